Context: an optimization exercise on an open-source flow, tuned for small area, a short achievable clock period and few clock cycles per item. The choices shown serve that exercise and are no tape-out recipe. Function was checked by simulation only, so behaviour that the tests miss may differ from the original. Runs are listed by start time; runs that overlapped did not see each other's results, and the first one shown may already differ from the original design. The series may have gaps, and a smaller design here may also do less where the tests do not look.

`design/flow/config.mk`:
```
export PLATFORM = sky130hd
export DESIGN_NAME = set_of_stacks_with_pop_at
export DESIGN_NICKNAME = set_of_stacks_with_pop_at
export VERILOG_FILES = /design/flow/design.v
export SDC_FILE = /design/flow/constraint.sdc
export NUM_CORES = 4
export LEC_CHECK = 0
export CAP_MARGIN = 20
export CORE_MARGIN = 2
export CORE_UTILIZATION = 40
export CTS_CLUSTER_DIAMETER = 100
export CTS_CLUSTER_SIZE = 24
export SETUP_SLACK_MARGIN = 3.5
export SLEW_MARGIN = 20
export TNS_END_PERCENT = 5
```
`design/flow/constraint.sdc`:
```
create_clock -name core_clock -period 8.0 [get_ports {clock}]
set_input_delay 1.6000 -clock core_clock [delete_from_list [all_inputs] [get_ports {clock}]]
set_output_delay 1.6000 -clock core_clock [all_outputs]
set_load 0.01 [all_outputs]
```
`design/flow/run.sh`:
```
#!/bin/bash
# synth_recipe.tcl (not shown) runs the flow's synth.tcl, then flattens the netlist and writes it again
# the make line also repeats each setting of config.mk as NAME=value (left out here)
make -C /OpenROAD-flow-scripts/flow DESIGN_CONFIG=/design/flow/config.mk WORK_HOME=/design/flow/orfs CLKGATE_MAP_FILE= SYNTH_SCRIPT=/design/flow/synth_recipe.tcl finish
```
`design/flow/design.v`:
```
`default_nettype none
package sos_pkg;
   localparam logic [1:0] ACT_PUSH   = 2'd0;
   localparam logic [1:0] ACT_POP    = 2'd1;
   localparam logic [1:0] ACT_POP_AT = 2'd2;
   localparam logic [1:0] ACT_TOP    = 2'd3;
   localparam logic [1:0] ST_OK    = 2'd0;
   localparam logic [1:0] ST_UNDER = 2'd1;
   localparam logic [1:0] ST_OVER  = 2'd2;
   localparam logic [4:0] CAPACITY_RESET = 5'd16;
endpackage
`default_nettype wire
`default_nettype none
module sos_csr (
   input  wire logic        clock,
   input  wire logic        reset,
   input  wire logic        psel,
   input  wire logic        penable,
   input  wire logic        pwrite,
   input  wire logic [2:0]  paddr,
   input  wire logic [31:0] pwdata,
   output logic      [31:0] prdata,
   output logic             pready,
   output logic      [4:0]  eff_cap,        
   output logic      [4:0]  eff_cap_m1      
);
   logic [4:0] capacity_ff;
   logic [4:0] eff_cap_ff, eff_cap_m1_ff;
   logic       cap_we;
   logic [4:0] cap_wdata;
   logic [4:0] wr_cap;
   assign wr_cap    = pwdata[4:0];
   assign cap_we    = psel && penable && pwrite && !paddr[2];
   assign cap_wdata = (wr_cap == 5'd0) ? 5'd1 : ((wr_cap > 5'd16) ? 5'd16 : wr_cap);
   always_ff @(posedge clock) begin
      if (reset) begin
         capacity_ff   <= sos_pkg::CAPACITY_RESET;
         eff_cap_ff    <= 5'd16;
         eff_cap_m1_ff <= 5'd15;
      end else if (cap_we) begin
         capacity_ff   <= wr_cap;
         eff_cap_ff    <= cap_wdata;
         eff_cap_m1_ff <= cap_wdata - 5'd1;
      end
   end
   assign pready     = 1'b1;
   assign prdata     = {27'd0, capacity_ff & {5{~paddr[2]}}};
   assign eff_cap    = eff_cap_ff;
   assign eff_cap_m1 = eff_cap_m1_ff;
endmodule
`default_nettype wire
`default_nettype none
module sos_ctrl (
   input  wire logic        clock,
   input  wire logic        reset,
   input  wire logic        accept,
   input  wire logic [36:0] req_data,
   input  wire logic [4:0]  eff_cap,
   input  wire logic [4:0]  eff_cap_m1,
   output logic [127:0]     push_sel,
   output logic [1:0]       status,
   output logic             all_empty,
   output logic             current_full,
   output logic [2:0]       current_stack,
   output logic [7:0]       top_stack,       
   output logic [15:0]      top_pos          
);
   logic [4:0] fill_ff [8];
   logic [7:0] cur_ff;               
   logic [1:0] act;
   logic [2:0] idx;
   assign act = req_data[36:35];
   assign idx = req_data[2:0];
   logic [7:0] ne, one, ge_m1, ge_0, ge_p1, full_ff, almost_ff;
   logic [15:0] pos [8];             
   logic [15:0] pos_m1 [8];          
   assign full_ff   = ge_0;      
   assign almost_ff = ge_m1;     
   always_comb begin
      for (int i = 0; i < 8; i++) begin
         ne[i]        = (fill_ff[i] != 5'd0);
         one[i]       = (fill_ff[i] == 5'd1);
         ge_m1[i]     = (fill_ff[i] >= eff_cap_m1);
         ge_0[i]      = (fill_ff[i] >= eff_cap);
         ge_p1[i]     = ge_0[i] && (fill_ff[i] != eff_cap);
         for (int p = 0; p < 16; p++) begin
            pos[i][p]    = (fill_ff[i] == 5'(p));
            pos_m1[i][p] = (fill_ff[i] == 5'(p + 1));
         end
      end
   end
   logic [7:0] cur_nxt, cur_le;
   logic       cur_full, nxt_full, nxt_almost, cur_almost, at_last;
   always_comb begin
      cur_nxt = {cur_ff[6:0], 1'b0};
      for (int i = 0; i < 8; i++) begin
         cur_le[i] = |(cur_ff >> i);           
      end
   end
   assign cur_full   = |(cur_ff & full_ff);
   assign cur_almost = |(cur_ff & almost_ff);
   assign nxt_full   = |(cur_nxt & full_ff);
   assign nxt_almost = |(cur_nxt & almost_ff);
   assign at_last    = cur_ff[7];
   logic is_push, is_pop, is_popat, is_top;
   assign is_push  = (act == sos_pkg::ACT_PUSH);
   assign is_pop   = (act == sos_pkg::ACT_POP);
   assign is_popat = (act == sos_pkg::ACT_POP_AT);
   assign is_top   = (act == sos_pkg::ACT_TOP);
   logic       over;
   logic [7:0] tgt;
   assign over = cur_full && (at_last || nxt_full);
   assign tgt  = cur_full ? cur_nxt : cur_ff;
   logic [7:0] le, cand, s;
   logic       under;
   always_comb begin
      for (int i = 0; i < 8; i++) begin
         le[i] = is_popat ? (3'(i) <= idx) : cur_le[i];
      end
      cand = le & ne;
      for (int i = 0; i < 8; i++) begin
         s[i] = (i == 0) ? !(|cand[7:1]) : (cand[i] && !(|(cand >> (i + 1))));
      end
   end
   assign under = !(|cand);
   logic       push_ok, pop_ok;
   logic [7:0] inc, dec;
   assign push_ok = is_push && !over;
   assign pop_ok  = (is_pop || is_popat) && !under;
   assign inc     = push_ok ? tgt : 8'd0;
   assign dec     = pop_ok ? s : 8'd0;
   logic [4:0] fill_nx [8];
   logic [7:0] ne_nx, cur_nx;
   always_comb begin
      for (int i = 0; i < 8; i++) begin
         fill_nx[i]   = inc[i] ? (fill_ff[i] + 5'd1) : (dec[i] ? (fill_ff[i] - 5'd1) : fill_ff[i]);
         ne_nx[i]     = inc[i] || (ne[i] && !(dec[i] && one[i]));
      end
      if (is_push) begin
         cur_nx = push_ok ? tgt : cur_ff;
      end else if (is_popat) begin
         cur_nx = cur_ff;
      end else begin
         cur_nx = s;
      end
   end
   always_ff @(posedge clock) begin
      if (reset) begin
         for (int i = 0; i < 8; i++) begin
            fill_ff[i] <= 5'd0;
         end
         cur_ff    <= 8'd1;
      end else if (accept) begin
         for (int i = 0; i < 8; i++) begin
            fill_ff[i] <= fill_nx[i];
         end
         cur_ff    <= cur_nx;
      end
   end
   logic [127:0] slot;
   always_comb begin
      for (int i = 0; i < 8; i++) begin
         for (int p = 0; p < 16; p++) begin
            slot[i * 16 + p] = !over && tgt[i] && pos[i][p];
         end
      end
      push_sel = slot & {128{accept && is_push}};
   end
   logic top_ok;
   assign top_ok    = is_top && !under;
   assign top_stack = top_ok ? s : 8'd0;
   always_comb begin
      top_pos = '0;
      for (int i = 0; i < 8; i++) begin
         top_pos = top_pos | (pos_m1[i] & {16{s[i]}});
      end
   end
   function automatic logic [2:0] enc(input logic [7:0] oh);
      enc = {|oh[7:4], |{oh[7:6], oh[3:2]}, |{oh[7], oh[5], oh[3], oh[1]}};
   endfunction
   always_comb begin
      status = sos_pkg::ST_OK;
      if (is_push && over) begin
         status = sos_pkg::ST_OVER;
      end else if (!is_push && under) begin
         status = sos_pkg::ST_UNDER;
      end
      all_empty     = !(|ne_nx);
      if (is_push) begin
         current_full = over || (cur_full ? nxt_almost : cur_almost);
      end else if (is_popat) begin
         current_full = |(cur_ff & ((dec & ge_p1) | (~dec & full_ff)));
      end else begin
         current_full = |(s & ((dec & ge_p1) | (~dec & full_ff)));
      end
      current_stack = enc(cur_nx);
   end
endmodule
`default_nettype wire
`default_nettype none
module sos_dp (
   input  wire logic        clock,
   input  wire logic        reset,
   input  wire logic        accept,
   input  wire logic [31:0] push_value,
   input  wire logic [127:0] push_sel,
   input  wire logic [1:0]  status,
   input  wire logic        all_empty,
   input  wire logic        current_full,
   input  wire logic [2:0]  current_stack,
   input  wire logic [7:0]  top_stack,
   input  wire logic [15:0] top_pos,
   input  wire logic        rsp_stall,
   output logic             s1_hold,
   output logic             rsp_valid,
   output logic [38:0]      rsp_data
);
   logic [31:0] mem [128];
   always_ff @(posedge clock) begin
      for (int w = 0; w < 128; w++) begin
         if (push_sel[w]) begin
            mem[w] <= push_value;
         end
      end
   end
   logic       s1_valid_ff;
   logic [1:0] s1_status_ff;
   logic       s1_all_empty_ff, s1_full_ff;
   logic [2:0] s1_cur_ff;
   logic [7:0] s1_stack_ff;
   logic [15:0] s1_pos_ff;
   logic       r_valid_ff;
   logic [38:0] r_data_ff;
   logic       r_hold;
   logic [31:0] stack_word [8];
   logic [31:0] top_word;
   always_comb begin
      top_word = '0;
      for (int i = 0; i < 8; i++) begin
         stack_word[i] = '0;
         for (int p = 0; p < 16; p++) begin
            stack_word[i] = stack_word[i] | (mem[i * 16 + p] & {32{s1_pos_ff[p]}});
         end
         top_word = top_word | (stack_word[i] & {32{s1_stack_ff[i]}});
      end
   end
   assign r_hold  = r_valid_ff && rsp_stall;
   assign s1_hold = s1_valid_ff && r_hold;
   always_ff @(posedge clock) begin
      if (reset) begin
         s1_valid_ff <= 1'b0;
         r_valid_ff  <= 1'b0;
      end else begin
         if (!s1_hold) s1_valid_ff <= accept;
         if (!r_hold)  r_valid_ff  <= s1_valid_ff;
      end
   end
   always_ff @(posedge clock) begin
      if (!s1_hold) begin
         s1_status_ff    <= status;
         s1_all_empty_ff <= all_empty;
         s1_full_ff      <= current_full;
         s1_cur_ff       <= current_stack;
         s1_stack_ff     <= top_stack;
         s1_pos_ff       <= top_pos;
      end
      if (!r_hold) begin
         r_data_ff <= {top_word, s1_status_ff, s1_all_empty_ff, s1_full_ff, s1_cur_ff};
      end
   end
   assign rsp_valid = r_valid_ff;
   assign rsp_data  = r_data_ff;
endmodule
`default_nettype wire
`default_nettype none
module set_of_stacks_with_pop_at #(
   parameter int NUM_STACKS  = 8,
   parameter int STACK_DEPTH = 16,
   parameter int DATA_WIDTH  = 32
) (
   input  wire logic                  clock,
   input  wire logic                  reset,
   input  wire logic                  req_valid,
   output logic                       req_stall,
   input  wire logic [36:0]           req_data,
   output logic                       rsp_valid,
   input  wire logic                  rsp_stall,
   output logic      [38:0]           rsp_data,
   input  wire logic                  psel,
   input  wire logic                  penable,
   input  wire logic                  pwrite,
   input  wire logic [2:0]            paddr,
   input  wire logic [31:0]           pwdata,
   output logic      [31:0]           prdata,
   output logic                       pready
);
   logic [4:0] eff_cap, eff_cap_m1;
   logic       accept, s1_hold;
   logic       all_empty, current_full;
   logic [7:0] top_stack;
   logic [15:0] top_pos;
   logic [127:0] push_sel;
   logic [1:0] status;
   logic [2:0] current_stack;
   assign req_stall = s1_hold;
   assign accept    = req_valid && !s1_hold && !reset;
   sos_csr u_csr (
      .clock    (clock),
      .reset    (reset),
      .psel     (psel),
      .penable  (penable),
      .pwrite   (pwrite),
      .paddr    (paddr),
      .pwdata   (pwdata),
      .prdata   (prdata),
      .pready   (pready),
      .eff_cap    (eff_cap),
      .eff_cap_m1 (eff_cap_m1)
   );
   sos_ctrl u_ctrl (
      .clock         (clock),
      .reset         (reset),
      .accept        (accept),
      .req_data      (req_data),
      .eff_cap       (eff_cap),
      .eff_cap_m1    (eff_cap_m1),
      .push_sel      (push_sel),
      .status        (status),
      .all_empty     (all_empty),
      .current_full  (current_full),
      .current_stack (current_stack),
      .top_stack     (top_stack),
      .top_pos       (top_pos)
   );
   sos_dp u_dp (
      .clock         (clock),
      .reset         (reset),
      .accept        (accept),
      .push_value    (req_data[34:3]),
      .push_sel      (push_sel),
      .status        (status),
      .all_empty     (all_empty),
      .current_full  (current_full),
      .current_stack (current_stack),
      .top_stack     (top_stack),
      .top_pos       (top_pos),
      .rsp_stall     (rsp_stall),
      .s1_hold       (s1_hold),
      .rsp_valid     (rsp_valid),
      .rsp_data      (rsp_data)
   );
endmodule
`default_nettype wire
```
==> results of run 1 <==
## cell type report
class	instances	area share, %
clock buffer	217	2.99
tap	5220	3.74
clock inverter	23	0.234
sequential	4231	72.5
timing repair inverter	1	0.00430
multi-input combinational	3760	17.2
antenna	19	0.0272
inverter	51	0.120
timing repair buffer	600	3.24
## registers in the layout, indices dropped and copies added (netlist names), 5 cells and up
name,cells
u_csr.eff_cap_m1_ff,5
u_ctrl.cur_ff,8
u_dp.r_data_ff,39
u_csr.eff_cap_ff,5
u_dp.s1_pos_ff,16
u_dp.mem,4096
u_dp.s1_stack_ff,8
u_ctrl.fill_ff,40
u_csr.capacity_ff,5
## placed cells by master, fill, tap and decap left out, drive strengths merged, types with 61 or more instances in the layout
master / Yosys / final
a22o: 890 / 890
edfxtp: 4166 / 4166
a21oi: 82 / 82
nand3: 134 / 135
dfxtp: 65 / 65
nor2: 149 / 161
nand4: 321 / 321
nand2: 142 / 142
clkbuf: 380 / 218
buf: 200 / 536
o21ai: 117 / 117
a221oi: 898 / 898
ha: 132 / 132
a22oi: 387 / 387
clkdlybuf4s50: 0 / 61
nor3: 80 / 80
## final timing paths
check / start / to / slack, ns / depth (start not counted)
worst min register to register: u_dp.s1_cur_ff[1] / u_dp.r_data_ff[1] / 0.44 / 0
worst max-delay path: req_data[35] / u_dp.s1_full_ff / 3.08 / 11
worst max register to register: u_csr.eff_cap_ff[4] / u_dp.mem[36][20] / 3.17 / 11
worst min-delay path: u_dp.s1_cur_ff[1] / u_dp.r_data_ff[1] / 0.44 / 0
## metrics by stage
| stage | hold slack [ns] | setup slack [ns] | cell area (um2) |
|---|---|---|---|
| 4_1_cts | 0.440 | 2.94 | 174000 |
| 3_3_place_gp | 0.421 | 1.59 | 167000 |
| 6_report | 0.438 | 3.08 | 174000 |
| 5_1_grt | 0.454 | 2.99 | 174000 |
| 3_5_place_dp | 0.412 | 1.52 | 167000 |
| 2_1_floorplan | 0.400 | 3.11 | 158000 |
## repair_timing
action	4_1_cts	5_1_grt
setup endpoints to repair	3938	4057
pin swaps	39	17
hold buffers	0	0
cloned	17	6
setup buffers	74	69
gates resized for setup	46	77
## metal layers
metal / wire length [um] / vias to the layer above / share of wire (%) / GRT usage, %
met1: 204000 / 49600 / 38 / 36.6
li1: - / 37000 / - / -
met5: 69 / - / 0.013 / 0
met2: 245000 / 6918 / 46 / 40.6
met4: 18900 / 12 / 3.5 / 8.16
met3: 70100 / 796 / 13 / 5.83
## worst register-to-register path, cell delays in order, from the launching register on
cell and delay (ns):
dfxtp_2 0.39, clkinvlp_4 0.22, ha_1 0.41, a21o_1 0.21, a221oi_2 0.37, nand4_1 0.16
a221oi_2 0.33, nand3_1 0.29, o21ai_1 0.22, buf_4 0.26, nand3_1 0.65, nor2_2 1.00
## cells by family (layout without fill, tap and decap cells)
| logic type | after synthesis | in the layout | synth area share [%] |
|---|---|---|---|
| and+or+nand+nor | 1004 | 1023 | 3.43 |
| muxes | 16 | 16 | 0.104 |
| adders and majority gates | 132 | 132 | 1.05 |
| xor gates and xnor gates | 19 | 19 | 0.106 |
| AOI/OAI and AO/OA | 2542 | 2542 | 13.3 |
| DFF | 4231 | 4231 | 80.4 |
| other | 2 | 47 | 0.00478 |
| buffers and inverters | 631 | 892 | 1.60 |
==> summary.txt, run 1 <==
Synthesis
  – Post-Syn Instances: 8577
  – Ys flop type: edfxtp_1
  – Unique masters post-synth: 91
  – Syn Std Cell Area: 157000 um2
  – Most numerous cell in the Yosys netlist: edfxtp_1
  – Mean Syn Cell Area: 18.3 um2
  – Synth area leaders: edfxtp_1 80%, a221oi_1 5.0%, a22o_1 5.0%
  – Synth Warn #: 9
  – Synth top area share: 79.6%
  – Register area share after synthesis: 80.4%
  – #FFs+latches synth: 4231
  – EDFF count, synth: 4166
  – Commonest cells in the netlist: 4166 x edfxtp_1, 898 x a221oi_1, 890 x a22o_1
  – Largest area contributor in the netlist: edfxtp_1
  – Post-synth ARST share: 0%

CTS
  – Clk sinks: 4231
  – Clock buffer depth: 4
  – H-tree levels: 4
  – Num CTS Buffers: 204
  – Root Buffer: clkbuf_16
  – Worst-Skew Late Latency: 1.02 ns
  – CTS tree: built
  – Register clock-pin slew on the reported worst setup and hold paths: 0.08 ns

Status
  – Status: complete, no violations

Setup path
  – Crit path launch type: input pin
  – WS Path Type: input pin to register
  – Req. time, crit path: 8.65 ns
  – Critical path arrival: 5.57 ns
  – Max incr delay on CP: 0.64 ns
  – Crit path max fanout: 15
  – CP Cell Sequence: clkdlybuf4s50_1 -> inv_1 -> ha_1 -> and4_1 -> o22a_1 -> or3_4 -> or4_1 -> o21ai_0 -> a21bo_2 -> a2111oi_0 -> a311oi_1
  – WP buf/inv: 2
  – Setup crit end kind: register
  – Crit path max-delay family: simple AND/OR/NAND/NOR gates
  – CP max stage cell: or4_1

Place
  – Final HPWL DP: 293000 um
  – PortBufs: 95
  – Post-Place Cells: 13.7k
  – Placer Congestion: 0.919

Detailed routing
  – Final wirelength: 538000 um
  – DRC: 0
  – Drt pass-1 iters: 6
  – Vias post-DR: 94.3k
  – Vias per inst: 6.68
  – Post-route antenna net violation count: 0
  – Wire per inst: 38.1 um
  – Starting DRT DRC Count: 17.7k

Floorplanning
  – Ports: 153
  – Die Y: 631 um
  – Die X: 631 um
  – Die area: 398000 um2
  – Core area: 392000 um2
  – Rows: 230
  – Initial Util: 40.1%

Final layout
  – Final nets: 9060
  – Multi-input logic area: 30000 um2
  – Seq. cell area: 126000 um2
  – Finished Core Util: 44.5%
  – Fill cells: 33.4k
  – Share of layout cells above drive strength 1: 11.3%
  – Area Growth Syn to Fin: 11.0%
  – Non-filler cells in the finished layout: 14.1k

Global routing
  – Initial antenna violation count: 38
  – Pin count of the biggest net entering global routing: 102
  – Grt total ovfl: 0
  – First-pass GRT wire length: 728000 um
  – Global Route Usage Sum: 26.1%
  – Vias in the first global route: 88.6k

Timing
  – RSZ-0062 raised after global routing: yes
  – Final setup viols: 0
  – Crit share post-route: 61.5%
  – Slew margin rel.: 19.8%
  – Clock Skews: 0.112 ns
  – Count of final hold-check violations: 0
  – Slew @ Worst Pin: 1.20 ns
  – Final TNS setup: 0 ns
  – Min Tclk post-route: 4.92 ns
  – Final Slew Violations: 0
  – F_max: 203 MHz

Job
  – Maxcap violations: 0

Min path
  – Worst hold path type: register to register
Testbench counts, summed over its fixed seeds: cycles 9,616, items 9,600.
Power of run 1 is not shown: the default activity estimate is doubtful for this run.
==> inputs of run 2 (changes only) <==
==> design/flow/flow/run.sh (new file) <==
#!/bin/bash
# The standard layout, with plain buffers (not delay buffers) on the ports.
set -euo pipefail
bash standard.sh "BUFFER_PORTS_ARGS=-buffer_cell sky130_fd_sc_hd__buf_4" finish > standard_flow.log 2>&1
==> design/flow/standard.sh (new file) <==
#!/bin/bash
# synth_recipe.tcl (not shown) runs the flow's synth.tcl, then flattens the netlist and writes it again
# the make line also repeats each setting of config.mk as NAME=value (left out here)
make -C /OpenROAD-flow-scripts/flow DESIGN_CONFIG=/design/flow/config.mk WORK_HOME=/design/flow/orfs CLKGATE_MAP_FILE= SYNTH_SCRIPT=/design/flow/synth_recipe.tcl "${@:-finish}"
--- a/design/flow/config.mk
+++ b/design/flow/config.mk
@@ -10,6 +10,6 @@
 export CORE_UTILIZATION = 40
 export CTS_CLUSTER_DIAMETER = 100
 export CTS_CLUSTER_SIZE = 24
-export SETUP_SLACK_MARGIN = 3.5
+export SETUP_SLACK_MARGIN = 4.0
 export SLEW_MARGIN = 20
 export TNS_END_PERCENT = 5
removed: design/flow/run.sh
==> summary.txt, run 2 <==
CTS
  – Root Buffer: clkbuf_16
  – CTS tree: built
  – Clock buffer depth: 4
  – Hold_buf cts: 0
  – Register clock-pin slew on the reported worst setup and hold paths: 0.10 ns
  – Clk sinks: 4231
  – H-tree levels: 4
  – Num CTS Buffers: 205
  – Worst-Skew Late Latency: 1.01 ns

Place
  – Placer Congestion: 0.886
  – Placed instance area: 167000 um2
  – PortBufs: 95
  – Pre-CTS WS: 1.83 ns
  – Final HPWL DP: 294000 um

Global routing
  – Grt total ovfl: 0
  – Initial antenna violation count: 40
  – First-pass GRT wire length: 726000 um
  – Vias in the first global route: 88.9k
  – Pin count of the biggest net entering global routing: 101
  – Global Route Usage Sum: 26.0%

Setup path
  – Critical path arrival: 5.17 ns
  – Crit path max-delay family: compound AO/OA/AOI/OAI gates
  – Crit path launch type: register
  – Req. time, crit path: 8.69 ns
  – CP Cell Sequence: buf_4 -> buf_4 -> a22o_1 -> a221oi_1 -> nand4_1 -> a221oi_2 -> nand4_1
  – Max incr delay on CP: 1.29 ns
  – WS Path Type: register to register
  – Setup crit end kind: register
  – WP buf/inv: 2
  – CP max stage cell: a221oi_2
  – Crit path max fanout: 23

Final layout
  – Final nets: 9125
  – Most frequent cells in the layout: 4166 x edfxtp_1, 888 x a22o_1, 884 x a221oi_1
  – Top reg by flops: u_dp.mem
  – Largest regs: u_dp.mem: 4096 flops, u_ctrl.fill_ff: 40 flops, u_dp.r_data_ff: 39 flops
  – Share of layout cells above drive strength 1: 13.3%
  – Commonest non-fill, non-tap cell in the layout: edfxtp_1
  – Fill cells: 33.2k
  – Fin area: 176000 um2
  – Max reg flops: 4096
  – Area Growth Syn to Fin: 11.8%

Floorplanning
  – Die Y: 631 um
  – Rows: 230
  – Initial Util: 40.1%
  – Ports: 153
  – Die area: 398000 um2
  – Die X: 631 um
  – Core area: 392000 um2

Synthesis
  – Syn Std Cell Area: 157000 um2
  – Unique masters post-synth: 91
  – Largest area contributor in the netlist: edfxtp_1
  – Mean Syn Cell Area: 18.3 um2
  – Synth top area share: 79.6%
  – Synth area leaders: edfxtp_1 80%, a221oi_1 5.0%, a22o_1 5.0%
  – Most numerous cell in the Yosys netlist: edfxtp_1
  – Ys flop type: edfxtp_1
  – Register area share after synthesis: 80.4%
  – Post-Syn Instances: 8577
  – Synth Warn #: 9
  – #FFs+latches synth: 4231
  – Post-synth ARST share: 0%
  – EDFF count, synth: 4166
  – Commonest cells in the netlist: 4166 x edfxtp_1, 898 x a221oi_1, 890 x a22o_1

Timing
  – Final TNS setup: 0 ns
  – Clock Skews: 0.132 ns
  – RSZ-0062 raised after global routing: yes
  – Final setup viols: 0
  – Slew margin rel.: 11.1%
  – Crit share post-route: 56.0%
  – Final Slew Violations: 0
  – Slew @ Worst Pin: 1.33 ns
  – Count of final hold-check violations: 0
  – F_max: 223 MHz
  – Min Tclk post-route: 4.48 ns
  – Setup ws final: 3.52 ns

Detailed routing
  – Starting DRT DRC Count: 16.6k
  – Final wirelength: 537000 um
  – Post-route antenna net violation count: 0
  – Wire per inst: 37.9 um
  – Vias per inst: 6.65
  – Drt pass-1 iters: 6
  – DRC: 0
  – Vias post-DR: 94.3k

Job
  – Maxcap violations: 0

Status
  – Status: complete, no violations

Min path
  – Worst hold path type: register to register
==> run 2: cell counts after synthesis <==
No cell type changed its count.
==> run 2: metal layers <==
layer	vias up	track usage (%)	share of wire [%]
li1	37100	-	-
met1	49600	36.0	38
met2	6626	40.1	45
met3	856	6.11	12
met4	30	9.64	4.3
met5	-	0	0.062
==> run 2: logic make-up (layout without fill, tap and decap cells) <==
kind of cell             count (synthesis)  count (layout)  share of synthesized area, %
AO/OA/AOI/OAI                         2542            2542                          13.3
buffers and inverters                  631             956                          1.60
adder cells (fa/ha/maj)                132             132                          1.05
AND/OR/NAND/NOR                       1004            1019                          3.43
multiplexers                            16              16                         0.104
XOR/XNOR                                19              19                         0.106
other                                    2              44                       0.00478
flip-flops                            4231            4231                          80.4
==> run 2: layout make-up <==
cell class | count | area [um2] | share of cell area (%)
well taps | 5220 | 6530 | 3.72
clock inverters | 24 | 384 | 0.219
flip-flops and latches | 4231 | 126000 | 71.9
clock buffers | 212 | 5160 | 2.93
diodes | 16 | 40.0 | 0.0228
multi-input cells | 3756 | 30400 | 17.3
repair buffers | 669 | 6590 | 3.75
inverters | 51 | 223 | 0.127
==> run 2: what timing repair did <==
action,in CTS,in global routing
gates resized for setup,191,85
gates cloned,19,9
setup endpoints to repair,4125,4086
setup buffers,151,54
endpoints found under the hold margin,0,0
pin swaps,58,26
==> run 2: worst reg2reg max path, stage by stage (launching register included) <==
cell and delay [ns]:
edfxtp_1 0.71, buf_4 0.40, buf_4 0.35, a22o_1 0.28, a221oi_1 0.26, nand4_1 0.64
a221oi_2 1.29, nand4_1 0.32
==> run 2: final timing paths <==
check,startpoint,endpoint,slack [ns],cells after the start
max,u_dp.s1_pos_ff[2],u_dp.r_data_ff[13],3.52,7
min,u_dp.s1_full_ff,u_dp.r_data_ff[3],0.44,0
max reg2reg,u_dp.s1_pos_ff[2],u_dp.r_data_ff[13],3.52,7
min reg2reg,u_dp.s1_full_ff,u_dp.r_data_ff[3],0.44,0
==> run 2: per-stage QoR <==
stage	hold slack [ns]	utilization, %	cells
after CTS	0.440	44.6	14100
after global placement	0.407	42.5	13700
after detailed placement	0.406	42.5	13700
after global routing	0.453	44.8	14200
after floorplan	0.400	-	8603
final	0.439	44.8	14200
Power of run 2 is not shown: the default activity estimate is doubtful for this run.
==> inputs of run 3 (changes only) <==
--- a/design/flow/design.v
+++ b/design/flow/design.v
@@ -245,7 +245,7 @@
       end
    end
    assign r_hold  = r_valid_ff && rsp_stall;
-   assign s1_hold = s1_valid_ff && r_hold;
+   assign s1_hold = r_hold;
    always_ff @(posedge clock) begin
       if (reset) begin
          s1_valid_ff <= 1'b0;
--- a/design/flow/config.mk
+++ b/design/flow/config.mk
@@ -10,6 +10,6 @@
 export CORE_UTILIZATION = 40
 export CTS_CLUSTER_DIAMETER = 100
 export CTS_CLUSTER_SIZE = 24
-export SETUP_SLACK_MARGIN = 4.0
+export SETUP_SLACK_MARGIN = 4.4
 export SLEW_MARGIN = 20
 export TNS_END_PERCENT = 5
==> summary.txt, run 3 <==
Global routing
  – Vias in the first global route: 89.2k
  – First-pass GRT wire length: 745000 um
  – Grt total ovfl: 0
  – Global Route Usage Sum: 26.8%
  – Pin count of the biggest net entering global routing: 98
  – Initial antenna violation count: 36

Synthesis
  – Most numerous cell in the Yosys netlist: edfxtp_1
  – #FFs+latches synth: 4231
  – Unique masters post-synth: 88
  – Synth area leaders: edfxtp_1 79%, a221oi_1 5.1%, a22o_1 5.1%
  – Post-Syn Instances: 8543
  – EDFF count, synth: 4166
  – Largest area contributor in the netlist: edfxtp_1
  – Synth top area share: 79.5%
  – Ys flop type: edfxtp_1
  – Syn Std Cell Area: 157000 um2
  – Commonest cells in the netlist: 4166 x edfxtp_1, 915 x a221oi_1, 909 x a22o_1
  – Register area share after synthesis: 80.3%
  – Synth Warn #: 9
  – Post-synth ARST share: 0%
  – Mean Syn Cell Area: 18.4 um2

CTS
  – Worst-Skew Late Latency: 0.97 ns
  – Root Buffer: clkbuf_16
  – Clk sinks: 4231
  – Clock buffer depth: 4
  – Register clock-pin slew on the reported worst setup and hold paths: 0.11 ns
  – H-tree levels: 4
  – CTS tree: built
  – Num CTS Buffers: 202

Timing
  – Slew @ Worst Pin: 1.19 ns
  – Count of final hold-check violations: 0
  – Clock Skews: 0.0755 ns
  – Min Tclk post-route: 4.06 ns
  – Crit share post-route: 50.8%
  – RSZ-0062 raised after global routing: yes
  – Final TNS setup: 0 ns
  – Final setup viols: 0
  – Setup ws final: 3.94 ns
  – Final Slew Violations: 0
  – F_max: 246 MHz
  – Slew margin rel.: 20.7%

Floorplanning
  – Die X: 631 um
  – Die area: 399000 um2
  – Initial Util: 40.1%
  – Ports: 153
  – Rows: 230
  – Core area: 392000 um2
  – Die Y: 631 um

Final layout
  – Most frequent cells in the layout: 4166 x edfxtp_1, 903 x a22o_1, 896 x a221oi_1
  – Final nets: 9303
  – Top reg by flops: u_dp.mem
  – Non-filler cells in the finished layout: 14.4k
  – Finished Core Util: 46.3%
  – Area Growth Syn to Fin: 15.4%
  – Largest regs: u_dp.mem: 4096 flops, u_ctrl.fill_ff: 40 flops, u_dp.r_data_ff: 39 flops
  – Max reg flops: 4096
  – Share of layout cells above drive strength 1: 15.9%
  – Commonest non-fill, non-tap cell in the layout: edfxtp_1

Detailed routing
  – Vias post-DR: 97.0k
  – Wire per inst: 40.0 um
  – Drt pass-1 iters: 8
  – Starting DRT DRC Count: 18.1k
  – DRC: 0
  – Final wirelength: 575000 um
  – Post-route antenna net violation count: 0
  – Vias per inst: 6.75

Setup path
  – Critical path arrival: 4.74 ns
  – Crit path launch type: input pin
  – Setup crit end kind: register
  – Crit path max fanout: 17
  – Req. time, crit path: 8.68 ns
  – WS Path Type: input pin to register

Job
  – Maxcap violations: 0

Place
  – Placer Congestion: 0.922
  – PortBufs: 95
  – Final HPWL DP: 297000 um
  – Pre-CTS WS: 2.06 ns
  – Post-Place Cells: 13.7k

Min path
  – Worst hold path type: register to register

Status
  – Status: complete, no violations
[run 3: cell types whose count changed after synthesis, moves of 14 or more]
cell,previous run,this run
nand2_1,142,104
nor3_1,79,95
o21ai_0,111,80
a22oi_1,387,354
mux2_2,2,16
xnor2_1,17,3
nand2b_1,31,45
nor2_1,148,134
a22o_1,890,909
buf_2,3,18
a21oi_1,81,52
a221oi_1,898,915
nand3_1,133,104
mux2i_1,13,31
[run 3: per-layer routing]
metal	wire, um	vias to the layer above	track usage [%]
li1	-	37600	-
met1	210000	51000	36.3
met2	256000	7358	41.5
met3	76800	1066	6.26
met4	32100	16	11.8
met5	110	-	0
[run 3: repair_timing]
| action | CTS | global route |
|---|---|---|
| pin swaps | 88 | 61 |
| gates resized for setup | 549 | 198 |
| hold buffers | 0 | 0 |
| cloned | 51 | 73 |
| endpoints found under the setup margin | 4207 | 4195 |
| setup buffers | 214 | 107 |
[run 3: logic make-up after synthesis]
logic type | count (synthesis) | synth area share (%)
mux | 47 | 0.312
simple gates | 990 | 3.47
xor+xnor | 3 | 0.0167
flops | 4231 | 80.3
other cells | 2 | 0.00477
fa+ha+maj | 132 | 1.05
compound gates | 2495 | 13.2
buf+inv | 643 | 1.62
[run 3: worst paths after layout]
check / startpoint / end / slack [ns] / cells after the start
max: req_data[35] / u_dp.s1_pos_ff[2] / 3.94 / 12
min: u_dp.s1_status_ff[0] / u_dp.r_data_ff[5] / 0.44 / 0
max reg2reg: u_dp.s1_pos_ff[7] / u_dp.r_data_ff[14] / 4.03 / 8
min reg2reg: u_dp.s1_status_ff[0] / u_dp.r_data_ff[5] / 0.44 / 0
[run 3: metrics by stage]
stage / hold slack [ns] / cell area [um2]
5_1_grt: 0.455 / 182000
6_report: 0.441 / 182000
3_3_place_gp: 0.415 / 167000
3_5_place_dp: 0.409 / 167000
4_1_cts: 0.447 / 178000
2_1_floorplan: 0.400 / 159000
[run 3: critical path: stages]
cell and delay (ns):
buf_4 0.13, inv_4 0.05, ha_1 0.15, buf_4 0.28, and4_1 0.31, o21a_2 0.31, nor2_1 0.09, nand2_1 0.24
nor2_1 0.14, a222oi_1 0.80, o221ai_1 0.25, or3_1 0.37
[run 3: cell type report]
cell class | instances | area, um2
Antenna cell | 11 | 27.5
Clock buffer | 224 | 5180
Clock inverter | 19 | 363
Fill cell | 32500 | 211000
Inverter | 59 | 249
Multi-Input combinational cell | 3713 | 31000
Sequential cell | 4231 | 126000
Tap cell | 5220 | 6530
Timing Repair Buffer | 885 | 11900
Testbench counts for the RTL of run 3, summed over its fixed seeds: cycles 9,616, items 9,600.
Power of run 3 is not shown: the default activity estimate is doubtful for this run.
==> inputs of run 4 (changes only) <==
--- a/design/flow/design.v
+++ b/design/flow/design.v
@@ -22,12 +22,12 @@
    output logic      [31:0] prdata,
    output logic             pready,
    output logic      [4:0]  eff_cap,        
-   output logic      [4:0]  eff_cap_m1      
+   output logic      [4:0]  eff_cap_m2,     
+   output logic             cap_we,
+   output logic      [4:0]  cap_wdata       
 );
    logic [4:0] capacity_ff;
-   logic [4:0] eff_cap_ff, eff_cap_m1_ff;
-   logic       cap_we;
-   logic [4:0] cap_wdata;
+   logic [4:0] eff_cap_ff, eff_cap_m2_ff;
    logic [4:0] wr_cap;
    assign wr_cap    = pwdata[4:0];
    assign cap_we    = psel && penable && pwrite && !paddr[2];
@@ -36,17 +36,17 @@
       if (reset) begin
          capacity_ff   <= sos_pkg::CAPACITY_RESET;
          eff_cap_ff    <= 5'd16;
-         eff_cap_m1_ff <= 5'd15;
+         eff_cap_m2_ff <= 5'd14;
       end else if (cap_we) begin
          capacity_ff   <= wr_cap;
          eff_cap_ff    <= cap_wdata;
-         eff_cap_m1_ff <= cap_wdata - 5'd1;
+         eff_cap_m2_ff <= cap_wdata - 5'd2;
       end
    end
    assign pready     = 1'b1;
    assign prdata     = {27'd0, capacity_ff & {5{~paddr[2]}}};
    assign eff_cap    = eff_cap_ff;
-   assign eff_cap_m1 = eff_cap_m1_ff;
+   assign eff_cap_m2 = eff_cap_m2_ff;
 endmodule
 `default_nettype wire
 `default_nettype none
@@ -55,8 +55,10 @@
    input  wire logic        reset,
    input  wire logic        accept,
    input  wire logic [36:0] req_data,
-   input  wire logic [4:0]  eff_cap,
-   input  wire logic [4:0]  eff_cap_m1,
+   input  wire logic [4:0]  eff_cap,         
+   input  wire logic [4:0]  eff_cap_m2,      
+   input  wire logic        cap_we,
+   input  wire logic [4:0]  cap_wdata,       
    output logic [127:0]     push_sel,
    output logic [1:0]       status,
    output logic             all_empty,
@@ -71,18 +73,19 @@
    logic [2:0] idx;
    assign act = req_data[36:35];
    assign idx = req_data[2:0];
-   logic [7:0] ne, one, ge_m1, ge_0, ge_p1, full_ff, almost_ff;
+   logic [7:0] full_ff;              
+   logic [7:0] almost_ff;            
+   logic [7:0] ne, one, eq_0, eq_m2, wr_full, wr_almost;
    logic [15:0] pos [8];             
    logic [15:0] pos_m1 [8];          
-   assign full_ff   = ge_0;      
-   assign almost_ff = ge_m1;     
    always_comb begin
       for (int i = 0; i < 8; i++) begin
          ne[i]        = (fill_ff[i] != 5'd0);
          one[i]       = (fill_ff[i] == 5'd1);
-         ge_m1[i]     = (fill_ff[i] >= eff_cap_m1);
-         ge_0[i]      = (fill_ff[i] >= eff_cap);
-         ge_p1[i]     = ge_0[i] && (fill_ff[i] != eff_cap);
+         eq_0[i]      = (fill_ff[i] == eff_cap);
+         eq_m2[i]     = (fill_ff[i] == eff_cap_m2);
+         wr_full[i]   = (fill_ff[i] >= cap_wdata);
+         wr_almost[i] = (6'(fill_ff[i]) + 6'd1 >= 6'(cap_wdata));
          for (int p = 0; p < 16; p++) begin
             pos[i][p]    = (fill_ff[i] == 5'(p));
             pos_m1[i][p] = (fill_ff[i] == 5'(p + 1));
@@ -130,9 +133,11 @@
    assign inc     = push_ok ? tgt : 8'd0;
    assign dec     = pop_ok ? s : 8'd0;
    logic [4:0] fill_nx [8];
-   logic [7:0] ne_nx, cur_nx;
+   logic [7:0] ne_nx, full_nx, almost_nx, cur_nx;
    always_comb begin
       for (int i = 0; i < 8; i++) begin
+         full_nx[i]   = inc[i] ? almost_ff[i] : (full_ff[i] && !(dec[i] && eq_0[i]));
+         almost_nx[i] = inc[i] ? (almost_ff[i] || eq_m2[i]) : (dec[i] ? full_ff[i] : almost_ff[i]);
          fill_nx[i]   = inc[i] ? (fill_ff[i] + 5'd1) : (dec[i] ? (fill_ff[i] - 5'd1) : fill_ff[i]);
          ne_nx[i]     = inc[i] || (ne[i] && !(dec[i] && one[i]));
       end
@@ -149,19 +154,26 @@
          for (int i = 0; i < 8; i++) begin
             fill_ff[i] <= 5'd0;
          end
+         full_ff   <= 8'd0;
+         almost_ff <= 8'd0;
          cur_ff    <= 8'd1;
       end else if (accept) begin
          for (int i = 0; i < 8; i++) begin
             fill_ff[i] <= fill_nx[i];
          end
+         full_ff   <= full_nx;
+         almost_ff <= almost_nx;
          cur_ff    <= cur_nx;
+      end else if (cap_we) begin
+         full_ff   <= wr_full;
+         almost_ff <= wr_almost;
       end
    end
    logic [127:0] slot;
    always_comb begin
       for (int i = 0; i < 8; i++) begin
          for (int p = 0; p < 16; p++) begin
-            slot[i * 16 + p] = !over && tgt[i] && pos[i][p];
+            slot[i * 16 + p] = (cur_ff[i] || cur_nxt[i]) && pos[i][p];
          end
       end
       push_sel = slot & {128{accept && is_push}};
@@ -189,9 +201,9 @@
       if (is_push) begin
          current_full = over || (cur_full ? nxt_almost : cur_almost);
       end else if (is_popat) begin
-         current_full = |(cur_ff & ((dec & ge_p1) | (~dec & full_ff)));
+         current_full = |(cur_ff & full_ff & ~(dec & eq_0));
       end else begin
-         current_full = |(s & ((dec & ge_p1) | (~dec & full_ff)));
+         current_full = |(s & full_ff & ~(dec & eq_0));
       end
       current_stack = enc(cur_nx);
    end
@@ -294,7 +306,8 @@
    output logic      [31:0]           prdata,
    output logic                       pready
 );
-   logic [4:0] eff_cap, eff_cap_m1;
+   logic [4:0] eff_cap, eff_cap_m2, cap_wdata;
+   logic       cap_we;
    logic       accept, s1_hold;
    logic       all_empty, current_full;
    logic [7:0] top_stack;
@@ -315,7 +328,9 @@
       .prdata   (prdata),
       .pready   (pready),
       .eff_cap    (eff_cap),
-      .eff_cap_m1 (eff_cap_m1)
+      .eff_cap_m2 (eff_cap_m2),
+      .cap_we     (cap_we),
+      .cap_wdata  (cap_wdata)
    );
    sos_ctrl u_ctrl (
       .clock         (clock),
@@ -323,7 +338,9 @@
       .accept        (accept),
       .req_data      (req_data),
       .eff_cap       (eff_cap),
-      .eff_cap_m1    (eff_cap_m1),
+      .eff_cap_m2    (eff_cap_m2),
+      .cap_we        (cap_we),
+      .cap_wdata     (cap_wdata),
       .push_sel      (push_sel),
       .status        (status),
       .all_empty     (all_empty),
--- a/design/flow/config.mk
+++ b/design/flow/config.mk
@@ -10,6 +10,6 @@
 export CORE_UTILIZATION = 40
 export CTS_CLUSTER_DIAMETER = 100
 export CTS_CLUSTER_SIZE = 24
-export SETUP_SLACK_MARGIN = 4.4
+export SETUP_SLACK_MARGIN = 4.5
 export SLEW_MARGIN = 20
 export TNS_END_PERCENT = 5
==> summary.txt, run 4 <==
Final layout
  – Max reg flops: 4096
  – Non-filler cells in the finished layout: 14.4k
  – Top reg by flops: u_dp.mem
  – Share of layout cells above drive strength 1: 13.8%
  – Most frequent cells in the layout: 4166 x edfxtp_1, 888 x a22o_1, 879 x a221oi_1
  – Area Growth Syn to Fin: 12.1%
  – Commonest non-fill, non-tap cell in the layout: edfxtp_1
  – Largest regs: u_dp.mem: 4096 flops, u_ctrl.fill_ff: 40 flops, u_dp.r_data_ff: 39 flops
  – Final nets: 9314
  – Finished Core Util: 45.0%

Floorplanning
  – Initial Util: 40.1%
  – Die area: 402000 um2
  – Die Y: 634 um
  – Ports: 153
  – Die X: 634 um
  – Core area: 395000 um2
  – Rows: 231

Setup path
  – Crit path launch type: register
  – Critical path arrival: 4.33 ns
  – Req. time, crit path: 8.51 ns
  – Setup crit end kind: register
  – Internal reg-to-reg setup slack: 4.18 ns
  – WS Path Type: register to register
  – Crit path max fanout: 41

CTS
  – Worst-Skew Late Latency: 1.02 ns
  – Clk sinks: 4246
  – Num CTS Buffers: 204
  – Hold_buf cts: 0
  – H-tree levels: 4
  – Root Buffer: clkbuf_16
  – Clock buffer depth: 4
  – Register clock-pin slew on the reported worst setup and hold paths: 0.10 ns
  – CTS tree: built

Global routing
  – Vias in the first global route: 89.9k
  – Initial antenna violation count: 37
  – Global Route Usage Sum: 26.5%
  – First-pass GRT wire length: 742000 um
  – Pin count of the biggest net entering global routing: 113
  – Grt total ovfl: 0

Timing
  – Final setup viols: 0
  – Count of final hold-check violations: 0
  – Slew @ Worst Pin: 1.17 ns
  – Clock Skews: 0.123 ns
  – F_max: 262 MHz
  – Final Slew Violations: 0
  – Final TNS setup: 0 ns
  – RSZ-0062 raised after global routing: yes
  – Slew margin rel.: 20.9%
  – Crit share post-route: 47.7%
  – Min Tclk post-route: 3.82 ns

Status
  – Status: complete, no violations

Synthesis
  – Post-Syn Instances: 8724
  – Compound-Gate Fraction of Synth Area: 13.4%
  – Most numerous cell in the Yosys netlist: edfxtp_1
  – Synth top area share: 78.8%
  – XOR/XNOR Fraction of Synth Area: 0.618%
  – #FFs+latches synth: 4246
  – Post-synth ARST share: 0%
  – EDFF count, synth: 4166
  – Largest family of logic cells by synthesized area: compound AO/OA/AOI/OAI gates
  – Synth Warn #: 9
  – Multiplexer area fraction after synthesis: 0.121%
  – Unique masters post-synth: 91
  – Largest area contributor in the netlist: edfxtp_1
  – Syn Std Cell Area: 159000 um2
  – Register area share after synthesis: 79.9%
  – Ys flop type: edfxtp_1
  – Mean Syn Cell Area: 18.2 um2
  – Adder-cell share of the synthesized area: 1.10%
  – Simple-gate area share of the yosys netlist: 3.23%
  – Synth area leaders: edfxtp_1 79%, a221oi_1 5.0%, a22o_1 4.9%
  – Commonest cells in the netlist: 4166 x edfxtp_1, 902 x a221oi_1, 893 x a22o_1

Detailed routing
  – Final wirelength: 559000 um
  – Vias post-DR: 96.6k
  – Vias per inst: 6.72
  – Wire per inst: 38.9 um
  – Starting DRT DRC Count: 16.9k
  – Drt pass-1 iters: 9
  – DRC: 0
  – Post-route antenna net violation count: 0

Place
  – Placer Congestion: 0.905
  – Post-Place Cells: 13.9k
  – PortBufs: 95
  – Final HPWL DP: 309000 um

Min path
  – Worst hold path type: register to register

Job
  – Maxcap violations: 0
run 4: cell count changes in the layout (fill, tap and decap cells not counted), moves of 46 or more:
cell,change
buf_6,-55
nor3_4,-46
nor2_4,+89
xnor2_1,+55
buf_4,+69
buf_12,-122
xor2_1,+54
run 4: metrics by stage:
| stage | cell area, um2 | hold WS, ns | worst slack [ns] |
|---|---|---|---|
| 3_5_place_dp | 168000 | 0.413 | 2.01 |
| 2_1_floorplan | 160000 | 0.400 | 3.93 |
| 6_report | 178000 | 0.442 | 4.18 |
| 3_3_place_gp | 168000 | 0.419 | 2.09 |
| 4_1_cts | 176000 | 0.447 | 3.97 |
| 5_1_grt | 178000 | 0.458 | 4.32 |
run 4: cell type report:
| class | count | area [um2] |
|---|---|---|
| fill | 33600 | 218000 |
| sequential | 4246 | 127000 |
| multi-input combinational | 3885 | 31600 |
| timing repair buffer | 700 | 7220 |
| tap | 5242 | 6560 |
| clock buffer | 210 | 5210 |
| clock inverter | 19 | 295 |
| inverter | 59 | 229 |
| antenna | 19 | 47.5 |
run 4: cell families after synthesis:
kind of cell,Yosys count
compound gates,2582
xor+xnor,112
fa+ha+maj,139
buf+inv,653
flops,4246
mux,17
other cells,2
simple gates,973
run 4: metal layers:
layer	global-route usage (%)	wire length (um)
met2	40.7	251000
met1	36.5	211000
met3	6.85	75100
met4	9.14	22100
met5	0.616	300
run 4: worst paths after layout:
kind                            depth (start not counted)                  from                 end
worst max register to register                          8     u_dp.s1_pos_ff[4]  u_dp.r_data_ff[36]
worst max-delay path                                    8     u_dp.s1_pos_ff[4]  u_dp.r_data_ff[36]
worst min-delay path                                    0  u_dp.s1_status_ff[0]   u_dp.r_data_ff[5]
worst min register to register                          0  u_dp.s1_status_ff[0]   u_dp.r_data_ff[5]
run 4: timing repair:
| item | CTS | global route |
|---|---|---|
| endpoints found under the setup margin | 4131 | 3750 |
| hold endpoints to repair | 0 | 0 |
| pin swaps | 79 | 45 |
| resized for setup | 116 | 241 |
| setup buffers | 153 | 59 |
| gates cloned | 33 | 17 |
run 4: critical path: stages (launching register included):
cell,delay (ns)
edfxtp_1,0.48
buf_4,0.20
buf_12,0.18
buf_4,0.39
a22o_1,0.26
a221oi_1,0.24
nand4_1,0.42
a22oi_2,0.39
nand4_1,0.67
Testbench counts for the RTL of run 4, summed over its fixed seeds: cycles 9,616, items 9,600.
Power of run 4 is not shown: the default activity estimate is doubtful for this run.
==> inputs of run 5 (changes only) <==
--- a/design/flow/design.v
+++ b/design/flow/design.v
@@ -65,7 +65,8 @@
    output logic             current_full,
    output logic [2:0]       current_stack,
    output logic [7:0]       top_stack,       
-   output logic [15:0]      top_pos          
+   output logic             top_en,          
+   output logic [127:0]     top_slot         
 );
    logic [4:0] fill_ff [8];
    logic [7:0] cur_ff;               
@@ -178,13 +179,18 @@
       end
       push_sel = slot & {128{accept && is_push}};
    end
-   logic top_ok;
-   assign top_ok    = is_top && !under;
-   assign top_stack = top_ok ? s : 8'd0;
+   logic [7:0] cand_cur;
    always_comb begin
-      top_pos = '0;
+      cand_cur = cur_le & ne;
       for (int i = 0; i < 8; i++) begin
-         top_pos = top_pos | (pos_m1[i] & {16{s[i]}});
+         top_stack[i] = (i == 0) ? (cand_cur[0] && !(|cand_cur[7:1]))
+                                 : (cand_cur[i] && !(|(cand_cur >> (i + 1))));
+      end
+   end
+   assign top_en = is_top;
+   always_comb begin
+      for (int i = 0; i < 8; i++) begin
+         top_slot[i * 16 +: 16] = pos_m1[i];
       end
    end
    function automatic logic [2:0] enc(input logic [7:0] oh);
@@ -211,21 +217,22 @@
 `default_nettype wire
 `default_nettype none
 module sos_dp (
-   input  wire logic        clock,
-   input  wire logic        reset,
-   input  wire logic        accept,
-   input  wire logic [31:0] push_value,
+   input  wire logic         clock,
+   input  wire logic         reset,
+   input  wire logic         accept,
+   input  wire logic [31:0]  push_value,
    input  wire logic [127:0] push_sel,
-   input  wire logic [1:0]  status,
-   input  wire logic        all_empty,
-   input  wire logic        current_full,
-   input  wire logic [2:0]  current_stack,
-   input  wire logic [7:0]  top_stack,
-   input  wire logic [15:0] top_pos,
-   input  wire logic        rsp_stall,
-   output logic             s1_hold,
-   output logic             rsp_valid,
-   output logic [38:0]      rsp_data
+   input  wire logic [1:0]   status,
+   input  wire logic         all_empty,
+   input  wire logic         current_full,
+   input  wire logic [2:0]   current_stack,
+   input  wire logic [7:0]   top_stack,
+   input  wire logic         top_en,
+   input  wire logic [127:0] top_slot,
+   input  wire logic         rsp_stall,
+   output logic              r_hold,
+   output logic              rsp_valid,
+   output logic [38:0]       rsp_data
 );
    logic [31:0] mem [128];
    always_ff @(posedge clock) begin
@@ -235,15 +242,6 @@
          end
       end
    end
-   logic       s1_valid_ff;
-   logic [1:0] s1_status_ff;
-   logic       s1_all_empty_ff, s1_full_ff;
-   logic [2:0] s1_cur_ff;
-   logic [7:0] s1_stack_ff;
-   logic [15:0] s1_pos_ff;
-   logic       r_valid_ff;
-   logic [38:0] r_data_ff;
-   logic       r_hold;
    logic [31:0] stack_word [8];
    logic [31:0] top_word;
    always_comb begin
@@ -251,33 +249,24 @@
       for (int i = 0; i < 8; i++) begin
          stack_word[i] = '0;
          for (int p = 0; p < 16; p++) begin
-            stack_word[i] = stack_word[i] | (mem[i * 16 + p] & {32{s1_pos_ff[p]}});
+            stack_word[i] = stack_word[i] | (mem[i * 16 + p] & {32{top_slot[i * 16 + p]}});
          end
-         top_word = top_word | (stack_word[i] & {32{s1_stack_ff[i]}});
+         top_word = top_word | (stack_word[i] & {32{top_stack[i]}});
       end
    end
-   assign r_hold  = r_valid_ff && rsp_stall;
-   assign s1_hold = r_hold;
+   logic        r_valid_ff;
+   logic [38:0] r_data_ff;
+   assign r_hold = r_valid_ff && rsp_stall;
    always_ff @(posedge clock) begin
       if (reset) begin
-         s1_valid_ff <= 1'b0;
-         r_valid_ff  <= 1'b0;
-      end else begin
-         if (!s1_hold) s1_valid_ff <= accept;
-         if (!r_hold)  r_valid_ff  <= s1_valid_ff;
+         r_valid_ff <= 1'b0;
+      end else if (!r_hold) begin
+         r_valid_ff <= accept;
       end
    end
    always_ff @(posedge clock) begin
-      if (!s1_hold) begin
-         s1_status_ff    <= status;
-         s1_all_empty_ff <= all_empty;
-         s1_full_ff      <= current_full;
-         s1_cur_ff       <= current_stack;
-         s1_stack_ff     <= top_stack;
-         s1_pos_ff       <= top_pos;
-      end
       if (!r_hold) begin
-         r_data_ff <= {top_word, s1_status_ff, s1_all_empty_ff, s1_full_ff, s1_cur_ff};
+         r_data_ff <= {top_word & {32{top_en}}, status, all_empty, current_full, current_stack};
       end
    end
    assign rsp_valid = r_valid_ff;
@@ -308,15 +297,16 @@
 );
    logic [4:0] eff_cap, eff_cap_m2, cap_wdata;
    logic       cap_we;
-   logic       accept, s1_hold;
+   logic       accept, r_hold;
    logic       all_empty, current_full;
    logic [7:0] top_stack;
-   logic [15:0] top_pos;
+   logic       top_en;
+   logic [127:0] top_slot;
    logic [127:0] push_sel;
    logic [1:0] status;
    logic [2:0] current_stack;
-   assign req_stall = s1_hold;
-   assign accept    = req_valid && !s1_hold && !reset;
+   assign req_stall = r_hold;
+   assign accept    = req_valid && !r_hold && !reset;
    sos_csr u_csr (
       .clock    (clock),
       .reset    (reset),
@@ -347,7 +337,8 @@
       .current_full  (current_full),
       .current_stack (current_stack),
       .top_stack     (top_stack),
-      .top_pos       (top_pos)
+      .top_en        (top_en),
+      .top_slot      (top_slot)
    );
    sos_dp u_dp (
       .clock         (clock),
@@ -360,9 +351,10 @@
       .current_full  (current_full),
       .current_stack (current_stack),
       .top_stack     (top_stack),
-      .top_pos       (top_pos),
+      .top_en        (top_en),
+      .top_slot      (top_slot),
       .rsp_stall     (rsp_stall),
-      .s1_hold       (s1_hold),
+      .r_hold        (r_hold),
       .rsp_valid     (rsp_valid),
       .rsp_data      (rsp_data)
    );
==> summary.txt, run 5 <==
Floorplanning
  – Rows: 230
  – Die area: 401000 um2
  – Core area: 393000 um2
  – Die X: 633 um
  – Ports: 153
  – Die Y: 633 um
  – Initial Util: 40.3%

Setup path
  – Crit path max fanout: 31
  – Worst R2R End: u_dp.r_data_ff[12]
  – FF-to-FF Start: u_ctrl.fill_ff[6][0]
  – WS Path Type: input pin to register
  – Reg2reg path depth: 9
  – Internal reg-to-reg setup slack: 4.23 ns
  – Crit path launch type: input pin
  – Req. time, crit path: 8.58 ns
  – Critical path arrival: 4.44 ns
  – Setup crit end kind: register

Synthesis
  – Mean Syn Cell Area: 18.0 um2
  – Syn Std Cell Area: 158000 um2
  – Most numerous cell in the Yosys netlist: edfxtp_1
  – EDFF count, synth: 4135
  – Unique masters post-synth: 81
  – Ys flop type: edfxtp_1
  – Post-synth ARST share: 0%
  – Largest area contributor in the netlist: edfxtp_1
  – Commonest cells in the netlist: 4135 x edfxtp_1, 881 x a221oi_1, 841 x a22o_1
  – Synth Warn #: 9
  – Synth top area share: 78.5%
  – Register area share after synthesis: 79.5%
  – Synth area leaders: edfxtp_1 78%, a221oi_1 4.9%, a22o_1 4.7%
  – Post-Syn Instances: 8779
  – #FFs+latches synth: 4214

Min path
  – Hold Path Sink: u_csr.capacity_ff[0]
  – Hold Path Origin: u_csr.capacity_ff[0]
  – Hold path cells: 2
  – Worst hold path type: register to register

Place
  – Final HPWL DP: 285000 um
  – Placer Congestion: 0.896
  – PortBufs: 95

Final layout
  – Most frequent cells in the layout: 4135 x edfxtp_1, 841 x a22o_1, 817 x a221oi_1
  – Share of layout cells above drive strength 1: 15.5%
  – Largest regs: u_dp.mem: 4096 flops, u_ctrl.fill_ff: 40 flops, u_dp.r_data_ff: 39 flops
  – Top reg by flops: u_dp.mem
  – Area Growth Syn to Fin: 12.5%
  – Max reg flops: 4096
  – Finished Core Util: 45.3%
  – Commonest non-fill, non-tap cell in the layout: edfxtp_1
  – Final nets: 9256
  – Fill cells: 33.2k

CTS
  – Root Buffer: clkbuf_16
  – Clock buffer depth: 4
  – Num CTS Buffers: 202
  – Worst-Skew Late Latency: 0.98 ns
  – Hold_buf cts: 0
  – Clk sinks: 4214
  – CTS tree: built
  – Register clock-pin slew on the reported worst setup and hold paths: 0.10 ns
  – H-tree levels: 4

Detailed routing
  – Drt pass-1 iters: 8
  – Top sig layer: met5
  – Wire length on met3: 62600 um
  – Met2 wire len: 245000 um
  – Starting DRT DRC Count: 14.7k
  – Wire per inst: 37.5 um
  – Post-route antenna net violation count: 0
  – DRC: 0
  – Metal-1 WL: 205000 um
  – Final wirelength: 538000 um
  – Vias per inst: 6.58
  – Vias post-DR: 94.3k

Timing
  – Final setup viols: 0
  – Slew margin rel.: 19.2%
  – Min Tclk post-route: 3.87 ns
  – F_max: 258 MHz
  – RSZ-0062 raised after global routing: yes
  – Final Slew Violations: 0
  – Count of final hold-check violations: 0
  – Crit share post-route: 48.4%
  – Clock Skews: 0.0866 ns
  – Final TNS setup: 0 ns
  – Slew @ Worst Pin: 1.21 ns

Global routing
  – Grt total ovfl: 0
  – Vias in the first global route: 88.4k
  – Initial antenna violation count: 33
  – First-pass GRT wire length: 729000 um
  – Global Route Usage Sum: 26.1%
  – Pin count of the biggest net entering global routing: 97

Status
  – Status: complete, no violations

Job
  – Maxcap violations: 0
==> run 5: cell types whose count changed after synthesis, moves of 31 or more <==
cell      before   now
nor4bb_1       0    55
edfxtp_1    4166  4135
a22o_1       893   841
and3_1        16    71
a22oi_1      378   420
nand4_1      309   264
buf_1        167    36
inv_1         56   135
clkbuf_1     384   570
a31oi_1       18    69
nand2_1      133    91
==> run 5: repair_timing <==
item                        CTS  global route
setup buffers               142            43
setup endpoints to repair  4171          1512
pin swaps                   107            34
gates resized for setup     431            50
gates cloned                 23             1
==> run 5: final cells by class <==
class                      count  area (um2)  share of cell area, %
antenna                       27        67.6                 0.0379
clock buffer                 233        5210                   2.93
clock inverter                22         310                  0.174
inverter                     135         539                  0.303
multi-input combinational   3804       33000                   18.5
sequential                  4214      126000                   70.6
tap                         5220        6530                   3.67
timing repair buffer         681        6670                   3.74
==> run 5: kinds of logic after synthesis <==
kind of cell | Yosys count | share of synthesized area, %
DFF | 4214 | 79.5
buffers and inverters | 791 | 1.97
AOI/OAI and AO/OA | 2554 | 13.2
adders and majority gates | 139 | 1.10
muxes | 23 | 0.151
xor gates and xnor gates | 103 | 0.570
other | 2 | 0.00475
and+or+nand+nor | 953 | 3.51
==> run 5: per-stage QoR <==
| step | instances | cell area, um2 | setup slack, ns | hold WS [ns] |
|---|---|---|---|---|
| floorplan | 8805 | 159000 | 4.24 | 0.415 |
| global placement | 13800 | 168000 | 2.01 | 0.451 |
| detailed placement | 13800 | 168000 | 1.89 | 0.448 |
| CTS | 14300 | 177000 | 4.03 | 0.461 |
| global route | 14300 | 178000 | 4.19 | 0.487 |
| finish | 14300 | 178000 | 4.13 | 0.460 |
==> run 5: worst max-delay path, stage by stage <==
cell,delay (ns)
buf_4,0.16
inv_2,0.11
ha_4,0.40
inv_6,0.20
nor2_4,0.16
buf_4,0.26
o21ai_4,0.23
nor2_4,0.72
buf_4,0.54
==> run 5: routing by layer <==
| metal | up-vias | GRT usage (%) |
|---|---|---|
| li1 | 37500 | - |
| met1 | 49400 | 35.5 |
| met2 | 6386 | 40.7 |
| met3 | 960 | 5.35 |
| met4 | 14 | 10.9 |
| met5 | - | 0 |
==> run 5: worst max path at each step <==
| stage | start | to | slack, ns | cells after the start |
|---|---|---|---|---|
| floorplan | rsp_stall | u_dp.mem[29][0] | 4.24 | 6 |
| global placement | reset | u_dp.mem[27][13] | 2.01 | 8 |
| detailed placement | reset | u_dp.mem[27][9] | 1.89 | 8 |
| CTS | req_data[35] | u_dp.r_data_ff[4] | 4.03 | 9 |
| global route | req_data[35] | u_dp.mem[48][30] | 4.19 | 10 |
| finish | req_data[35] | u_dp.mem[97][16] | 4.13 | 9 |
Testbench counts for the RTL of run 5, summed over its fixed seeds: cycles 9,608, items 9,600.
Power of run 5 is not shown: the default activity estimate is doubtful for this run.
==> inputs of run 6 (changes only) <==
--- a/design/flow/design.v
+++ b/design/flow/design.v
@@ -65,8 +65,7 @@
    output logic             current_full,
    output logic [2:0]       current_stack,
    output logic [7:0]       top_stack,       
-   output logic             top_en,          
-   output logic [127:0]     top_slot         
+   output logic [15:0]      top_pos          
 );
    logic [4:0] fill_ff [8];
    logic [7:0] cur_ff;               
@@ -170,27 +169,20 @@
          almost_ff <= wr_almost;
       end
    end
-   logic [127:0] slot;
    always_comb begin
       for (int i = 0; i < 8; i++) begin
          for (int p = 0; p < 16; p++) begin
-            slot[i * 16 + p] = (cur_ff[i] || cur_nxt[i]) && pos[i][p];
+            push_sel[i * 16 + p] = (cur_ff[i] || cur_nxt[i]) && pos[i][p];
          end
       end
-      push_sel = slot & {128{accept && is_push}};
    end
-   logic [7:0] cand_cur;
+   logic top_ok;
+   assign top_ok    = is_top && !under;
+   assign top_stack = top_ok ? s : 8'd0;
    always_comb begin
-      cand_cur = cur_le & ne;
+      top_pos = '0;
       for (int i = 0; i < 8; i++) begin
-         top_stack[i] = (i == 0) ? (cand_cur[0] && !(|cand_cur[7:1]))
-                                 : (cand_cur[i] && !(|(cand_cur >> (i + 1))));
-      end
-   end
-   assign top_en = is_top;
-   always_comb begin
-      for (int i = 0; i < 8; i++) begin
-         top_slot[i * 16 +: 16] = pos_m1[i];
+         top_pos = top_pos | (pos_m1[i] & {16{s[i]}});
       end
    end
    function automatic logic [2:0] enc(input logic [7:0] oh);
@@ -217,22 +209,21 @@
 `default_nettype wire
 `default_nettype none
 module sos_dp (
-   input  wire logic         clock,
-   input  wire logic         reset,
-   input  wire logic         accept,
-   input  wire logic [31:0]  push_value,
+   input  wire logic        clock,
+   input  wire logic        reset,
+   input  wire logic        accept,
+   input  wire logic [31:0] push_value,
    input  wire logic [127:0] push_sel,
-   input  wire logic [1:0]   status,
-   input  wire logic         all_empty,
-   input  wire logic         current_full,
-   input  wire logic [2:0]   current_stack,
-   input  wire logic [7:0]   top_stack,
-   input  wire logic         top_en,
-   input  wire logic [127:0] top_slot,
-   input  wire logic         rsp_stall,
-   output logic              r_hold,
-   output logic              rsp_valid,
-   output logic [38:0]       rsp_data
+   input  wire logic [1:0]  status,
+   input  wire logic        all_empty,
+   input  wire logic        current_full,
+   input  wire logic [2:0]  current_stack,
+   input  wire logic [7:0]  top_stack,
+   input  wire logic [15:0] top_pos,
+   input  wire logic        rsp_stall,
+   output logic             s1_hold,
+   output logic             rsp_valid,
+   output logic [38:0]      rsp_data
 );
    logic [31:0] mem [128];
    always_ff @(posedge clock) begin
@@ -242,6 +233,15 @@
          end
       end
    end
+   logic       s1_valid_ff;
+   logic [1:0] s1_status_ff;
+   logic       s1_all_empty_ff, s1_full_ff;
+   logic [2:0] s1_cur_ff;
+   logic [7:0] s1_stack_ff;
+   logic [15:0] s1_pos_ff;
+   logic       r_valid_ff;
+   logic [38:0] r_data_ff;
+   logic       r_hold;
    logic [31:0] stack_word [8];
    logic [31:0] top_word;
    always_comb begin
@@ -249,24 +249,33 @@
       for (int i = 0; i < 8; i++) begin
          stack_word[i] = '0;
          for (int p = 0; p < 16; p++) begin
-            stack_word[i] = stack_word[i] | (mem[i * 16 + p] & {32{top_slot[i * 16 + p]}});
+            stack_word[i] = stack_word[i] | (mem[i * 16 + p] & {32{s1_pos_ff[p]}});
          end
-         top_word = top_word | (stack_word[i] & {32{top_stack[i]}});
+         top_word = top_word | (stack_word[i] & {32{s1_stack_ff[i]}});
       end
    end
-   logic        r_valid_ff;
-   logic [38:0] r_data_ff;
-   assign r_hold = r_valid_ff && rsp_stall;
+   assign r_hold  = r_valid_ff && rsp_stall;
+   assign s1_hold = r_hold;
    always_ff @(posedge clock) begin
       if (reset) begin
-         r_valid_ff <= 1'b0;
-      end else if (!r_hold) begin
-         r_valid_ff <= accept;
+         s1_valid_ff <= 1'b0;
+         r_valid_ff  <= 1'b0;
+      end else begin
+         if (!s1_hold) s1_valid_ff <= accept;
+         if (!r_hold)  r_valid_ff  <= s1_valid_ff;
       end
    end
    always_ff @(posedge clock) begin
+      if (!s1_hold) begin
+         s1_status_ff    <= status;
+         s1_all_empty_ff <= all_empty;
+         s1_full_ff      <= current_full;
+         s1_cur_ff       <= current_stack;
+         s1_stack_ff     <= top_stack;
+         s1_pos_ff       <= top_pos;
+      end
       if (!r_hold) begin
-         r_data_ff <= {top_word & {32{top_en}}, status, all_empty, current_full, current_stack};
+         r_data_ff <= {top_word, s1_status_ff, s1_all_empty_ff, s1_full_ff, s1_cur_ff};
       end
    end
    assign rsp_valid = r_valid_ff;
@@ -297,16 +306,15 @@
 );
    logic [4:0] eff_cap, eff_cap_m2, cap_wdata;
    logic       cap_we;
-   logic       accept, r_hold;
+   logic       accept, s1_hold;
    logic       all_empty, current_full;
    logic [7:0] top_stack;
-   logic       top_en;
-   logic [127:0] top_slot;
+   logic [15:0] top_pos;
    logic [127:0] push_sel;
    logic [1:0] status;
    logic [2:0] current_stack;
-   assign req_stall = r_hold;
-   assign accept    = req_valid && !r_hold && !reset;
+   assign req_stall = s1_hold;
+   assign accept    = req_valid && !s1_hold && !reset;
    sos_csr u_csr (
       .clock    (clock),
       .reset    (reset),
@@ -337,8 +345,7 @@
       .current_full  (current_full),
       .current_stack (current_stack),
       .top_stack     (top_stack),
-      .top_en        (top_en),
-      .top_slot      (top_slot)
+      .top_pos       (top_pos)
    );
    sos_dp u_dp (
       .clock         (clock),
@@ -351,10 +358,9 @@
       .current_full  (current_full),
       .current_stack (current_stack),
       .top_stack     (top_stack),
-      .top_en        (top_en),
-      .top_slot      (top_slot),
+      .top_pos       (top_pos),
       .rsp_stall     (rsp_stall),
-      .r_hold        (r_hold),
+      .s1_hold       (s1_hold),
       .rsp_valid     (rsp_valid),
       .rsp_data      (rsp_data)
    );
==> summary.txt, run 6 <==
Status
  – Status: complete, no violations

Setup path
  – CP max stage cell: a22oi_2
  – Crit path max-delay family: compound AO/OA/AOI/OAI gates
  – Critical path arrival: 4.33 ns
  – WP buf/inv: 2
  – Max incr delay on CP: 0.75 ns
  – Setup crit end kind: register
  – Crit path launch type: register
  – Most used cell along the critical path: nand4_1
  – Crit path max fanout: 69
  – Req. time, crit path: 8.53 ns
  – CP Cell Sequence: buf_4 -> buf_12 -> a22o_1 -> a221oi_1 -> nand4_1 -> a22oi_2 -> nand4_1
  – WS Path Type: register to register

Timing
  – Slew @ Worst Pin: 1.39 ns
  – Min Tclk post-route: 3.81 ns
  – Clock Skews: 0.0581 ns
  – Final setup viols: 0
  – Final TNS setup: 0 ns
  – Final Slew Violations: 0
  – F_max: 263 MHz
  – Hold_ws: 0.418 ns
  – RSZ-0062 raised after global routing: yes
  – Crit share post-route: 47.6%
  – Count of final hold-check violations: 0
  – Slew margin rel.: 6.34%

Floorplanning
  – Die X: 634 um
  – Die area: 402000 um2
  – Core area: 395000 um2
  – Rows: 231
  – Ports: 153
  – Die Y: 634 um
  – Initial Util: 40.1%

CTS
  – CTS tree: built
  – Root Buffer: clkbuf_16
  – Register clock-pin slew on the reported worst setup and hold paths: 0.10 ns
  – Clock buffer depth: 4
  – Worst-Skew Late Latency: 0.95 ns
  – H-tree levels: 4
  – Clk sinks: 4246
  – Num CTS Buffers: 204

Synthesis
  – EDFF count, synth: 4166
  – Post-synth ARST share: 0%
  – Ys flop type: edfxtp_1
  – Register area share after synthesis: 79.8%
  – Post-Syn Instances: 8754
  – Syn Std Cell Area: 159000 um2
  – Synth Warn #: 9
  – Synth top area share: 78.8%
  – Commonest cells in the netlist: 4166 x edfxtp_1, 922 x a221oi_1, 902 x a22o_1
  – Largest area contributor in the netlist: edfxtp_1
  – Unique masters post-synth: 95
  – Most numerous cell in the Yosys netlist: edfxtp_1
  – Synth area leaders: edfxtp_1 79%, a221oi_1 5.1%, a22o_1 5.0%
  – #FFs+latches synth: 4246
  – Mean Syn Cell Area: 18.1 um2

Detailed routing
  – Wire length on met3: 70400 um
  – Top sig layer: met5
  – Vias per inst: 6.71
  – Met2 wire len: 257000 um
  – Vias post-DR: 95.7k
  – Metal-1 WL: 208000 um
  – DRC: 0
  – Final wirelength: 562000 um
  – Drt pass-1 iters: 6
  – Starting DRT DRC Count: 17.0k
  – Wire per inst: 39.3 um
  – Post-route antenna net violation count: 0

Final layout
  – Area Growth Syn to Fin: 11.0%
  – Final nets: 9199
  – Multi-input logic area: 31100 um2
  – Fill cells: 33.6k
  – Fin area: 176000 um2
  – Top reg by flops: u_dp.mem
  – Largest regs: u_dp.mem: 4096 flops, u_ctrl.fill_ff: 40 flops, u_dp.r_data_ff: 39 flops
  – Max reg flops: 4096
  – Share of layout cells above drive strength 1: 12.1%
  – Seq. cell area: 127000 um2
  – Most frequent cells in the layout: 4166 x edfxtp_1, 897 x a22o_1, 892 x a221oi_1
  – Commonest non-fill, non-tap cell in the layout: edfxtp_1

Global routing
  – Global Route Usage Sum: 26.8%
  – First-pass GRT wire length: 747000 um
  – Grt total ovfl: 0
  – Initial antenna violation count: 50
  – Pin count of the biggest net entering global routing: 105
  – Vias in the first global route: 89.9k

Place
  – Placed instance area: 168000 um2
  – PortBufs: 95
  – Placer Congestion: 0.930
  – Final HPWL DP: 292000 um

Job
  – Maxcap violations: 0

Min path
  – Worst hold path type: register to register
-- run 6: timing repair --
item | CTS | global route
setup buffers | 37 | 63
pin swaps | 18 | 29
gates resized for setup | 65 | 128
hold buffers | 0 | 0
gates cloned | 13 | 16
endpoints found under the setup margin | 86 | 90
-- run 6: logic make-up (layout without fill, tap and decap cells) --
family / after synthesis / count (layout) / share of synthesized area [%]
compound gates: 2574 / 2574 / 13.3
mux: 11 / 11 / 0.0749
xor+xnor: 108 / 108 / 0.596
fa+ha+maj: 139 / 139 / 1.10
buf+inv: 654 / 885 / 1.64
simple gates: 1020 / 1022 / 3.42
other cells: 2 / 45 / 0.00473
flops: 4246 / 4246 / 79.8
-- run 6: worst reg2reg max path, cell delays in order (launching register included) --
cell and delay, ns:
edfxtp_1 0.43, buf_4 0.18, buf_12 0.24, a22o_1 0.47
a221oi_1 0.23, nand4_1 0.51, a22oi_2 0.75, nand4_1 0.57
-- run 6: routing by layer --
metal / vias up / track usage [%]
met4: 22 / 10.2
met5: - / 0
li1: 37300 / -
met1: 50300 / 36.6
met2: 7133 / 42.2
met3: 911 / 5.38
-- run 6: worst paths after layout --
path                                        start                 end  slack, ns  cells past startpoint
worst min register to register  u_dp.s1_cur_ff[2]   u_dp.r_data_ff[2]       0.42                      0
worst max register to register  u_dp.s1_pos_ff[8]  u_dp.r_data_ff[26]       4.19                      7
worst min-delay path            u_dp.s1_cur_ff[2]   u_dp.r_data_ff[2]       0.42                      0
worst max-delay path            u_dp.s1_pos_ff[8]  u_dp.r_data_ff[26]       4.19                      7
-- run 6: through the flow --
stage / utilization, % / std cells / setup slack (ns)
5_1_grt: 44.5 / 14300 / 4.35
2_1_floorplan: - / 8780 / 4.19
3_5_place_dp: 42.5 / 13900 / 3.07
3_3_place_gp: 42.5 / 13900 / 3.02
6_report: 44.5 / 14300 / 4.19
4_1_cts: 44.2 / 14200 / 4.27
-- run 6: area by class of cell --
type	count	area share (%)
sequential	4246	71.9
multi-input combinational	3882	17.6
tap	5242	3.72
timing repair buffer	597	3.42
clock buffer	219	2.98
clock inverter	19	0.168
inverter	50	0.116
antenna	17	0.0242
Testbench counts for the RTL of run 6, summed over its fixed seeds: cycles 9,616, items 9,600.
Power of run 6 is not shown: the default activity estimate is doubtful for this run.
==> inputs of run 7 (changes only) <==
--- a/design/flow/config.mk
+++ b/design/flow/config.mk
@@ -10,6 +10,6 @@
 export CORE_UTILIZATION = 40
 export CTS_CLUSTER_DIAMETER = 100
 export CTS_CLUSTER_SIZE = 24
-export SETUP_SLACK_MARGIN = 4.5
+export SETUP_SLACK_MARGIN = 4.65
 export SLEW_MARGIN = 20
-export TNS_END_PERCENT = 5
+export TNS_END_PERCENT = 10
==> summary.txt, run 7 <==
Status
  – Status: complete, no violations

Setup path
  – FF-to-FF Start: u_dp.s1_pos_ff[7]
  – Req. time, crit path: 8.63 ns
  – Setup crit end kind: register
  – Crit path max fanout: 59
  – Critical path destination: u_dp.r_data_ff[28]
  – Critical path arrival: 4.27 ns
  – Crit. Startpoint: u_dp.s1_pos_ff[7]
  – Worst R2R End: u_dp.r_data_ff[28]
  – Internal reg-to-reg setup slack: 4.36 ns
  – Crit path launch type: register
  – Reg2reg path depth: 7
  – WS Path Type: register to register

Timing
  – Count of final hold-check violations: 0
  – RSZ-0062 raised after global routing: yes
  – F_max: 275 MHz
  – Slew margin rel.: 22.6%
  – Clock Skews: 0.108 ns
  – Final Slew Violations: 0
  – Crit share post-route: 45.5%
  – Final setup viols: 0
  – Min Tclk post-route: 3.64 ns
  – Slew @ Worst Pin: 1.16 ns
  – Final TNS setup: 0 ns

Global routing
  – Pin count of the biggest net entering global routing: 98
  – Initial antenna violation count: 32
  – Grt total ovfl: 0
  – Global Route Usage Sum: 26.4%
  – First-pass GRT wire length: 739000 um
  – Vias in the first global route: 90.2k

Detailed routing
  – Vias post-DR: 95.3k
  – Drt pass-1 iters: 6
  – Vias per inst: 6.70
  – Final wirelength: 548000 um
  – Post-route antenna net violation count: 0
  – Wire per inst: 38.5 um
  – Starting DRT DRC Count: 14.9k
  – DRC: 0

Final layout
  – Top reg by flops: u_dp.mem
  – Commonest non-fill, non-tap cell in the layout: edfxtp_1
  – Non-filler cells in the finished layout: 14.2k
  – Finished Core Util: 44.3%
  – Fill cells: 33.8k
  – Final nets: 9157
  – Largest regs: u_dp.mem: 4096 flops, u_ctrl.fill_ff: 40 flops, u_dp.r_data_ff: 39 flops
  – Multi-input logic area: 31100 um2
  – Share of layout cells above drive strength 1: 11.9%
  – Max reg flops: 4096
  – Area Growth Syn to Fin: 10.5%
  – Most frequent cells in the layout: 4166 x edfxtp_1, 901 x a221oi_1, 897 x a22o_1
  – Fin area: 175000 um2
  – Seq. cell area: 127000 um2

Place
  – PortBufs: 95
  – Placed instance area: 168000 um2
  – Final HPWL DP: 290000 um
  – Placer Congestion: 0.917
  – Post-Place Cells: 13.9k

Synthesis
  – Most numerous cell in the Yosys netlist: edfxtp_1
  – Register area share after synthesis: 79.8%
  – Post-synth ARST share: 0%
  – Largest area contributor in the netlist: edfxtp_1
  – Commonest cells in the netlist: 4166 x edfxtp_1, 922 x a221oi_1, 902 x a22o_1
  – Synth area leaders: edfxtp_1 79%, a221oi_1 5.1%, a22o_1 5.0%
  – Unique masters post-synth: 95
  – Synth top area share: 78.8%
  – Mean Syn Cell Area: 18.1 um2
  – EDFF count, synth: 4166
  – Post-Syn Instances: 8754
  – Syn Std Cell Area: 159000 um2
  – Synth Warn #: 9
  – #FFs+latches synth: 4246
  – Ys flop type: edfxtp_1

Floorplanning
  – Initial Util: 40.1%
  – Ports: 153
  – Die area: 402000 um2
  – Die Y: 634 um
  – Die X: 634 um
  – Core area: 395000 um2
  – Rows: 231

CTS
  – Num CTS Buffers: 203
  – Root Buffer: clkbuf_16
  – Clk sinks: 4246
  – Worst-Skew Late Latency: 0.97 ns
  – Register clock-pin slew on the reported worst setup and hold paths: 0.10 ns
  – CTS tree: built
  – H-tree levels: 4
  – Clock buffer depth: 4

Min path
  – Worst hold path type: register to register

Job
  – Maxcap violations: 0
-- run 7: cell counts after synthesis --
No cell type changed its count.
-- run 7: logic make-up after synthesis --
kind of cell               after synthesis  share of synthesized area, %
AOI/OAI and AO/OA                     2574                          13.3
DFF                                   4246                          79.8
and+or+nand+nor                       1020                          3.42
buffers and inverters                  654                          1.64
other                                    2                       0.00473
xor gates and xnor gates               108                         0.596
muxes                                   11                        0.0749
adders and majority gates              139                          1.10
-- run 7: what timing repair did --
action	CTS	global route
gates cloned	17	0
setup endpoints to repair	198	91
setup buffers	76	13
gates resized for setup	140	35
hold buffers	0	0
pin swaps	49	11
-- run 7: layout make-up --
type / instances / share of cell area (%)
clock buffer: 212 / 2.93
antenna: 17 / 0.0243
clock inverter: 18 / 0.136
tap: 5242 / 3.74
timing repair buffer: 555 / 3.03
inverter: 50 / 0.118
sequential: 4246 / 72.3
multi-input combinational: 3883 / 17.8
-- run 7: worst max-delay path, stage by stage, from the launching register on --
cell	delay (ns)
edfxtp_1	0.53
buf_12	0.25
buf_6	0.39
a22o_1	0.26
a221oi_1	0.23
nand4_1	0.28
a22oi_1	0.92
nand4_1	0.24
-- run 7: worst min path at each step --
| stage | to | cells after the start | start |
|---|---|---|---|
| 3_3_place_gp | u_dp.r_data_ff[5] | 0 | u_dp.s1_status_ff[0] |
| 2_1_floorplan | u_dp.r_data_ff[0] | 0 | u_dp.s1_cur_ff[0] |
| 4_1_cts | u_dp.r_data_ff[6] | 0 | u_dp.s1_status_ff[1] |
| 5_1_grt | u_dp.r_data_ff[6] | 0 | u_dp.s1_status_ff[1] |
| 3_5_place_dp | u_dp.r_data_ff[6] | 0 | u_dp.s1_status_ff[1] |
| 6_report | u_dp.r_data_ff[4] | 0 | u_dp.s1_all_empty_ff |
-- run 7: layer usage --
metal	GRT usage [%]	up-vias	share of wire [%]
met1	36.5	50200	38
met5	0	-	0.017
met3	5.34	876	12
li1	-	37200	-
met2	41.8	6995	46
met4	8.84	14	3.9
-- run 7: per-stage QoR --
stage / hold slack (ns) / setup WS (ns)
after detailed placement: 0.414 / 2.98
after floorplan: 0.400 / 4.19
after global routing: 0.450 / 4.43
final: 0.437 / 4.36
after CTS: 0.438 / 4.45
after global placement: 0.416 / 2.96
Power of run 7 is not shown: the default activity estimate is doubtful for this run.

[what the ideal ports hide]
The results above use ideal ports. As a check the final layouts listed here were re-extracted and re-timed, cells and wires unchanged.
Step 1 sets driving cells, clkbuf_16 on the clock port and buf_2 on the other inputs (assumed; they add their load-dependent delay and slew).
Step 2 moves the port delays by t, midway between the first and last clock arrival at a register: inputs arrive t later, outputs are due t later. That takes back most of the time a late clock gives input paths.
a / b / c = ideal / step 1 / step 2; a / b = the first two.
run	t (ns)	setup WS [ns]	cell pins on the clock port's net
run 1	1.058	3.081 / 3.152 / 2.094	1
run 2	1.054	3.517 / 3.517 / 2.963	1
run 3	1.044	3.939 / 4.019 / 2.975	1
run 4	1.067	4.184 / 4.184 / 3.349	1
run 5	1.041	4.131 / 4.214 / 3.173	1
run 6	1.054	4.195 / 4.195 / 3.435	1
run 7	1.036	4.358 / 4.358 / 3.531	1
After both steps every run listed still meets setup and hold. The setup slack of run 1, which loses most, moves by +0.071 ns with the drivers and by -0.987 ns with both steps.
